Background: an optimization exercise with open tools, aiming at small area. Do not read the settings as production practice.
Only simulation tests tie the RTL to the original design; equivalence was not proved.
Order is by start time. A run may have started before the one above it ended, and the first run may already hold edits.
The series may have gaps, and a smaller design here may also do less where the tests do not look.
No activity file was given, so power comes from the tool's default toggle rates. The flow treats the clock pin as an ideal source, which a real chip does not have.

### flow/design.v
package udp_rx_pkg;
    typedef struct packed {
        logic [64-1:0] tdata;
        logic [8-1:0] tkeep;
        logic                      tlast;
    } ip_beat_t;
    typedef struct packed {
        logic [15:0] checksum;
        logic [15:0] length;
        logic [15:0] dst_port;
        logic [15:0] src_port;
    } udp_header_t;
    typedef struct packed {
        logic [5:0] beat_cnt;
        logic [5:0] out_beats;
        logic [7:0] last_keep;
        logic       good;
        logic [6:0] pad;
    } udp_verdict_t;
    function automatic logic [15:0] csum_add(input logic [15:0] a, input logic [15:0] b);
        logic [16:0] sum;
        sum = {1'b0, a} + {1'b0, b};
        csum_add = sum[15:0] + {15'd0, sum[16]};
    endfunction
endpackage
`timescale 1ns/1ps
module udp_csum_lane (
    input  logic        rx_axis_aclk,
    input  logic        rx_axis_aresetn,
    input  logic        clear,
    input  logic        add,
    input  logic [15:0] word,
    output logic [15:0] sum
);
    always_ff @(posedge rx_axis_aclk) begin
        if (!rx_axis_aresetn) begin
            sum <= 16'h0000;
        end else if (clear) begin
            if (add) begin
                sum <= word;
            end else begin
                sum <= 16'h0000;
            end
        end else if (add) begin
            sum <= udp_rx_pkg::csum_add(sum, word);
        end
    end
endmodule
`timescale 1ns/1ps
module udp_rx_header_parser (
    input  logic                      rx_axis_aclk,
    input  logic                      rx_axis_aresetn,
    input  udp_rx_pkg::ip_beat_t      in_beat,
    input  logic                      in_valid,
    input  logic                      in_bad,
    input  logic [31:0]               src_ip,
    input  logic [31:0]               dst_ip,
    output logic                      pkt_clear,
    output logic                      lane_add,
    output logic [64-1:0] lane_words,
    output logic                      pkt_end,
    output logic [15:0]               pseudo_sum,
    output logic [15:0]               udp_len,
    output logic [5:0]                beat_cnt,
    output logic                      pkt_bad,
    output logic                      pay_valid,
    output logic [64-1:0] pay_data
);
    typedef enum logic {
        ST_HEADER,
        ST_PAYLOAD
    } state_t;
    state_t                    state;
    logic [64-1:0] masked_words;
    logic [8-1:0] byte_en;
    logic [15:0]               ip_sum;
    logic [15:0]               pseudo_fold;
    logic                      hdr_take;
    logic                      pay_take;
    assign hdr_take = in_valid && (state == ST_HEADER) && !in_beat.tlast;
    assign pay_take = in_valid && (state == ST_PAYLOAD);
    assign byte_en = in_beat.tlast ? in_beat.tkeep : '1;
    for (genvar i = 0; i < 4; i++) begin : g_mask
        assign masked_words[16*i +: 16] = {in_beat.tdata[16*i +: 8] & {8{byte_en[2*i]}},
                                  in_beat.tdata[16*i+8 +: 8] & {8{byte_en[2*i+1]}}};
    end
    always_comb begin
        ip_sum = udp_rx_pkg::csum_add(udp_rx_pkg::csum_add(src_ip[31:16], src_ip[15:0]),
                          udp_rx_pkg::csum_add(dst_ip[31:16], dst_ip[15:0]));
        pseudo_fold = udp_rx_pkg::csum_add(ip_sum, udp_rx_pkg::csum_add(16'd17, udp_len));
    end
    always_ff @(posedge rx_axis_aclk) begin
        if (!rx_axis_aresetn) begin
            state <= ST_HEADER;
        end else if (hdr_take) begin
            state <= ST_PAYLOAD;
        end else if (pay_take && in_beat.tlast) begin
            state <= ST_HEADER;
        end
    end
    always_ff @(posedge rx_axis_aclk) begin
        if (!rx_axis_aresetn) begin
            pkt_clear <= 1'b0;
            lane_add  <= 1'b0;
            pkt_end   <= 1'b0;
            pay_valid <= 1'b0;
            beat_cnt  <= 6'd0;
        end else begin
            pkt_clear <= hdr_take;
            lane_add  <= hdr_take || pay_take;
            pkt_end   <= pay_take && in_beat.tlast;
            pay_valid <= pay_take;
            if (hdr_take) begin
                beat_cnt <= 6'd0;
            end else if (pay_take) begin
                beat_cnt <= beat_cnt + 6'd1;
            end
        end
    end
    always_ff @(posedge rx_axis_aclk) begin
        lane_words <= masked_words;
        pay_data   <= in_beat.tdata;
        if (hdr_take) begin
            udp_len <= {in_beat.tdata[39:32], in_beat.tdata[47:40]};
        end
        if (pay_take && in_beat.tlast) begin
            pseudo_sum <= pseudo_fold;
            pkt_bad    <= in_bad;
        end
    end
endmodule
`timescale 1ns/1ps
module udp_csum_verdict (
    input  logic                     rx_axis_aclk,
    input  logic                     rx_axis_aresetn,
    input  logic                     pkt_end,
    input  logic [64-1:0] lane_sums,
    input  logic [15:0]              pseudo_sum,
    input  logic [15:0]              udp_len,
    input  logic [5:0]               beat_cnt,
    input  logic                     pkt_bad,
    output logic                     verdict_valid,
    output udp_rx_pkg::udp_verdict_t verdict
);
    logic        end_d1;
    logic        end_d2;
    logic [15:0] ps_d1;
    logic [15:0] len_d1;
    logic [15:0] len_d2;
    logic [5:0]  cnt_d1;
    logic [5:0]  cnt_d2;
    logic        bad_d1;
    logic        bad_d2;
    logic [15:0] fold_lo;
    logic [15:0] fold_hi;
    logic [15:0] total;
    logic [15:0] pay_len;
    logic [15:0] beats_need;
    logic [2:0]  tail;
    always_ff @(posedge rx_axis_aclk) begin
        if (!rx_axis_aresetn) begin
            end_d1        <= 1'b0;
            end_d2        <= 1'b0;
            verdict_valid <= 1'b0;
        end else begin
            end_d1        <= pkt_end;
            end_d2        <= end_d1;
            verdict_valid <= end_d2;
        end
    end
    always_ff @(posedge rx_axis_aclk) begin
        if (pkt_end) begin
            ps_d1  <= pseudo_sum;
            len_d1 <= udp_len;
            cnt_d1 <= beat_cnt;
            bad_d1 <= pkt_bad;
        end
    end
    always_ff @(posedge rx_axis_aclk) begin
        fold_lo <= udp_rx_pkg::csum_add(lane_sums[15:0], lane_sums[31:16]);
        fold_hi <= udp_rx_pkg::csum_add(udp_rx_pkg::csum_add(lane_sums[47:32], lane_sums[63:48]), ps_d1);
        len_d2  <= len_d1;
        cnt_d2  <= cnt_d1;
        bad_d2  <= bad_d1;
    end
    always_comb begin
        total      = udp_rx_pkg::csum_add(fold_lo, fold_hi);
        pay_len    = len_d2 - 16'd8;
        beats_need = (pay_len + 16'd7) >> 3;
        tail       = pay_len[2:0];
    end
    always_ff @(posedge rx_axis_aclk) begin
        if (end_d2) begin
            verdict <= {cnt_d2,
                        beats_need[5:0],
                        (tail == 3'd0) ? 8'hff : (8'h01 << tail) - 8'h01,
                        (total == 16'hffff) && !bad_d2 &&
                        (len_d2 >= 16'd8) &&
                        (beats_need <= {10'd0, cnt_d2}),
                        7'd0};
        end
    end
endmodule
`timescale 1ns/1ps
module udp_rx_forwarder (
    input  logic                      rx_axis_aclk,
    input  logic                      rx_axis_aresetn,
    input  logic                      pay_valid,
    input  logic [64-1:0] pay_data,
    input  logic                      verdict_valid,
    input  udp_rx_pkg::udp_verdict_t  verdict,
    output logic [64-1:0] out_tdata,
    output logic [8-1:0] out_tkeep,
    output logic                      out_tvalid,
    output logic                      out_tlast
);
    localparam int DATA_AW = $clog2(64);
    localparam int VERD_AW = $clog2(32);
    typedef enum logic {
        SEND_IDLE,
        SEND_BEATS
    } send_state_t;
    logic [64-1:0] data_mem [64];
    logic [DATA_AW-1:0]        data_wr;
    logic [DATA_AW-1:0]        data_rd;
    logic [27:0]               verd_mem [32];
    logic [VERD_AW:0]          verd_wr;
    logic [VERD_AW:0]          verd_rd;
    logic                      verd_empty;
    send_state_t               state;
    logic [27:0]               cur;
    logic [5:0]                cur_beat_cnt;
    logic [5:0]                cur_out_beats;
    logic [7:0]                cur_last_keep;
    logic                      cur_good;
    logic [5:0]                beat_idx;
    logic                      start;
    logic                      last_read;
    logic                      emit;
    logic                      emit_last;
    always_ff @(posedge rx_axis_aclk) begin
        if (pay_valid) begin
            data_mem[data_wr] <= pay_data;
        end
        if (verdict_valid) begin
            verd_mem[verd_wr[VERD_AW-1:0]] <= verdict;
        end
    end
    assign cur_beat_cnt  = cur[27:22];
    assign cur_out_beats = cur[21:16];
    assign cur_last_keep = cur[15:8];
    assign cur_good      = cur[7];
    assign verd_empty = (verd_wr == verd_rd);
    assign start      = (state == SEND_IDLE) && !verd_empty;
    assign last_read  = (state == SEND_BEATS) && (beat_idx == cur_beat_cnt - 6'd1);
    assign emit       = (state == SEND_BEATS) && cur_good && (beat_idx < cur_out_beats);
    assign emit_last  = emit && (beat_idx == cur_out_beats - 6'd1);
    always_ff @(posedge rx_axis_aclk) begin
        if (!rx_axis_aresetn) begin
            data_wr  <= '0;
            data_rd  <= '0;
            verd_wr  <= '0;
            verd_rd  <= '0;
            state    <= SEND_IDLE;
            beat_idx <= 6'd0;
        end else begin
            if (pay_valid) begin
                data_wr <= data_wr + 1'b1;
            end
            if (verdict_valid) begin
                verd_wr <= verd_wr + 1'b1;
            end
            case (state)
                SEND_IDLE: begin
                    if (start) begin
                        verd_rd  <= verd_rd + 1'b1;
                        beat_idx <= 6'd0;
                        state    <= SEND_BEATS;
                    end
                end
                SEND_BEATS: begin
                    data_rd  <= data_rd + 1'b1;
                    beat_idx <= beat_idx + 6'd1;
                    if (last_read) begin
                        state <= SEND_IDLE;
                    end
                end
                default: begin
                    state <= SEND_IDLE;
                end
            endcase
        end
    end
    always_ff @(posedge rx_axis_aclk) begin
        if (start) begin
            cur <= verd_mem[verd_rd[VERD_AW-1:0]];
        end
    end
    always_ff @(posedge rx_axis_aclk) begin
        if (!rx_axis_aresetn) begin
            out_tvalid <= 1'b0;
            out_tlast  <= 1'b0;
        end else begin
            out_tvalid <= emit;
            out_tlast  <= emit_last;
        end
    end
    always_ff @(posedge rx_axis_aclk) begin
        out_tdata <= data_mem[data_rd];
        out_tkeep <= emit_last ? cur_last_keep : '1;
    end
endmodule
`timescale 1ns/1ps
module udp_rx_top (
    input  logic                      rx_axis_aclk,
    input  logic                      rx_axis_aresetn,
    input  logic [64-1:0] ip_rx_axis_tdata,
    input  logic [8-1:0] ip_rx_axis_tkeep,
    input  logic                      ip_rx_axis_tvalid,
    input  logic                      ip_rx_axis_tlast,
    input  logic                      ip_rx_axis_tuser,
    input  logic [31:0]               recv_dst_ip_addr,
    input  logic [31:0]               recv_src_ip_addr,
    output logic [64-1:0] udp_rx_axis_tdata,
    output logic [8-1:0] udp_rx_axis_tkeep,
    output logic                      udp_rx_axis_tvalid,
    output logic                      udp_rx_axis_tlast
);
    udp_rx_pkg::ip_beat_t                  in_beat;
    logic                      pkt_clear;
    logic                      lane_add;
    logic [64-1:0] lane_words;
    logic [64-1:0] lane_sums;
    logic                      pkt_end;
    logic [15:0]               pseudo_sum;
    logic [15:0]               udp_len;
    logic [5:0]                beat_cnt;
    logic                      pkt_bad;
    logic                      pay_valid;
    logic [64-1:0] pay_data;
    logic                      verdict_valid;
    udp_rx_pkg::udp_verdict_t              verdict;
    assign in_beat = {ip_rx_axis_tdata, ip_rx_axis_tkeep, ip_rx_axis_tlast};
    udp_rx_header_parser i_parser (
        .rx_axis_aclk    (rx_axis_aclk),
        .rx_axis_aresetn (rx_axis_aresetn),
        .in_beat         (in_beat),
        .in_valid        (ip_rx_axis_tvalid),
        .in_bad          (ip_rx_axis_tuser),
        .src_ip          (recv_src_ip_addr),
        .dst_ip          (recv_dst_ip_addr),
        .pkt_clear       (pkt_clear),
        .lane_add        (lane_add),
        .lane_words      (lane_words),
        .pkt_end         (pkt_end),
        .pseudo_sum      (pseudo_sum),
        .udp_len         (udp_len),
        .beat_cnt        (beat_cnt),
        .pkt_bad         (pkt_bad),
        .pay_valid       (pay_valid),
        .pay_data        (pay_data)
    );
    for (genvar g = 0; g < 4; g++) begin : g_lane
        udp_csum_lane i_lane (
            .rx_axis_aclk    (rx_axis_aclk),
            .rx_axis_aresetn (rx_axis_aresetn),
            .clear           (pkt_clear),
            .add             (lane_add),
            .word            (lane_words[16*g +: 16]),
            .sum             (lane_sums[16*g +: 16])
        );
    end
    udp_csum_verdict i_verdict (
        .rx_axis_aclk    (rx_axis_aclk),
        .rx_axis_aresetn (rx_axis_aresetn),
        .pkt_end         (pkt_end),
        .lane_sums       (lane_sums),
        .pseudo_sum      (pseudo_sum),
        .udp_len         (udp_len),
        .beat_cnt        (beat_cnt),
        .pkt_bad         (pkt_bad),
        .verdict_valid   (verdict_valid),
        .verdict         (verdict)
    );
    udp_rx_forwarder i_forwarder (
        .rx_axis_aclk    (rx_axis_aclk),
        .rx_axis_aresetn (rx_axis_aresetn),
        .pay_valid       (pay_valid),
        .pay_data        (pay_data),
        .verdict_valid   (verdict_valid),
        .verdict         (verdict),
        .out_tdata       (udp_rx_axis_tdata),
        .out_tkeep       (udp_rx_axis_tkeep),
        .out_tvalid      (udp_rx_axis_tvalid),
        .out_tlast       (udp_rx_axis_tlast)
    );
endmodule
### flow/run.sh
#!/bin/bash
# synth_recipe.tcl (not shown) runs the flow's synth.tcl, then flattens the netlist and writes it again
# the make line also repeats each setting of config.mk as NAME=value (left out here)
make -C /OpenROAD-flow-scripts/flow DESIGN_CONFIG=/design/flow/config.mk WORK_HOME=/design/flow/orfs CLKGATE_MAP_FILE= SYNTH_SCRIPT=/design/flow/synth_recipe.tcl finish
### flow/config.mk
export PLATFORM = sky130hd
export DESIGN_NAME = udp_rx_top
export DESIGN_NICKNAME = udp_rx_top
export VERILOG_FILES = /design/flow/design.v
export SDC_FILE = /design/flow/constraint.sdc
export NUM_CORES = 4
export LEC_CHECK = 0
export CAP_MARGIN = 20
export CORE_MARGIN = 2
export CORE_UTILIZATION = 40
export SLEW_MARGIN = 20
export SYNTH_MEMORY_MAX_BITS = 8192
### flow/constraint.sdc
create_clock -name core_clock -period 12.0 [get_ports {rx_axis_aclk}]
set_input_delay 2.4000 -clock core_clock [delete_from_list [all_inputs] [get_ports {rx_axis_aclk}]]
set_output_delay 2.4000 -clock core_clock [all_outputs]
set_load 0.01 [all_outputs]
==> results.toml, run 1 <==
[yosys]
synthXorXnorAreaFrac_pct = 1.53
avgSynthCellArea_sq_um = 21.4
ys_seq_elements = 5248
yosys_warnings = 4
seq_area_frac_synth_pct = 74.1
synth-edff-count = 4882
async_flop_share_pct = 0
synthAdderAreaFrac_pct = 1.60
ys.flop_type = "edfxtp_1"
synth_cells = 9699
synthTopCellsByArea = "edfxtp_1 (71%), mux4_2 (17%), dfxtp_1 (3.5%), ha_1 (1.5%), xnor2_1 (0.98%)"
syn-cell-area_sq_mm = 0.208
synth_compound_area_share_pct = 2.08
synthMuxAreaShare_pct = 17.1
synthSimpleGateAreaFrac_pct = 2.56
synth_top_area_cell = "edfxtp_1"
yosys.area.top_type_share_pct = 70.6
synth_fp_nets = 10100
synth_comb_area_leader = "multiplexers"
ys_types = 100

[floorplan]
dieArea_sq_mm = 0.525
boundaryPins = 215
design.core.area_sq_mm = 0.517
rows = 264
die_w_um = 724
start_util_pct = 40.2
die_y_um = 724

[routing]
via_count = 104000
ant_nets = 0
firstDrtPassIters = 5
finalWirelength_mm = 570
wl_per_cell_um = 32.2
drc_errors = 0
drt_iter0_drc = 12100
via_per_inst = 5.88

[place]
globalplace.congestion = 0.831
dp_hpwl_mm = 308
place_area_sq_mm = 0.220
portBuffers = 214

[clock_tree]
cts_tree = "built"
postCtsSetupRepairBufs = 0
hold_buffers = 0
cts_buffer_depth = 4
clk_latency_ps = 1120
cts_sinks = 5248
cts_buffers = 555
ctsResizeCount = 0
htreeDepth = 6
root_buffer = "clkbuf_16"
clkTransAtPathRegs_ps = 50

[timing]
finalSetupViolations = 0
finalHoldViolations = 0
final.setup_skew_ps = 112
worst_pin_slew_ps = 1200
period_share_pct = 92.0
fmax_mhz = 90.6
rsz0062_at_grt = "no"
min_period_ps = 11040
slew_viol_final = 0
slew-limit-headroom_pct = 19.7

[final_layout]
drive_gt1_share_pct = 26.1
nNetsFinal = 10700
area_growth_pct = 14.7
fillers = 42300
final_cell_area_sq_mm = 0.238
final_util_pct = 46.1

[power]
power_density_mw_per_mm2 = 177
p_leak_uw = 0.0731
ir_worst_vdd_uv = 147

[setup_path]
start_kind = "input port"
worst_path_dominant_cell_family = "compound AO/OA/AOI/OAI gates"
cp_num_buf_inv = 2
max_stage_delay_ps = 550
worstPathRequired_ps = 12730
worstSetupEndpointType = "flip-flop"
cpMostUsedCell = "ha_1"
cp_slowest_cell = "o41ai_1"
critical_path_class = "in2reg"
worst-path-max-fanout = 3
crit_arrival_ps = 11770

[outcome]
run_status = "complete, no violations"

[worst_hold_path]
hp-class = "reg2reg"

[global_route]
grt_overflow = 0
grt.total_usage_pct = 21.5
antenna_found_initial = 51
grt_pass1_wl_mm = 800
grt_max_degree = 145
grt_pass1_vias = 105000

[run]
cap_violations = 0
==> layer usage <==
layer	wire length [um]	global-route usage, %	vias up	part of all wire, %
met2	277000	35.0	4646	49
met4	21400	7.28	8	3.7
met3	44100	3.26	955	7.7
met1	228000	29.7	56600	40
li1	-	-	41800	-
met5	97	0	-	0.017
==> cell usage after synthesis (77+ instances only) <==
library cell	instances
and2_1	96
nor3_1	77
xnor2_1	232
edfxtp_1	4882
ha_1	245
dfxtp_1	366
nand3_1	84
xor2_1	122
nor2_1	312
a21oi_1	131
mux4_2	1555
inv_1	102
clkbuf_1	306
buf_1	115
nand2_1	198
o21ai_0	138
==> cells by family after synthesis <==
kind of cell,Yosys count
muxes,1605
xor gates and xnor gates,358
other,1
and+or+nand+nor,1061
AOI/OAI and AO/OA,641
DFF,5248
adders and majority gates,258
buffers and inverters,527
==> per-stage QoR <==
step           hold WS, ps  std cells  worst slack [ps]  power [uW]  setup TNS, ps
3_5_place_dp           327      16600               123       25700              0
6_report               310      17700               961       42200              0
5_1_grt                325      17700               155       43700              0
2_1_floorplan          323       9699              1700       24400              0
3_3_place_gp           325      16600              -154       25600           -154
4_1_cts                310      17700              1100       42600              0
==> worst reg2reg max path: cells and delay by family, from the launching register on <==
family | cells | cell delay (ps)
AO/OA/AOI/OAI | 13 | 3120
XOR/XNOR | 2 | 340
adder cells (fa/ha/maj) | 6 | 1750
buffers and inverters | 1 | 60
flip-flops | 1 | 330
AND/OR/NAND/NOR | 7 | 1170
==> state kept, by name (all words and copies together), names as in the netlist, 21 cells and up <==
name                   count
i_forwarder.verd_mem     672
i_parser.lane_words       64
i_forwarder.data_mem    4096
g_lane.i_lane.sum         64
i_forwarder.cur           21
i_forwarder.out_tdata     64
i_parser.pay_data         64
i_verdict.verdict         21
==> power breakdown <==
| group | internal (uW) | total (uW) | switching [uW] |
|---|---|---|---|
| Clock | 9690 | 17000 | 7330 |
| Sequential | 20100 | 20400 | 260 |
| Combinational | 2490 | 4840 | 2340 |
| Total | 32300 | 42200 | 9930 |
==> area by class of cell <==
type | count | area, sq um | share of cell area (%)
flip-flops and latches | 5248 | 154000 | 64.7
multi-input cells | 3924 | 52400 | 22.0
clock inverters | 269 | 3180 | 1.34
inverters | 104 | 392 | 0.164
repair buffers | 457 | 4380 | 1.84
diodes | 38 | 95.1 | 0.0399
well taps | 6916 | 8650 | 3.63
clock buffers | 746 | 15000 | 6.29
==> path summary, 6_finish.rpt <==
kind | startpoint | to | slack (ps) | cells after the start
worst max-delay path | recv_src_ip_addr[0] | i_parser.pseudo_sum[15] | 960 | 45
worst min-delay path | i_verdict.len_d1[9] | i_verdict.len_d2[9] | 310 | 0
worst max register to register | g_lane[2].i_lane.sum[0] | i_verdict.fold_hi[15] | 5160 | 29
worst min register to register | i_verdict.len_d1[9] | i_verdict.len_d2[9] | 310 | 0
==> layout by cell type, fill, tap and decap left out, types with 96 or more instances in the layout <==
cell and instances:
mux4_2 1555, clkinv_1 96, and2_1 96, clkbuf_1 160, o21ai_0 138, xnor2_1 232
dfxtp_1 306, nand2_1 198, buf_4 207, edfxtp_1 4882, clkbuf_16 562, nor2_1 216
a21oi_1 131, ha_1 245, xor2_1 122, inv_1 102, clkdlybuf4s50_1 212
==> inputs of run 2 (changes only) <==
==> flow/design.v (replaced) <==
package udp_rx_pkg;
    localparam int ENTRY_W = 64 + 2;
endpackage
`timescale 1ns/1ps
module udp_csum_lane (
    input  logic        rx_axis_aclk,
    input  logic        rx_axis_aresetn,
    input  logic        hdr_take,    
    input  logic        pay_take,    
    input  logic        first_pay,   
    input  logic        pkt_last,    
    input  logic [63:0] tdata,
    input  logic [7:0]  byte_en,
    input  logic [31:0] src_ip,
    input  logic [31:0] dst_ip,
    output logic        sum_ok       
);
    logic [18:0] acc;
    logic [15:0] w [4];
    logic [15:0] w2;
    logic [15:0] x;
    logic [15:0] y;
    logic [18:0] sum;
    for (genvar i = 0; i < 4; i++) begin : g_word
        assign w[i] = {tdata[16*i +: 8] & {8{byte_en[2*i]}},
                       tdata[16*i+8 +: 8] & {8{byte_en[2*i+1]}}};
    end
    assign w2 = hdr_take ? {w[2][14:0], w[2][15]} : w[2];
    always_comb begin
        x = 16'h0000;
        y = 16'h0000;
        if (hdr_take) begin
            x = src_ip[31:16];
            y = src_ip[15:0];
        end else if (first_pay) begin
            x = dst_ip[31:16];
            y = dst_ip[15:0];
        end
    end
    assign sum = {3'd0, acc[15:0]} + {16'd0, acc[18:16]}
               + {3'd0, w[0]} + {3'd0, w[1]} + {3'd0, w2} + {3'd0, w[3]}
               + {3'd0, x} + {3'd0, y};
    assign sum_ok = (sum[15:3] == 13'h1fff) && (sum[2:0] == ~sum[18:16]);
    always_ff @(posedge rx_axis_aclk) begin
        if (!rx_axis_aresetn || pkt_last) begin
            acc <= 19'd17;
        end else if (hdr_take || pay_take) begin
            acc <= sum;
        end
    end
endmodule
`timescale 1ns/1ps
module udp_rx_header_parser (
    input  logic        rx_axis_aclk,
    input  logic        rx_axis_aresetn,
    input  logic [63:0] tdata,
    input  logic        tvalid,
    input  logic        tlast,
    output logic        hdr_take,
    output logic        pay_take,
    output logic        first_pay,
    output logic        pkt_last,
    output logic        wr_en,       
    output logic        wr_last,     
    output logic        wr_part,     
    output logic [2:0]  tail,        
    output logic        len_done     
);
    logic        in_pay;
    logic [5:0]  rem;
    logic [15:0] len;
    logic [15:0] len_m1;
    logic        len_ok;
    assign hdr_take = tvalid && !in_pay && !tlast;
    assign pay_take = tvalid && in_pay;
    assign pkt_last = pay_take && tlast;
    assign len    = {tdata[39:32], tdata[47:40]};
    assign len_m1 = len - 16'd1;
    assign len_ok = (len >= 16'd8) &&
                    (len <= 16'd8 + 16'd8 * 16'd32);
    assign wr_en    = pay_take && (rem != 6'd0);
    assign wr_last  = (rem == 6'd1);
    assign wr_part  = wr_last && (tail != 3'd0);
    assign len_done = (rem <= 6'd1);
    always_ff @(posedge rx_axis_aclk) begin
        if (!rx_axis_aresetn) begin
            in_pay <= 1'b0;
        end else if (hdr_take) begin
            in_pay <= 1'b1;
        end else if (pkt_last) begin
            in_pay <= 1'b0;
        end
    end
    always_ff @(posedge rx_axis_aclk) begin
        if (hdr_take) begin
            rem       <= len_ok ? len_m1[8:3] : 6'h3f;
            tail      <= len[2:0];
            first_pay <= 1'b1;
        end else if (pay_take) begin
            if (rem != 6'd0) begin
                rem <= rem - 6'd1;
            end
            first_pay <= 1'b0;
        end
    end
endmodule
`timescale 1ns/1ps
module udp_csum_verdict (
    input  logic sum_ok,
    input  logic tuser,
    input  logic len_done,
    output logic good
);
    assign good = sum_ok && !tuser && len_done;
endmodule
`timescale 1ns/1ps
module udp_rx_forwarder (
    input  logic        rx_axis_aclk,
    input  logic        rx_axis_aresetn,
    input  logic        wr_en,
    input  logic        wr_last,
    input  logic        wr_part,
    input  logic [2:0]  tail,
    input  logic [63:0] wr_data,
    input  logic        pkt_last,
    input  logic        pkt_good,
    output logic [63:0] out_tdata,
    output logic [7:0]  out_tkeep,
    output logic        out_tvalid,
    output logic        out_tlast
);
    localparam int AW = $clog2(32);
    logic [udp_rx_pkg::ENTRY_W-1:0] mem [32];
    logic [udp_rx_pkg::ENTRY_W-1:0] wr_entry;
    logic [udp_rx_pkg::ENTRY_W-1:0] rd_entry;
    logic [AW:0]                    wr;
    logic [AW:0]                    wr_next;
    logic [AW:0]                    cm;
    logic [AW:0]                    rd;
    logic                           rd_part;
    assign wr_entry = {wr_last, wr_part,
                       wr_data[63:59], wr_part ? tail : wr_data[58:56], wr_data[55:0]};
    always_ff @(posedge rx_axis_aclk) begin
        if (wr_en) begin
            mem[wr[AW-1:0]] <= wr_entry;
        end
    end
    assign wr_next = wr + {{AW{1'b0}}, wr_en};
    always_ff @(posedge rx_axis_aclk) begin
        if (!rx_axis_aresetn) begin
            wr <= '0;
            cm <= '0;
            rd <= '0;
        end else begin
            if (pkt_last && !pkt_good) begin
                wr <= cm;
            end else begin
                wr <= wr_next;
            end
            if (pkt_last && pkt_good) begin
                cm <= wr_next;
            end
            if (out_tvalid) begin
                rd <= rd + 1'b1;
            end
        end
    end
    assign rd_entry   = mem[rd[AW-1:0]];
    assign out_tvalid = (rd != cm);
    assign out_tlast  = rd_entry[udp_rx_pkg::ENTRY_W-1];
    assign rd_part    = rd_entry[udp_rx_pkg::ENTRY_W-2];
    assign out_tdata  = rd_entry[63:0];
    assign out_tkeep  = rd_part ? ((8'h01 << rd_entry[58:56]) - 8'h01) : 8'hff;
endmodule
`timescale 1ns/1ps
module udp_rx_top (
    input  logic                      rx_axis_aclk,
    input  logic                      rx_axis_aresetn,
    input  logic [64-1:0] ip_rx_axis_tdata,
    input  logic [8-1:0] ip_rx_axis_tkeep,
    input  logic                      ip_rx_axis_tvalid,
    input  logic                      ip_rx_axis_tlast,
    input  logic                      ip_rx_axis_tuser,
    input  logic [31:0]               recv_dst_ip_addr,
    input  logic [31:0]               recv_src_ip_addr,
    output logic [64-1:0] udp_rx_axis_tdata,
    output logic [8-1:0] udp_rx_axis_tkeep,
    output logic                      udp_rx_axis_tvalid,
    output logic                      udp_rx_axis_tlast
);
    logic        hdr_take;
    logic        pay_take;
    logic        first_pay;
    logic        pkt_last;
    logic        wr_en;
    logic        wr_last;
    logic        wr_part;
    logic [2:0]  tail;
    logic        len_done;
    logic        sum_ok;
    logic        pkt_good;
    logic [7:0]  byte_en;
    assign byte_en = ip_rx_axis_tlast ? ip_rx_axis_tkeep : 8'hff;
    udp_rx_header_parser i_parser (
        .rx_axis_aclk    (rx_axis_aclk),
        .rx_axis_aresetn (rx_axis_aresetn),
        .tdata           (ip_rx_axis_tdata),
        .tvalid          (ip_rx_axis_tvalid),
        .tlast           (ip_rx_axis_tlast),
        .hdr_take        (hdr_take),
        .pay_take        (pay_take),
        .first_pay       (first_pay),
        .pkt_last        (pkt_last),
        .wr_en           (wr_en),
        .wr_last         (wr_last),
        .wr_part         (wr_part),
        .tail            (tail),
        .len_done        (len_done)
    );
    udp_csum_lane i_csum (
        .rx_axis_aclk    (rx_axis_aclk),
        .rx_axis_aresetn (rx_axis_aresetn),
        .hdr_take        (hdr_take),
        .pay_take        (pay_take),
        .first_pay       (first_pay),
        .pkt_last        (pkt_last),
        .tdata           (ip_rx_axis_tdata),
        .byte_en         (byte_en),
        .src_ip          (recv_src_ip_addr),
        .dst_ip          (recv_dst_ip_addr),
        .sum_ok          (sum_ok)
    );
    udp_csum_verdict i_verdict (
        .sum_ok   (sum_ok),
        .tuser    (ip_rx_axis_tuser),
        .len_done (len_done),
        .good     (pkt_good)
    );
    udp_rx_forwarder i_forwarder (
        .rx_axis_aclk    (rx_axis_aclk),
        .rx_axis_aresetn (rx_axis_aresetn),
        .wr_en           (wr_en),
        .wr_last         (wr_last),
        .wr_part         (wr_part),
        .tail            (tail),
        .wr_data         (ip_rx_axis_tdata),
        .pkt_last        (pkt_last),
        .pkt_good        (pkt_good),
        .out_tdata       (udp_rx_axis_tdata),
        .out_tkeep       (udp_rx_axis_tkeep),
        .out_tvalid      (udp_rx_axis_tvalid),
        .out_tlast       (udp_rx_axis_tlast)
    );
endmodule
==> run 2 against run 1 <==
  * Hold slack better by 150 ps
  * Still clean on timing, DRC and antenna
  * Final area is 58% lower
  * Power is 53% lower
  * Highest routed layer unchanged
  * Critical path depth is 21 lower
  * Largest power group unchanged
  * Largest cell class unchanged
==> results.toml, run 2 <==
[outcome]
run_status = "complete, no violations"

[clock_tree]
cts_buffer_depth = 3
hold_buffers = 0
postCtsSetupRepairBufs = 0
ctsResizeCount = 0
clk_latency_ps = 860
root_buffer = "clkbuf_16"
htreeDepth = 4
cts_buffers = 213
clkTransAtPathRegs_ps = 60
cts_sinks = 2165
cts_tree = "built"

[routing]
firstDrtPassIters = 7
drt_iter0_drc = 5154
drc_errors = 0
ant_nets = 0
via_per_inst = 5.79
wl_per_cell_um = 32.3
finalWirelength_mm = 236
via_count = 42300

[final_layout]
final_cell_mix = "edfxtp_1 (2121), mux4_2 (645), clkbuf_16 (213), clkdlybuf4s50_1 (212)"
multi_input_area_sq_mm = 0.0212
nNetsFinal = 4517
largest_reg_flops = 2112
area_growth_pct = 15.4
final_util_pct = 46.5
fillers = 17700
drive_gt1_share_pct = 27.6
final_common_cell = "edfxtp_1"
final_cell_area_sq_mm = 0.100
regArea_sq_mm = 0.0646

[yosys]
ys_top_cells_by_count = "edfxtp_1 (2121), mux4_2 (645), nand2_1 (143), clkbuf_1 (128), inv_1 (88)"
avgSynthCellArea_sq_um = 22.4
yosys.area.top_type_share_pct = 73.5
synth_fp_nets = 4129
synth_cells = 3877
async_flop_share_pct = 0
ys.flop_type = "edfxtp_1"
syn-cell-area_sq_mm = 0.0867
yosys_warnings = 4
yosysMostFrequentCell = "edfxtp_1"
synth_top_area_cell = "edfxtp_1"
seq_area_frac_synth_pct = 74.5
synthTopCellsByArea = "edfxtp_1 (73%), mux4_2 (17%), fa_1 (1.8%), dfxtp_1 (1.0%), mux2_2 (0.84%)"
ys_seq_elements = 2165
synth-edff-count = 2121
ys_types = 70

[power]
power_density_mw_per_mm2 = 198
ir_worst_vdd_uv = 196
p_leak_uw = 0.0305

[global_route]
use_met2_pct = 34.9
grt_max_degree = 146
grt_pass1_wl_mm = 334
grt-busiest-layer = "met2"
grt.total_usage_pct = 21.4
grt_overflow = 0
grt.met3_usage_pct = 3.69
grt_pass1_vias = 43300
antenna_found_initial = 39
grtUsageMet1_pct = 29.1

[place]
dp_hpwl_mm = 131
portBuffers = 214
dp_slack_ps = 2290
place_area_sq_mm = 0.0932
globalplace.congestion = 0.917

[setup_path]
cpMostUsedCell = "fa_1"
critical_path_class = "in2reg"
worstSetupEndpointType = "flip-flop"
worstPathRequired_ps = 12720
crit_arrival_ps = 9890
cp_num_buf_inv = 7
start_kind = "input port"
worst-path-max-fanout = 68
cp_slowest_cell = "clkinv_2"
worst_path_dominant_cell_family = "adder cells"
cp_cell_sequence = "clkdlybuf4s50_1 > buf_4 > inv_1 > nand3b_1 > buf_4 > clkinv_2 > nand2_1 > o21ai_0 > fa_1 > inv_1 > fa_1 > fa_1 > inv_1 > ha_1 > ha_1 > fa_1 > a211oi_1 > o21ai_1 > o2111ai_1 > a311oi_2 > xnor2_1 > nor4_2 > a21oi_2 > mux2i_1"
max_stage_delay_ps = 820

[timing]
slew_viol_final = 0
whs_ps = 461
worst_pin_slew_ps = 1090
setup_ws_ps = 2830
min_period_ps = 9170
rsz0062_at_grt = "no"
final.setup_skew_ps = 44.5
period_share_pct = 76.4
fin_tns_setup_ps = 0
finalSetupViolations = 0
fmax_mhz = 109
finalHoldViolations = 0
slew-limit-headroom_pct = 26.9

[floorplan]
start_util_pct = 40.3
boundaryPins = 215
die_y_um = 470
dieArea_sq_mm = 0.221
die_w_um = 470
rows = 170
design.core.area_sq_mm = 0.215

[run]
cap_violations = 0

[worst_hold_path]
hp-class = "reg2reg"
-- run 2: cell types whose count changed in the layout (fill, tap and decap cells not counted), sizes merged, moves of 101 or more --
cell	change
ha	-213
xnor2	-202
xor2	-101
nor2	-241
edfxtp	-2761
mux4	-895
o21ai	-116
dfxtp	-322
clkbuf	-498
-- run 2: per-layer routing --
| layer | wire length, um | vias to the layer above | part of all wire, % |
|---|---|---|---|
| li1 | - | 17000 | - |
| met4 | 8680 | 16 | 3.7 |
| met2 | 116000 | 1797 | 49 |
| met5 | 92 | - | 0.039 |
| met1 | 94100 | 23100 | 40 |
| met3 | 17500 | 377 | 7.4 |
-- run 2: cells by family (layout without fill, tap and decap cells) --
family | after synthesis | after routing | share of synthesized area (%)
other | 0 | 26 | 0
XOR/XNOR | 52 | 52 | 0.525
AND/OR/NAND/NOR | 370 | 370 | 2.05
AO/OA/AOI/OAI | 159 | 159 | 1.12
buffers and inverters | 284 | 854 | 1.34
flip-flops | 2165 | 2165 | 74.5
adder cells (fa/ha/maj) | 111 | 111 | 2.29
multiplexers | 736 | 736 | 18.2
-- run 2: tightest hold or removal path: stages (launching register included) --
cell     delay (ps)
dfxtp_1         310
nand2_1          50
a21oi_1          50
-- run 2: final cells by class --
type / instances / share of cell area [%]
well taps: 2838 / 3.55
flip-flops and latches: 2165 / 64.5
repair buffers: 368 / 3.45
multi-input cells: 1428 / 21.2
clock inverters: 149 / 1.39
inverters: 89 / 0.335
clock buffers: 248 / 5.46
diodes: 26 / 0.0650
-- run 2: path summary, 6_finish.rpt --
check | startpoint | end | slack (ps) | depth (start not counted)
worst max-delay path | ip_rx_axis_tlast | i_forwarder.wr[1] | 2830 | 24
worst min-delay path | i_csum.acc[13] | i_csum.acc[13] | 460 | 2
worst max register to register | i_parser.in_pay | i_forwarder.wr[1] | 4810 | 21
worst min register to register | i_csum.acc[13] | i_csum.acc[13] | 460 | 2
-- run 2: report_power, final --
group | switching [uW] | total, uW | internal (uW)
Clock | 2900 | 6560 | 3660
Sequential | 67.3 | 8400 | 8330
Combinational | 2560 | 4860 | 2300
-- run 2: metrics by stage --
step / cells / power [uW]
after detailed placement: 6888 / 13400
after floorplan: 3877 / 12200
after CTS: 7285 / 20000
after global routing: 7298 / 20700
after global placement: 6883 / 13400
final: 7311 / 19800
==> inputs of run 3 (changes only) <==
--- a/flow/design.v
+++ b/flow/design.v
@@ -131,4 +131,5 @@
 );
-    localparam int AW = $clog2(32);
-    logic [udp_rx_pkg::ENTRY_W-1:0] mem [32];
+    localparam int DEPTH = 31;
+    localparam int AW    = $clog2(DEPTH);
+    logic [udp_rx_pkg::ENTRY_W-1:0] mem [DEPTH];
     logic [udp_rx_pkg::ENTRY_W-1:0] wr_entry;
@@ -136,2 +137,3 @@
     logic [AW:0]                    wr;
+    logic [AW:0]                    wr_inc;
     logic [AW:0]                    wr_next;
@@ -139,3 +141,11 @@
     logic [AW:0]                    rd;
+    logic [AW:0]                    rd_inc;
     logic                           rd_part;
+    function automatic logic [AW:0] ptr_inc(input logic [AW:0] p);
+        if (p[AW-1:0] == AW'(DEPTH - 1)) begin
+            ptr_inc = {~p[AW], {AW{1'b0}}};
+        end else begin
+            ptr_inc = p + 1'b1;
+        end
+    endfunction
     assign wr_entry = {wr_last, wr_part,
@@ -147,3 +157,5 @@
     end
-    assign wr_next = wr + {{AW{1'b0}}, wr_en};
+    assign wr_inc  = ptr_inc(wr);
+    assign rd_inc  = ptr_inc(rd);
+    assign wr_next = wr_en ? wr_inc : wr;
     always_ff @(posedge rx_axis_aclk) begin
@@ -163,8 +175,13 @@
             if (out_tvalid) begin
-                rd <= rd + 1'b1;
-            end
-        end
-    end
-    assign rd_entry   = mem[rd[AW-1:0]];
-    assign out_tvalid = (rd != cm);
+                rd <= rd_inc;
+            end
+        end
+    end
+    assign out_tvalid = (rd != cm) || (pkt_last && pkt_good && (cm != wr));
+    always_comb begin
+        rd_entry = '0;
+        for (int i = 0; i < DEPTH; i++) begin
+            rd_entry = rd_entry | (mem[i] & {udp_rx_pkg::ENTRY_W{rd[AW-1:0] == i[AW-1:0]}});
+        end
+    end
     assign out_tlast  = rd_entry[udp_rx_pkg::ENTRY_W-1];
==> run 3 against run 2 <==
  * Still clean
  * Register-to-register slack worse by 160 ps
  * Non-clock buffer count up 64
  * Hold slack better by 23 ps
  * Largest cell class unchanged
  * Largest power group unchanged
  * Highest routed layer unchanged
==> results.toml, run 3 <==
[outcome]
run_status = "complete, no violations"

[timing]
rsz0062_at_grt = "no"
min_period_ps = 11610
finalHoldViolations = 0
fin_tns_setup_ps = 0
slew_viol_final = 0
finalSetupViolations = 0
fmax_mhz = 86.1
final.setup_skew_ps = 49.3
worst_pin_slew_ps = 1240
slew-limit-headroom_pct = 17.3
period_share_pct = 96.8
setup_ws_ps = 389

[clock_tree]
htreeDepth = 4
cts_buffer_depth = 3
hold_buffers = 0
clk_latency_ps = 860
root_buffer = "clkbuf_16"
cts_buffers = 198
cts_tree = "built"
ctsResizeCount = 0
clkTransAtPathRegs_ps = 60
cts_sinks = 2094
postCtsSetupRepairBufs = 0

[floorplan]
design.core.area_sq_mm = 0.197
dieArea_sq_mm = 0.202
die_y_um = 449
boundaryPins = 215
rows = 163
die_w_um = 449
start_util_pct = 40.2

[setup_path]
worst-path-max-fanout = 28
cpMostUsedCell = "fa_1"
worstPathRequired_ps = 9600
ff2ff_path_depth = 23
cp_slowest_cell = "clkdlybuf4s50_1"
rrSetupSlack_ps = 4650
r2r-end = "i_forwarder.cm[5]"
start_kind = "input port"
reg2reg_from = "i_csum.acc[1]"
worstSetupEndpointType = "output port"
max_stage_delay_ps = 590
cp_cell_sequence = "clkdlybuf4s50_1 > inv_1 > nand3b_1 > buf_4 > and3_1 > a21oi_1 > fa_1 > fa_1 > inv_1 > fa_1 > inv_1 > fa_1 > fa_1 > nor2b_1 > o2111ai_1 > a21o_1 > a311oi_2 > nand4_1 > or4_4 > nor4_4 > or2b_2 > clkdlybuf4s50_1"
crit_arrival_ps = 9210
critical_path_class = "in2out"

[routing]
firstDrtPassIters = 8
via_count = 49200
drt_iter0_drc = 8909
ant_nets = 0
finalWirelength_mm = 293
drc_errors = 0
wl_per_cell_um = 38.2
via_per_inst = 6.41

[global_route]
grt_max_degree = 67
grt_pass1_wl_mm = 394
antenna_found_initial = 35
grt_overflow = 0
grt_pass1_vias = 46700
grt.total_usage_pct = 28.4

[run]
cap_violations = 0

[place]
dp_slack_ps = 279
dp_hpwl_mm = 153
globalplace.congestion = 0.835
portBuffers = 214
dp.cells = 7314
place_area_sq_mm = 0.0859

[yosys]
seq_area_frac_synth_pct = 78.8
synth_top_area_cell = "edfxtp_1"
syn-cell-area_sq_mm = 0.0793
ys_types = 60
ys_seq_elements = 2094
yosys.area.top_type_share_pct = 77.8
synth-edff-count = 2055
avgSynthCellArea_sq_um = 17.6
async_flop_share_pct = 0
synthTopCellsByArea = "edfxtp_1 (78%), a22oi_1 (5.1%), a22o_1 (2.2%), a221oi_1 (2.1%), fa_1 (2.0%)"
synth_fp_nets = 4765
ys.flop_type = "edfxtp_1"
ys_top_cells_by_count = "edfxtp_1 (2055), a22oi_1 (541), a22o_1 (195), nand4_1 (195), a221oi_1 (193)"
yosysMostFrequentCell = "edfxtp_1"
yosys_warnings = 4
synth_cells = 4508

[power]
pwr-share-seq_pct = 48.8
combPwrFrac_pct = 15.8
p_int_uw = 12200
power_density_mw_per_mm2 = 180
p_leak_uw = 0.0292
power.switching_uw = 4350
ir_worst_vdd_uv = 175
p_clk_share_pct = 35.4
swShare_pct = 26.3

[final_layout]
fillers = 16700
final_common_cell = "edfxtp_1"
nNetsFinal = 5132
final_cell_mix = "edfxtp_1 (2055), a22oi_1 (541), clkdlybuf4s50_1 (214), buf_4 (211), clkbuf_16 (199)"
final_cell_area_sq_mm = 0.0919
instances_no_fill = 7683
area_growth_pct = 15.9
largest_reg_flops = 2046
drive_gt1_share_pct = 10.7

[worst_hold_path]
hold_depth = 2
hp-class = "reg2reg"
hp-start = "i_csum.acc[18]"
holdPathEnd = "i_csum.acc[18]"
## run 3: kinds of logic (layout without fill, tap and decap cells)
group,count (synthesis),count (layout),share of synthesized area [%]
flip-flops,2094,2094,78.8
AO/OA/AOI/OAI,1146,1146,11.4
AND/OR/NAND/NOR,696,696,4.59
buffers and inverters,394,919,1.87
adder cells (fa/ha/maj),116,116,2.58
XOR/XNOR,48,48,0.530
multiplexers,14,14,0.177
other,0,10,0
## run 3: worst max-delay path: cells and delay by family
family | cells | cell delay, ps
AOI/OAI and AO/OA | 4 | 950
adders and majority gates | 5 | 2420
and+or+nand+nor | 7 | 1960
buffers and inverters | 6 | 1460
## run 3: final cells by class
type | count | area [sq um] | area share [%]
diodes | 10 | 25.0 | 0.0272
inverters | 129 | 489 | 0.532
clock buffers | 262 | 5220 | 5.68
well taps | 2640 | 3300 | 3.59
repair buffers | 432 | 3900 | 4.24
multi-input cells | 2020 | 15800 | 17.2
clock inverters | 96 | 719 | 0.783
flip-flops and latches | 2094 | 62500 | 68.0
## run 3: worst max-delay path by stage
stage | startpoint | endpoint | slack, ps | cells past startpoint
global route | ip_rx_axis_tlast | udp_rx_axis_tvalid | 40 | 22
floorplan | ip_rx_axis_tvalid | udp_rx_axis_tvalid | 1330 | 22
finish | ip_rx_axis_tlast | udp_rx_axis_tvalid | 390 | 22
detailed placement | ip_rx_axis_tlast | udp_rx_axis_tvalid | 280 | 23
CTS | ip_rx_axis_tlast | udp_rx_axis_tvalid | 270 | 23
global placement | ip_rx_axis_tlast | udp_rx_axis_tvalid | 410 | 23
## run 3: power groups by stage
stage	Sequential (uW)	Combinational [uW]	Clock (uW)
after floorplan	8230	1820	0
after global placement	8230	2580	0
after detailed placement	8230	2590	0
after CTS	8080	2600	5880
after global routing	8080	2920	6170
final	8080	2620	5870
## run 3: per-stage QoR
step | total power (uW) | hold slack (ps) | util [%]
2_1_floorplan | 10100 | 440 | -
3_3_place_gp | 10800 | 472 | 43.5
3_5_place_dp | 10800 | 481 | 43.6
4_1_cts | 16600 | 490 | 46.6
5_1_grt | 17200 | 508 | 46.6
6_report | 16600 | 484 | 46.6
## run 3: per-layer routing
layer | GRT usage, % | vias to the layer above | routed length, um
li1 | - | 19400 | -
met1 | 38.1 | 25600 | 107000
met2 | 45.8 | 3731 | 137000
met3 | 6.98 | 552 | 38200
met4 | 8.69 | 8 | 10100
met5 | 0 | - | 44
==> inputs of run 4 (changes only) <==
--- a/flow/config.mk
+++ b/flow/config.mk
@@ -7,5 +7,7 @@
 export LEC_CHECK = 0
+export ABC_AREA = 1
 export CAP_MARGIN = 20
 export CORE_MARGIN = 2
-export CORE_UTILIZATION = 40
+export CORE_UTILIZATION = 60
+export CTS_BUF_LIST = sky130_fd_sc_hd__clkbuf_4
 export SLEW_MARGIN = 20
==> run 4 against run 3 <==
  * Sequential power hardly changed
  * Critical path depth is 10 higher
  * Sequential share of layout area is 0.72 points lower
  * Synthesized area is 2.7% higher
  * Combinational power is 71% higher
  * Wire length is 4.5% lower
  * Worst setup slack better by 220 ps
  * Hold slack better by 1.1 ps
  * Die area is 31% lower
  * Critical path type unchanged
==> results.toml, run 4 <==
[outcome]
run_status = "complete, no violations"

[yosys]
ys_types = 59
avgSynthCellArea_sq_um = 14.6
syn-cell-area_sq_mm = 0.0814
ys_seq_elements = 2094
synthTopCellsByArea = "edfxtp_1 (76%), nand2_1 (6.6%), a221oi_1 (2.1%), fa_1 (1.9%), a22o_1 (1.6%)"
ys_top_cells_by_count = "edfxtp_1 (2055), nand2_1 (1433), inv_1 (271), nand3_1 (220), nand4_1 (200)"
async_flop_share_pct = 0
yosysMostFrequentCell = "edfxtp_1"
seq_area_frac_synth_pct = 76.8
ys.flop_type = "edfxtp_1"
synth_fp_nets = 5844
synth_top_area_cell = "edfxtp_1"
synth-edff-count = 2055
yosys_warnings = 4
yosys.area.top_type_share_pct = 75.8
synth_cells = 5587

[timing]
rsz0062_at_grt = "no"
fmax_mhz = 87.8
finalSetupViolations = 0
final.setup_skew_ps = 64.1
period_share_pct = 94.9
finalHoldViolations = 0
slew_viol_final = 0
fin_tns_setup_ps = 0
setup_ws_ps = 607
slew-limit-headroom_pct = 17.3
worst_pin_slew_ps = 1240
min_period_ps = 11390

[clock_tree]
cts_sinks = 2094
root_buffer = "clkbuf_4"
cts_tree = "built"
ctsResizeCount = 0
postCtsSetupRepairBufs = 0
clk_latency_ps = 1360
cts_buffers = 545
hold_buffers = 0
htreeDepth = 6
clkTransAtPathRegs_ps = 70
cts_buffer_depth = 4

[routing]
firstDrtPassIters = 6
finalWirelength_mm = 280
drc_errors = 0
via_count = 54400
via_per_inst = 6.47
ant_nets = 0
drt_iter0_drc = 8466
wl_per_cell_um = 33.3

[final_layout]
final_cell_mix = "edfxtp_1 (2055), nand2_1 (1433), clkbuf_4 (793), inv_1 (255), nand3_1 (220)"
fillers = 9652
area_growth_pct = 14.1
final_common_cell = "edfxtp_1"
largest_reg_flops = 2046
nNetsFinal = 6529
drive_gt1_share_pct = 16.7

[setup_path]
cp_slowest_cell = "clkdlybuf4s50_1"
worst-path-max-fanout = 38
max_stage_delay_ps = 590
cp_num_buf_inv = 9
crit_arrival_ps = 8990
worstPathRequired_ps = 9600
rrSetupSlack_ps = 4850
start_kind = "input port"
worstSetupEndpointType = "output port"
critical_path_class = "in2out"
worst_path_dominant_cell_family = "adder cells"
cpMostUsedCell = "inv_1"

[power]
power_density_mw_per_mm2 = 200
pwr-share-seq_pct = 43.6
power.switching_uw = 5740
swShare_pct = 30.9
combPwrFrac_pct = 24.1
p_leak_uw = 0.0325
p_clk_share_pct = 32.3
ir_worst_vdd_uv = 221
p_int_uw = 12800

[global_route]
grt_max_degree = 54
grt_overflow = 0
antenna_found_initial = 30
grt-busiest-layer = "met2"
grt_pass1_vias = 51900
grt.total_usage_pct = 40.7
grtUsageMet1_pct = 56.0
grt_pass1_wl_mm = 384
use_met2_pct = 60.6
grt.met3_usage_pct = 12.0

[floorplan]
die_w_um = 372
boundaryPins = 215
dieArea_sq_mm = 0.139
start_util_pct = 60.2
design.core.area_sq_mm = 0.135
die_y_um = 372
rows = 135

[worst_hold_path]
hp-class = "reg2reg"

[place]
dp_hpwl_mm = 152
globalplace.congestion = 0.910
dp_slack_ps = 578
portBuffers = 214

[run]
cap_violations = 0
run 4: changes by cell type after synthesis, sizes merged, moves of 28 or more:
cell	delta
inv	+172
a21oi	+47
a222oi	-66
nor2	+38
buf	+83
a2111oi	+34
o21ai	+53
a22o	-47
and3	-28
a22oi	-457
clkbuf	-105
nand3	+187
nand2	+1252
or3	-63
run 4: worst reg2reg max path, delay by kind of cell (launching register included):
kind | cells | cell delay [ps]
adder cells (fa/ha/maj) | 6 | 2610
flip-flops | 1 | 330
AO/OA/AOI/OAI | 3 | 200
XOR/XNOR | 1 | 200
AND/OR/NAND/NOR | 17 | 3280
buffers and inverters | 6 | 400
run 4: worst paths after layout:
check,from,to,depth (start not counted)
max,ip_rx_axis_tvalid,udp_rx_axis_tvalid,32
min,i_csum.acc[0],i_csum.acc[0],2
max reg2reg,i_csum.acc[18],i_forwarder.cm[1],33
min reg2reg,i_csum.acc[0],i_csum.acc[0],2
run 4: kinds of logic (layout without fill, tap and decap cells):
family / after synthesis / after routing / share of synthesized area [%]
compound gates: 728 / 728 / 6.83
xor+xnor: 30 / 30 / 0.323
fa+ha+maj: 116 / 116 / 2.51
buf+inv: 546 / 1565 / 2.71
flops: 2094 / 2094 / 76.8
mux: 3 / 3 / 0.0415
other cells: 0 / 15 / 0
simple gates: 2070 / 2070 / 10.8
run 4: final cells by class:
cell class              count  area (sq um)  share of cell area (%)
clock inverters            88           636                   0.684
diodes                     15          37.5                  0.0404
clock buffers             793          5950                    6.41
inverters                 303          1210                    1.31
multi-input cells        2947         16900                    18.2
flip-flops and latches   2094         62500                    67.3
repair buffers            381          3390                    3.65
well taps                1781          2230                    2.40
run 4: through the flow:
stage | cells | total power [uW] | cell area (sq um) | hold WS [ps] | utilization [%]
4_1_cts | 8387 | 18600 | 92900 | 486 | 68.7
2_1_floorplan | 5587 | 11000 | 81400 | 446 | -
3_5_place_dp | 7506 | 12700 | 86300 | 469 | 63.8
6_report | 8402 | 18600 | 92900 | 485 | 68.7
3_3_place_gp | 7506 | 12700 | 86300 | 464 | 63.8
5_1_grt | 8395 | 19500 | 92900 | 524 | 68.7
run 4: power groups by stage:
stage / Clock, uW / Sequential (uW) / Combinational [uW]
CTS: 6040 / 8090 / 4440
finish: 6000 / 8090 / 4470
detailed placement: 0 / 8250 / 4420
floorplan: 0 / 8240 / 2780
global route: 6430 / 8090 / 4940
global placement: 0 / 8250 / 4410
run 4: per-layer routing:
layer  wire (um)  vias up
met2      124000     4262
met4       13400       30
met5         170        -
met1      101000    26800
li1            -    22600
met3       41200      694
==> inputs of run 5 (changes only) <==
--- a/flow/config.mk
+++ b/flow/config.mk
@@ -7,7 +7,8 @@
 export LEC_CHECK = 0
-export ABC_AREA = 1
 export CAP_MARGIN = 20
 export CORE_MARGIN = 2
-export CORE_UTILIZATION = 60
-export CTS_BUF_LIST = sky130_fd_sc_hd__clkbuf_4
+export CORE_UTILIZATION = 55
+export CTS_BUF_LIST = sky130_fd_sc_hd__clkbuf_8 sky130_fd_sc_hd__clkbuf_16
+export CTS_CLUSTER_DIAMETER = 150
+export CTS_CLUSTER_SIZE = 25
 export SLEW_MARGIN = 20
==> run 5 against run 4 <==
  * Still clean
  * First-iteration DRC count up 8.3%
  * Via count down 11%
  * Register-to-register slack better by 220 ps
  * Clock power down about 40%
  * Critical endpoint unchanged
  * Count of clock-buffer cells in the layout down 699
  * Fmax down 1.4%
==> results.toml, run 5 <==
[outcome]
run_status = "complete, no violations"

[setup_path]
crit_path_start = "ip_rx_axis_tlast"
worstPathRequired_ps = 9600
worst-path-max-fanout = 44
worstSetupEndpointType = "output port"
reg2reg_from = "i_csum.acc[17]"
cp_slowest_cell = "or4_4"
start_kind = "input port"
cp_cell_sequence = "clkdlybuf4s50_1 > inv_1 > nand3b_1 > buf_4 > and3_1 > a21oi_1 > fa_1 > fa_1 > inv_1 > fa_1 > inv_1 > fa_1 > inv_1 > ha_1 > a21o_1 > a31oi_1 > and2_1 > xnor2_1 > nand4_1 > or4_4 > nor4_4 > or2b_2 > clkdlybuf4s50_1"
crit_arrival_ps = 9150
critical_path_class = "in2out"
max_stage_delay_ps = 570

[power]
p_int_uw = 10500
swShare_pct = 27.3
power_density_mw_per_mm2 = 165
p_clk_share_pct = 25.1
p_leak_uw = 0.0275
pwr-share-seq_pct = 56.1
power_uw = 14400
combPwrFrac_pct = 18.8
power.switching_uw = 3930
ir_worst_vdd_uv = 207

[clock_tree]
postCtsSetupRepairBufs = 0
cts_sinks = 2094
root_buffer = "clkbuf_16"
clk_latency_ps = 750
ctsResizeCount = 0
cts_buffers = 93
cts_buffer_depth = 3
clkTransAtPathRegs_ps = 100
hold_buffers = 0
htreeDepth = 3
cts_tree = "built"

[yosys]
synth_comb_area_leader = "compound AO/OA/AOI/OAI gates"
ys_top_cells_by_count = "edfxtp_1 (2055), a22oi_1 (541), a22o_1 (195), nand4_1 (195), a221oi_1 (193)"
ys.flop_type = "edfxtp_1"
ys_types = 60
synth_top_area_cell = "edfxtp_1"
synth_fp_nets = 4765
yosys.area.top_type_share_pct = 77.8
synthSimpleGateAreaFrac_pct = 4.59
synth_compound_area_share_pct = 11.4
synth_cells = 4508
avgSynthCellArea_sq_um = 17.6
synthTopCellsByArea = "edfxtp_1 (78%), a22oi_1 (5.1%), a22o_1 (2.2%), a221oi_1 (2.1%), fa_1 (2.0%)"
synthMuxAreaShare_pct = 0.177
async_flop_share_pct = 0
synthXorXnorAreaFrac_pct = 0.530
synthAdderAreaFrac_pct = 2.58
yosys_warnings = 4
synth-edff-count = 2055
ys_seq_elements = 2094
seq_area_frac_synth_pct = 78.8
yosysMostFrequentCell = "edfxtp_1"
syn-cell-area_sq_mm = 0.0793

[floorplan]
rows = 139
design.core.area_sq_mm = 0.143
boundaryPins = 215
die_w_um = 384
dieArea_sq_mm = 0.147
die_y_um = 384
start_util_pct = 55.3

[timing]
rsz0062_at_grt = "no"
period_share_pct = 96.3
min_period_ps = 11550
fmax_mhz = 86.6
worst_pin_slew_ps = 1240
whs_ps = 479
fin_tns_setup_ps = 0
slew-limit-headroom_pct = 17.6
finalHoldViolations = 0
final.setup_skew_ps = 24.4
finalSetupViolations = 0
slew_viol_final = 0

[global_route]
grt_pass1_vias = 45500
grt_pass1_wl_mm = 382
grt.total_usage_pct = 38.4
antenna_found_initial = 12
grt_overflow = 0
grt_max_degree = 67

[routing]
drc_errors = 0
drt_iter0_drc = 9169
finalWirelength_mm = 284
via_count = 48500
ant_nets = 0
firstDrtPassIters = 8
via_per_inst = 7.27
wl_per_cell_um = 42.6

[run]
cap_violations = 0

[final_layout]
final_cell_area_sq_mm = 0.0873
drive_gt1_share_pct = 7.84
fillers = 10700
largest_reg_flops = 2046
instances_no_fill = 6675
final_common_cell = "edfxtp_1"
final_cell_mix = "edfxtp_1 (2055), a22oi_1 (541), clkdlybuf4s50_1 (214), nand4_1 (195), a22o_1 (194)"
nNetsFinal = 5006
regArea_sq_mm = 0.0625
multi_input_area_sq_mm = 0.0158
area_growth_pct = 10.1

[worst_hold_path]
hp-start = "i_csum.acc[18]"
hp-class = "reg2reg"

[place]
place_area_sq_mm = 0.0848
dp.cells = 6557
dp_hpwl_mm = 150
globalplace.congestion = 0.939
portBuffers = 214
## run 5: per-layer routing
| layer | GRT usage (%) | vias to the layer above | wire [um] | share of wire, % |
|---|---|---|---|---|
| li1 | - | 18900 | - | - |
| met1 | 54.4 | 25300 | 105000 | 37 |
| met5 | 0 | - | 73 | 0.026 |
| met3 | 8.08 | 545 | 36600 | 13 |
| met2 | 59.5 | 3663 | 130000 | 46 |
| met4 | 13.6 | 10 | 11800 | 4.2 |
## run 5: final timing paths
check / endpoint / slack (ps) / depth (start not counted)
worst max-delay path: udp_rx_axis_tvalid / 450 / 23
worst min-delay path: i_csum.acc[18] / 480 / 2
worst max register to register: i_forwarder.cm[2] / 5070 / 23
worst min register to register: i_csum.acc[18] / 480 / 2
## run 5: cells by family after synthesis
logic type               after synthesis
XOR/XNOR                              48
flip-flops                          2094
buffers and inverters                394
AO/OA/AOI/OAI                       1146
adder cells (fa/ha/maj)              116
AND/OR/NAND/NOR                      696
multiplexers                          14
## run 5: through the flow
stage	worst slack, ps	util (%)
detailed placement	466	59.2
floorplan	1330	-
CTS	464	60.9
global route	84.2	60.9
global placement	552	59.2
finish	447	60.9
## run 5: cell type report
class                           instances  share of cell area [%]
Sequential cell                      2094                    71.6
Multi-Input combinational cell       2020                    18.1
Timing Repair Buffer                  411                    4.25
Tap cell                             1903                    2.73
Clock buffer                           94                    2.69
Inverter                              129                   0.557
Clock inverter                         20                   0.136
Antenna cell                            4                  0.0115
## run 5: power groups by stage
stage | clock, uW | combinational, uW | sequential, uW
2_1_floorplan | 0 | 1820 | 8230
3_3_place_gp | 0 | 2660 | 8240
3_5_place_dp | 0 | 2660 | 8240
4_1_cts | 3600 | 2670 | 8080
5_1_grt | 3820 | 2950 | 8080
6_report | 3610 | 2700 | 8080
## run 5: critical path: cells and delay by family
family,cells,cell delay (ps)
AOI/OAI and AO/OA,3,670
buffers and inverters,7,1660
and+or+nand+nor,7,1800
adders and majority gates,5,2400
xor gates and xnor gates,1,170
==> inputs of run 6 (changes only) <==
--- a/flow/design.v
+++ b/flow/design.v
@@ -9,3 +9,2 @@
     input  logic        pay_take,    
-    input  logic        first_pay,   
     input  logic        pkt_last,    
@@ -17,3 +16,3 @@
 );
-    logic [18:0] acc;
+    logic [15:0] acc;
     logic [15:0] w [4];
@@ -22,3 +21,10 @@
     logic [15:0] y;
-    logic [18:0] sum;
+    logic [15:0] s1, c1, s2, c2, s3, c3, s4, c4, s5, c5;
+    logic [16:0] sum;
+    function automatic logic [31:0] csa(input logic [15:0] a, input logic [15:0] b,
+                                        input logic [15:0] c);
+        logic [15:0] m;
+        m   = (a & b) | (a & c) | (b & c);
+        csa = {m[14:0], m[15], a ^ b ^ c};
+    endfunction
     for (genvar i = 0; i < 4; i++) begin : g_word
@@ -34,3 +40,3 @@
             y = src_ip[15:0];
-        end else if (first_pay) begin
+        end else if (pkt_last) begin
             x = dst_ip[31:16];
@@ -39,11 +45,14 @@
     end
-    assign sum = {3'd0, acc[15:0]} + {16'd0, acc[18:16]}
-               + {3'd0, w[0]} + {3'd0, w[1]} + {3'd0, w2} + {3'd0, w[3]}
-               + {3'd0, x} + {3'd0, y};
-    assign sum_ok = (sum[15:3] == 13'h1fff) && (sum[2:0] == ~sum[18:16]);
+    assign {c1, s1} = csa(acc, w[0], w[1]);
+    assign {c2, s2} = csa(w2, w[3], x);
+    assign {c3, s3} = csa(s1, c1, s2);
+    assign {c4, s4} = csa(c2, y, s3);
+    assign {c5, s5} = csa(c3, s4, c4);
+    assign sum_ok = (s5 == ~c5) || ((s5 == c5) && ((s5 == 16'h0000) || (s5 == 16'hffff)));
+    assign sum = {1'b0, s5} + {1'b0, c5};
     always_ff @(posedge rx_axis_aclk) begin
         if (!rx_axis_aresetn || pkt_last) begin
-            acc <= 19'd17;
+            acc <= 16'd17;
         end else if (hdr_take || pay_take) begin
-            acc <= sum;
+            acc <= sum[15:0] + {15'd0, sum[16]};
         end
@@ -60,3 +69,2 @@
     output logic        pay_take,
-    output logic        first_pay,
     output logic        pkt_last,
@@ -95,5 +103,4 @@
         if (hdr_take) begin
-            rem       <= len_ok ? len_m1[8:3] : 6'h3f;
-            tail      <= len[2:0];
-            first_pay <= 1'b1;
+            rem  <= len_ok ? len_m1[8:3] : 6'h3f;
+            tail <= len[2:0];
         end else if (pay_take) begin
@@ -102,3 +109,2 @@
             end
-            first_pay <= 1'b0;
         end
@@ -209,3 +215,2 @@
     logic        pay_take;
-    logic        first_pay;
     logic        pkt_last;
@@ -228,3 +233,2 @@
         .pay_take        (pay_take),
-        .first_pay       (first_pay),
         .pkt_last        (pkt_last),
@@ -241,3 +245,2 @@
         .pay_take        (pay_take),
-        .first_pay       (first_pay),
         .pkt_last        (pkt_last),
==> run 6 against run 5 <==
  * Still clean
  * First-iteration DRC count down 0.95%
  * Final area is 0.42% lower
  * Flip-flop and latch count shrank 4
  * Wire length up 0.19%
  * Worst setup slack improved by 300 ps
  * Via count fell by 0.75%
  * Highest routed layer unchanged
  * Clock power about the same
  * Non-clock buffer count unchanged
==> results.toml, run 6 <==
[outcome]
run_status = "complete, no violations"

[yosys]
synth_fp_nets = 4629
synthAdderAreaFrac_pct = 2.52
ys_types = 68
synthSimpleGateAreaFrac_pct = 4.51
synthTopCellsByArea = "edfxtp_1 (78%), a22oi_1 (5.4%), a22o_1 (2.2%), a221oi_1 (2.1%), fa_1 (2.1%)"
synth-edff-count = 2055
ys.flop_type = "edfxtp_1"
avgSynthCellArea_sq_um = 18.0
synthXorXnorAreaFrac_pct = 0.433
synthMuxAreaShare_pct = 0.195
ys_seq_elements = 2090
synth_compound_area_share_pct = 11.5
yosysMostFrequentCell = "edfxtp_1"
syn-cell-area_sq_mm = 0.0788
yosys_warnings = 4
seq_area_frac_synth_pct = 79.2
yosys.area.top_type_share_pct = 78.3
synth_comb_area_leader = "compound AO/OA/AOI/OAI gates"
async_flop_share_pct = 0
synth_cells = 4378
ys_top_cells_by_count = "edfxtp_1 (2055), a22oi_1 (566), a22o_1 (197), nand4_1 (192), a221oi_1 (191)"
synth_top_area_cell = "edfxtp_1"

[clock_tree]
cts_buffers = 93
ctsResizeCount = 0
clk_latency_ps = 760
clkTransAtPathRegs_ps = 100
cts_sinks = 2090
root_buffer = "clkbuf_16"
cts_buffer_depth = 3
htreeDepth = 3
cts_tree = "built"
hold_buffers = 0
postCtsSetupRepairBufs = 0

[timing]
fmax_mhz = 88.9
worst_pin_slew_ps = 1290
period_share_pct = 93.7
finalHoldViolations = 0
finalSetupViolations = 0
min_period_ps = 11250
final.setup_skew_ps = 43.1
fin_tns_setup_ps = 0
slew-limit-headroom_pct = 12.8
rsz0062_at_grt = "no"
slew_viol_final = 0

[floorplan]
boundaryPins = 215
start_util_pct = 55.5
die_y_um = 383
rows = 138
die_w_um = 383
design.core.area_sq_mm = 0.142
dieArea_sq_mm = 0.146

[routing]
met3_length_mm = 37.2
wl_per_cell_um = 43.4
via_count = 48100
finalWirelength_mm = 285
drc_errors = 0
drt_iter0_drc = 9082
ant_nets = 0
routed-wl-met2_mm = 131
top_layer_used = "met5"
met1_length_mm = 106
via_per_inst = 7.34
firstDrtPassIters = 7

[setup_path]
start_kind = "input port"
crit_path_start = "ip_rx_axis_tlast"
critical_path_class = "in2out"
crit_arrival_ps = 8850
ff2ff_path_depth = 27
reg2reg_from = "i_parser.in_pay"
max_stage_delay_ps = 710
crit_end = "udp_rx_axis_tvalid"
worstSetupEndpointType = "output port"
r2r-end = "i_csum.acc[15]"
worstPathRequired_ps = 9600
cpMostUsedCell = "fa_1"
worst-path-max-fanout = 12
rrSetupSlack_ps = 4060
cp_cell_sequence = "clkdlybuf4s50_1 > clkinv_1 > nor2_1 > clkinv_1 > a31oi_1 > fa_1 > fa_1 > fa_1 > fa_1 > inv_1 > ha_1 > nor4_1 > nand4_1 > a21oi_1 > o211ai_1 > buf_4 > o21ai_0 > buf_4 > clkdlybuf4s50_1"
cp_slowest_cell = "clkdlybuf4s50_1"

[global_route]
grt_pass1_wl_mm = 384
grt_overflow = 0
grt_pass1_vias = 45200
grt_max_degree = 67
antenna_found_initial = 23
grt.total_usage_pct = 38.7

[place]
dp_hpwl_mm = 150
globalplace.congestion = 0.933
portBuffers = 214

[final_layout]
drive_gt1_share_pct = 8.08
area_growth_pct = 10.3
final_util_pct = 61.3
final_cell_mix = "edfxtp_1 (2055), a22oi_1 (566), clkdlybuf4s50_1 (214), a22o_1 (196), nand4_1 (192)"
multi_input_area_sq_mm = 0.0156
final_common_cell = "edfxtp_1"
regArea_sq_mm = 0.0624
largest_reg_flops = 2046
nNetsFinal = 4883
fillers = 10500

[power]
power_density_mw_per_mm2 = 172
ir_worst_vdd_uv = 209
p_leak_uw = 0.0270

[worst_hold_path]
hp-class = "reg2reg"

[run]
cap_violations = 0
## run 6: cell types whose count changed in the layout (fill, tap and decap cells not counted), moves of 6 or more
cell / change
ha_1: -8
a21oi_1: -28
o211ai_1: -6
nand2_1: -80
inv_1: -43
a211oi_1: +7
diode_2: +11
and3_1: -24
nor2b_1: +18
nor2_4: -8
a22oi_1: +25
xor2_1: -11
and2_1: +32
nor3_2: +8
## run 6: power breakdown
group	internal, uW	switching (uW)
Clock	1450	2180
Combinational	1210	2080
Sequential	8030	38.5
Total	10700	4300
## run 6: how the worst min path moves through the flow
stage	startpoint	endpoint	slack (ps)	cells past startpoint
finish	i_csum.acc[11]	i_csum.acc[11]	470	2
global route	i_csum.acc[11]	i_csum.acc[11]	510	2
CTS	i_csum.acc[11]	i_csum.acc[11]	470	2
detailed placement	i_csum.acc[11]	i_csum.acc[11]	450	2
global placement	i_csum.acc[11]	i_csum.acc[11]	450	2
floorplan	i_csum.acc[11]	i_csum.acc[11]	430	2
## run 6: layer usage
metal	global-route usage, %	up-vias
li1	-	18700
met1	55.4	25200
met2	60.1	3801
met3	7.73	497
met4	12.7	14
met5	0	-
## run 6: through the flow
stage                     power (uW)  instances  instance area [sq um]  hold WS [ps]  setup slack (ps)
after floorplan                10200       4378                  78800           432              2370
after global routing           15400       6547                  86900           514               291
after detailed placement       11500       6427                  84400           454               820
after CTS                      14900       6545                  86900           469               779
after global placement         11500       6424                  84300           451               817
final                          15000       6560                  87000           467               751
## run 6: worst max-delay path, delay by kind of cell
family	cells	cell delay [ps]
adder cells (fa/ha/maj)	5	2580
AND/OR/NAND/NOR	3	650
AO/OA/AOI/OAI	4	840
buffers and inverters	7	2380
## run 6: cells by family (layout without fill, tap and decap cells)
kind of cell | Yosys count | count (layout)
buffers and inverters | 337 | 614
XOR/XNOR | 39 | 39
adder cells (fa/ha/maj) | 110 | 110
other | 0 | 15
flip-flops | 2090 | 2090
multiplexers | 14 | 14
AO/OA/AOI/OAI | 1139 | 1139
AND/OR/NAND/NOR | 649 | 649
## run 6: final cells by class
type	count	share of cell area, %
Sequential cell	2090	71.8
Multi-Input combinational cell	1951	17.9
Timing Repair Buffer	411	4.29
Clock buffer	96	2.76
Tap cell	1890	2.72
Inverter	85	0.373
Clock inverter	22	0.142
Antenna cell	15	0.0432
==> inputs of run 7 (changes only) <==
==> flow/flow/run.sh (new file) <==
#!/bin/bash
set -euo pipefail
export BUFFER_PORTS_ARGS="-buffer_cell sky130_fd_sc_hd__buf_1"
export CTS_ARGS="-sink_clustering_enable -repair_clock_nets -dont_use_dummy_load -sink_clustering_size 25 -sink_clustering_max_diameter 150 -buf_list {sky130_fd_sc_hd__clkbuf_8 sky130_fd_sc_hd__clkbuf_16}"
bash standard.sh > make_finish.log 2>&1
==> flow/standard.sh (new file) <==
#!/bin/bash
# synth_recipe.tcl (not shown) runs the flow's synth.tcl, then flattens the netlist and writes it again
# the make line also repeats each setting of config.mk as NAME=value (left out here)
make -C /OpenROAD-flow-scripts/flow DESIGN_CONFIG=/design/flow/config.mk WORK_HOME=/design/flow/orfs CLKGATE_MAP_FILE= SYNTH_SCRIPT=/design/flow/synth_recipe.tcl "${@:-finish}"
--- a/flow/config.mk
+++ b/flow/config.mk
@@ -7,3 +7,3 @@
 export LEC_CHECK = 0
-export CAP_MARGIN = 20
+export CAP_MARGIN = 0
 export CORE_MARGIN = 2
@@ -13,3 +13,3 @@
 export CTS_CLUSTER_SIZE = 25
-export SLEW_MARGIN = 20
+export SLEW_MARGIN = 0
 export SYNTH_MEMORY_MAX_BITS = 8192
removed: flow/run.sh
==> run 7 against run 6 <==
  * Cell count decreased by 0.55%
  * First-iteration DRC count up 3.3%
  * Final area shrank 1.9%
  * Hold slack got worse by 2.0 ps
  * Critical endpoint unchanged
  * Largest cell class unchanged
  * Highest routed layer unchanged
==> results.toml, run 7 <==
[outcome]
run_status = "complete, no violations"

[final_layout]
fillers = 10600
drive_gt1_share_pct = 7.85
final_cell_area_sq_mm = 0.0853
area_growth_pct = 8.18
nNetsFinal = 4878
final_common_cell = "edfxtp_1"
largest_reg_flops = 2046
final_cell_mix = "edfxtp_1 (2055), a22oi_1 (566), buf_1 (214), a22o_1 (197), nand4_1 (192)"

[routing]
via_per_inst = 7.33
drt_iter0_drc = 9381
drc_errors = 0
ant_nets = 0
finalWirelength_mm = 283
firstDrtPassIters = 9
via_count = 47800
wl_per_cell_um = 43.4

[clock_tree]
ctsResizeCount = 0
cts_sinks = 2090
root_buffer = "clkbuf_16"
clkTransAtPathRegs_ps = 100
cts_tree = "built"
clk_latency_ps = 760
cts_buffer_depth = 3
hold_buffers = 0
htreeDepth = 3
cts_buffers = 93
postCtsSetupRepairBufs = 0

[worst_hold_path]
hp-class = "reg2reg"

[setup_path]
worstSetupEndpointType = "output port"
cp_cell_sequence = "buf_1 > nor2_1 > nand2_1 > buf_4 > inv_2 > nor3b_1 > a31oi_1 > fa_1 > fa_1 > fa_1 > fa_1 > inv_1 > ha_1 > nor4_1 > nand4_1 > a21oi_1 > o211ai_1 > o21ai_0 > buf_1"
cp_slowest_cell = "inv_2"
crit_arrival_ps = 8580
worstPathRequired_ps = 9600
start_kind = "input port"
cpMostUsedCell = "fa_1"
critical_path_class = "in2out"
max_stage_delay_ps = 780
worst-path-max-fanout = 55

[timing]
fmax_mhz = 91.1
finalHoldViolations = 0
finalSetupViolations = 0
period_share_pct = 91.5
min_period_ps = 10980
slew_viol_final = 0
slew-limit-headroom_pct = 15.4
worst_pin_slew_ps = 1270
final.setup_skew_ps = 82.0
fin_tns_setup_ps = 0
rsz0062_at_grt = "no"

[place]
portBuffers = 214
place_area_sq_mm = 0.0829
dp_hpwl_mm = 147
globalplace.congestion = 0.932

[yosys]
syn-cell-area_sq_mm = 0.0788
synth_cells = 4378
async_flop_share_pct = 0
synth_top_area_cell = "edfxtp_1"
ys_seq_elements = 2090
seq_area_frac_synth_pct = 79.2
avgSynthCellArea_sq_um = 18.0
ys.flop_type = "edfxtp_1"
ys_top_cells_by_count = "edfxtp_1 (2055), a22oi_1 (566), a22o_1 (197), nand4_1 (192), a221oi_1 (191)"
yosys.area.top_type_share_pct = 78.3
yosysMostFrequentCell = "edfxtp_1"
yosys_warnings = 4
synthTopCellsByArea = "edfxtp_1 (78%), a22oi_1 (5.4%), a22o_1 (2.2%), a221oi_1 (2.1%), fa_1 (2.1%)"
synth-edff-count = 2055
synth_fp_nets = 4629
ys_types = 68

[global_route]
grt_pass1_vias = 44700
grt_overflow = 0
grt_pass1_wl_mm = 380
grt.total_usage_pct = 38.4
grt_max_degree = 67
antenna_found_initial = 18

[floorplan]
die_y_um = 383
die_w_um = 383
dieArea_sq_mm = 0.146
design.core.area_sq_mm = 0.142
boundaryPins = 215
start_util_pct = 55.5
rows = 138

[power]
ir_worst_vdd_uv = 173
p_leak_uw = 0.0262
power_density_mw_per_mm2 = 172

[run]
cap_violations = 0
-- run 7: final cells by class --
cell class | count | area [sq um] | area share (%)
sequential | 2090 | 62400 | 73.2
multi-input combinational | 1951 | 15600 | 18.2
tap | 1890 | 2360 | 2.77
clock buffer | 93 | 2330 | 2.73
timing repair buffer | 406 | 2270 | 2.66
inverter | 85 | 324 | 0.380
antenna | 9 | 22.5 | 0.0264
-- run 7: cells by family after synthesis --
group	share of synthesized area, %
AOI/OAI and AO/OA	11.5
xor gates and xnor gates	0.433
adders and majority gates	2.52
buffers and inverters	1.66
DFF	79.2
muxes	0.195
and+or+nand+nor	4.51
-- run 7: critical path: cells and delay by family --
family | cells | cell delay, ps
buffers and inverters | 5 | 1460
adder cells (fa/ha/maj) | 5 | 2580
AND/OR/NAND/NOR | 5 | 750
AO/OA/AOI/OAI | 4 | 1340
-- run 7: worst paths after layout --
kind / start / end / slack [ps] / cells after the start
hold reg to reg: i_csum.acc[11] / i_csum.acc[11] / 470 / 2
setup / recovery: ip_rx_axis_tlast / udp_rx_axis_tvalid / 1020 / 19
hold / removal: i_csum.acc[11] / i_csum.acc[11] / 470 / 2
setup reg to reg: i_parser.in_pay / i_csum.acc[14] / 3850 / 29
-- run 7: layer usage --
layer	track usage (%)	wire length (um)
met3	7.52	37400
met5	0	78
met4	11.6	10200
met2	59.2	129000
met1	56.1	106000
-- run 7: stage by stage --
step,std cells,total power [uW],util [%],hold WS (ps),worst slack [ps]
2_1_floorplan,4378,10200,-,432,2370
3_3_place_gp,6422,11200,58.4,448,1060
3_5_place_dp,6422,11200,58.4,452,1080
4_1_cts,6515,14600,60.1,466,1060
5_1_grt,6517,15100,60.1,509,685
6_report,6524,14700,60.1,465,1020
-- run 7: report_power, final --
part	internal, uW	total (uW)	leakage, uW	switching [uW]
registers	8030	8070	0.0188	40.0
clock network	1390	3530	0.00115	2140
logic	1080	3040	0.00629	1970
total	10500	14700	0.0262	4150
==> inputs of run 8 (changes only) <==
--- a/flow/design.v
+++ b/flow/design.v
@@ -50,3 +50,3 @@
     assign {c5, s5} = csa(c3, s4, c4);
-    assign sum_ok = (s5 == ~c5) || ((s5 == c5) && ((s5 == 16'h0000) || (s5 == 16'hffff)));
+    assign sum_ok = (s5 == ~c5) || ((s5 == 16'hffff) && (c5 == 16'hffff));
     assign sum = {1'b0, s5} + {1'b0, c5};
==> flow/flow/run.sh (replaced) <==
#!/bin/bash
set -euo pipefail
export BUFFER_PORTS_ARGS="-buffer_cell sky130_fd_sc_hd__buf_1"
export CTS_ARGS="-sink_clustering_enable -repair_clock_nets -dont_use_dummy_load -sink_clustering_size 30 -sink_clustering_max_diameter 100 -buf_list {sky130_fd_sc_hd__clkbuf_8 sky130_fd_sc_hd__clkbuf_16}"
bash standard.sh > make_finish.log 2>&1
==> run 8 against run 7 <==
  * Via count decreased by 0.59%
  * Still clean on timing, DRC and antenna
  * Clock skew increased by 13 ps
  * Flip-flop and latch count unchanged
  * Final area decreased by 0.28%
  * Cell count about the same
  * Highest routed layer unchanged
==> results.toml, run 8 <==
[outcome]
run_status = "complete, no violations"

[clock_tree]
ctsResizeCount = 0
clkTransAtPathRegs_ps = 90
postCtsSetupRepairBufs = 0
hold_buffers = 0
cts_sinks = 2090
htreeDepth = 3
cts_buffer_depth = 3
cts_tree = "built"
root_buffer = "clkbuf_16"
cts_buffers = 81
clk_latency_ps = 750

[final_layout]
drive_gt1_share_pct = 7.50
final_cell_mix = "edfxtp_1 (2055), a22oi_1 (553), buf_1 (214), a22o_1 (203), a221oi_1 (200)"
final_cell_area_sq_mm = 0.0850
final_common_cell = "edfxtp_1"
area_growth_pct = 7.91
largest_reg_flops = 2046
nNetsFinal = 4868

[place]
place_area_sq_mm = 0.0830
dp_slack_ps = 924
portBuffers = 214
dp_hpwl_mm = 146
globalplace.congestion = 0.940

[timing]
rsz0062_at_grt = "no"
slew_viol_final = 0
setup_ws_ps = 860
whs_ps = 556
finalHoldViolations = 0
min_period_ps = 11140
worst_pin_slew_ps = 1390
fmax_mhz = 89.8
period_share_pct = 92.8
final.setup_skew_ps = 94.7
fin_tns_setup_ps = 0
finalSetupViolations = 0
slew-limit-headroom_pct = 7.49

[power]
power_uw = 14000
ir_worst_vdd_uv = 281
power_density_mw_per_mm2 = 164
p_leak_uw = 0.0261

[floorplan]
dieArea_sq_mm = 0.146
design.core.area_sq_mm = 0.142
die_w_um = 383
die_y_um = 383
start_util_pct = 55.5
rows = 138
boundaryPins = 215

[routing]
finalWirelength_mm = 281
via_per_inst = 7.29
via_count = 47600
drc_errors = 0
wl_per_cell_um = 43.1
drt_iter0_drc = 8891
ant_nets = 0
firstDrtPassIters = 8

[global_route]
grt_overflow = 0
grt_pass1_vias = 44500
grt_max_degree = 67
grt.total_usage_pct = 38.2
grt_pass1_wl_mm = 377
antenna_found_initial = 24

[setup_path]
crit_arrival_ps = 8740
start_kind = "input port"
worstSetupEndpointType = "output port"
critical_path_class = "in2out"
worst-path-max-fanout = 41
worstPathRequired_ps = 9600

[worst_hold_path]
hp-class = "reg2reg"

[yosys]
yosysMostFrequentCell = "edfxtp_1"
ys_types = 66
synth_fp_nets = 4629
ys.flop_type = "edfxtp_1"
yosys.area.top_type_share_pct = 78.3
async_flop_share_pct = 0
yosys_warnings = 4
ys_top_cells_by_count = "edfxtp_1 (2055), a22oi_1 (553), a22o_1 (203), a221oi_1 (200), clkbuf_1 (198)"
synth-edff-count = 2055
synth_cells = 4378
synthTopCellsByArea = "edfxtp_1 (78%), a22oi_1 (5.3%), a22o_1 (2.3%), a221oi_1 (2.2%), fa_1 (2.1%)"
syn-cell-area_sq_mm = 0.0788
avgSynthCellArea_sq_um = 18.0
synth_top_area_cell = "edfxtp_1"
seq_area_frac_synth_pct = 79.2
ys_seq_elements = 2090

[run]
cap_violations = 0
[run 8: cell types whose count changed after synthesis, moves of 13 or more]
| cell | change |
|---|---|
| buf_1 | -23 |
| inv_1 | +17 |
| a22oi_1 | -13 |
| nor3_1 | -15 |
| clkbuf_1 | +28 |
[run 8: layout make-up]
class	instances	area [sq um]
diodes	16	40.0
well taps	1890	2360
repair buffers	401	2260
clock buffers	81	2030
fillers	10600	56900
multi-input cells	1942	15600
flip-flops and latches	2090	62400
inverters	101	379
[run 8: cells by family after synthesis]
kind of cell    share of synthesized area (%)
flops                                    79.2
fa+ha+maj                                2.52
compound gates                           11.5
buf+inv                                  1.65
xor+xnor                                0.533
simple gates                             4.36
mux                                     0.243
[run 8: routing by layer]
metal	wire length [um]	GRT usage, %	up-vias
met4	11800	13.1	22
met3	36100	8.68	532
li1	-	-	18600
met5	152	0	-
met2	130000	59.8	3486
met1	104000	53.5	25000
[run 8: path summary, 6_finish.rpt]
path	from	end	slack (ps)	cells after the start
hold / removal	i_csum.acc[0]	i_csum.acc[0]	560	2
setup reg to reg	i_parser.in_pay	i_csum.acc[14]	4680	26
hold reg to reg	i_csum.acc[0]	i_csum.acc[0]	560	2
setup / recovery	ip_rx_axis_tlast	udp_rx_axis_tvalid	860	22
[run 8: per-stage QoR]
step | utilization (%) | instances
CTS | 59.9 | 6505
floorplan | - | 4378
global placement | 58.5 | 6424
detailed placement | 58.5 | 6424
finish | 59.9 | 6521
global route | 59.9 | 6506
[run 8: report_power, final]
part,switching [uW],internal [uW],leakage [uW],total [uW]
logic,1570,992,0.00635,2560
registers,46.0,8030,0.0188,8080
clock network,2110,1220,0.000998,3340
[run 8: worst max-delay path, cell delays in order]
cell	delay [ps]
buf_1	290
nor2_1	170
nand2_1	70
buf_4	230
inv_2	610
buf_4	330
nand2_1	70
nand2_1	80
nand2_1	70
fa_1	470
fa_1	530
fa_1	560
inv_1	50
fa_1	480
ha_1	420
nand2_2	100
nor4_1	290
nand4_1	210
a211oi_4	580
a21oi_1	340
inv_1	150
buf_1	190
==> inputs of run 9 (changes only) <==
==> flow/flow/run.sh (replaced) <==
#!/bin/bash
set -euo pipefail
export BUFFER_PORTS_ARGS="-buffer_cell sky130_fd_sc_hd__buf_1"
export CTS_ARGS="-sink_clustering_enable -repair_clock_nets -dont_use_dummy_load -sink_clustering_size 28 -sink_clustering_max_diameter 120 -buf_list {sky130_fd_sc_hd__clkbuf_8 sky130_fd_sc_hd__clkbuf_16}"
bash standard.sh > make_finish.log 2>&1
--- a/flow/config.mk
+++ b/flow/config.mk
@@ -9,3 +9,3 @@
 export CORE_MARGIN = 2
-export CORE_UTILIZATION = 55
+export CORE_UTILIZATION = 50
 export CTS_BUF_LIST = sky130_fd_sc_hd__clkbuf_8 sky130_fd_sc_hd__clkbuf_16
==> run 9 against run 8 <==
  * Core utilization shrank 5.4 points
  * Clock power is 1% higher
  * Sequential power about the same
  * Hold slack got worse by 20 ps
  * Critical path depth down 2
  * Die area grew 9.9%
  * First-iteration DRC count down 5.7%
  * Worst setup slack better by 310 ps
  * Final area increased by 0.29%
==> results.toml, run 9 <==
[clock_tree]
hold_buffers = 0
root_buffer = "clkbuf_16"
htreeDepth = 3
clkTransAtPathRegs_ps = 90
clk_latency_ps = 760
cts_buffers = 84
ctsResizeCount = 0
cts_buffer_depth = 3
cts_sinks = 2090
postCtsSetupRepairBufs = 0
cts_tree = "built"

[power]
power.switching_uw = 3710
ir_worst_vdd_uv = 188
swShare_pct = 26.5
power_density_mw_per_mm2 = 164
power_uw = 14000
p_leak_uw = 0.0262
p_clk_share_pct = 24.2
combPwrFrac_pct = 18.1
p_int_uw = 10300
pwr-share-seq_pct = 57.7

[yosys]
syn-cell-area_sq_mm = 0.0788
async_flop_share_pct = 0
synth-edff-count = 2055
synthSimpleGateAreaFrac_pct = 4.36
synth_compound_area_share_pct = 11.5
seq_area_frac_synth_pct = 79.2
ys_types = 66
synth_fp_nets = 4629
yosys.area.top_type_share_pct = 78.3
avgSynthCellArea_sq_um = 18.0
synth_top_area_cell = "edfxtp_1"
synth_comb_area_leader = "compound AO/OA/AOI/OAI gates"
synthXorXnorAreaFrac_pct = 0.533
synthMuxAreaShare_pct = 0.243
ys_seq_elements = 2090
synth_cells = 4378
synthTopCellsByArea = "edfxtp_1 (78%), a22oi_1 (5.3%), a22o_1 (2.3%), a221oi_1 (2.2%), fa_1 (2.1%)"
ys.flop_type = "edfxtp_1"
yosysMostFrequentCell = "edfxtp_1"
yosys_warnings = 4
synthAdderAreaFrac_pct = 2.52
ys_top_cells_by_count = "edfxtp_1 (2055), a22oi_1 (553), a22o_1 (203), a221oi_1 (200), clkbuf_1 (198)"

[floorplan]
start_util_pct = 50.4
design.core.area_sq_mm = 0.156
dieArea_sq_mm = 0.161
boundaryPins = 215
rows = 145
die_w_um = 401
die_y_um = 401

[setup_path]
cp_num_buf_inv = 6
cpMostUsedCell = "fa_1"
cp_slowest_cell = "a211oi_4"
worstSetupEndpointType = "output port"
worst_path_dominant_cell_family = "adder cells"
critical_path_class = "in2out"
worst-path-max-fanout = 42
cp_cell_sequence = "buf_1 > buf_4 > nor2_1 > nand2_1 > inv_2 > nand2_1 > a21o_1 > fa_1 > fa_1 > fa_1 > inv_1 > fa_1 > ha_1 > nand3_1 > nor4_1 > nand4_1 > a211oi_4 > a21oi_1 > inv_1 > buf_1"
worstPathRequired_ps = 9600
max_stage_delay_ps = 590
crit_arrival_ps = 8430
start_kind = "input port"

[final_layout]
final_cell_area_sq_mm = 0.0853
drive_gt1_share_pct = 7.62
final_common_cell = "edfxtp_1"
area_growth_pct = 8.23
nNetsFinal = 4872
instances_no_fill = 6685
largest_reg_flops = 2046
final_cell_mix = "edfxtp_1 (2055), a22oi_1 (553), buf_1 (212), a22o_1 (203), a221oi_1 (200)"

[routing]
firstDrtPassIters = 6
wl_per_cell_um = 42.1
ant_nets = 0
drc_errors = 0
via_per_inst = 7.15
drt_iter0_drc = 8386
via_count = 47800
finalWirelength_mm = 282

[place]
place_area_sq_mm = 0.0832
dp.cells = 6593
globalplace.congestion = 0.894
dp_hpwl_mm = 145
portBuffers = 214

[outcome]
run_status = "complete, no violations"

[timing]
period_share_pct = 90.3
rsz0062_at_grt = "no"
worst_pin_slew_ps = 1330
fin_tns_setup_ps = 0
final.setup_skew_ps = 85.4
finalSetupViolations = 0
min_period_ps = 10830
fmax_mhz = 92.3
slew-limit-headroom_pct = 11.3
slew_viol_final = 0
finalHoldViolations = 0

[global_route]
grt_pass1_wl_mm = 379
grt_overflow = 0
grt_max_degree = 67
grt.total_usage_pct = 34.4
grt_pass1_vias = 44800
antenna_found_initial = 17

[run]
cap_violations = 0

[worst_hold_path]
hp-class = "reg2reg"
[run 9: area by class of cell]
class / count / area, sq um
multi-input combinational: 1942 / 15600
fill: 12300 / 71100
sequential: 2090 / 62400
inverter: 101 / 379
antenna: 8 / 20.0
clock buffer: 84 / 2100
timing repair buffer: 402 / 2240
tap: 2058 / 2570
[run 9: worst paths after layout]
check | slack [ps] | startpoint | to | cells after the start
setup / recovery | 1170 | ip_rx_axis_tlast | udp_rx_axis_tvalid | 20
hold / removal | 540 | i_csum.acc[2] | i_csum.acc[2] | 2
setup reg to reg | 5050 | i_parser.in_pay | i_csum.acc[14] | 23
hold reg to reg | 540 | i_csum.acc[2] | i_csum.acc[2] | 2
[run 9: metrics by stage]
step	hold slack [ps]	util, %	worst slack [ps]
after CTS	549	54.5	1220
after global routing	564	54.5	754
after floorplan	457	-	2120
after detailed placement	533	53.2	1250
after global placement	526	53.2	1280
final	536	54.5	1170
[run 9: worst min-delay path, stage by stage (launching register included)]
cell	delay, ps
dfxtp_1	370
nand2_1	70
a21oi_1	50
[run 9: logic make-up (layout without fill, tap and decap cells)]
logic type               after synthesis  in the layout
buffers and inverters                346            587
other                                  0              8
adder cells (fa/ha/maj)              110            110
XOR/XNOR                              48             48
AO/OA/AOI/OAI                       1131           1131
AND/OR/NAND/NOR                      634            634
flip-flops                          2090           2090
multiplexers                          19             19
[run 9: power by group through the flow]
| stage | Clock (uW) | Sequential [uW] | Combinational, uW |
|---|---|---|---|
| 5_1_grt | 3580 | 8080 | 2820 |
| 2_1_floorplan | 0 | 8220 | 1810 |
| 4_1_cts | 3370 | 8080 | 2530 |
| 3_5_place_dp | 0 | 8250 | 2520 |
| 3_3_place_gp | 0 | 8240 | 2500 |
| 6_report | 3380 | 8080 | 2540 |
[run 9: layer usage]
layer / GRT usage (%) / wire length, um
met5: 0 / 120
met3: 7.55 / 36700
met2: 54.4 / 131000
met1: 48.4 / 104000
met4: 10.2 / 9440
==> inputs of run 10 (changes only) <==
==> flow/flow/run.sh (replaced) <==
#!/bin/bash
set -euo pipefail
export BUFFER_PORTS_ARGS="-buffer_cell sky130_fd_sc_hd__buf_1"
export CTS_ARGS="-sink_clustering_enable -repair_clock_nets -dont_use_dummy_load -sink_clustering_size 28 -sink_clustering_max_diameter 120 -buf_list {sky130_fd_sc_hd__clkbuf_8 sky130_fd_sc_hd__clkbuf_16}"
bash standard.sh > standard_finish.log 2>&1
==> run 10 against run 9 <==
  * Still clean
  * Clock power hardly changed
  * Die area unchanged
  * Hold slack did not move
  * Critical endpoint unchanged
  * Largest cell class unchanged
==> results.toml, run 10 <==
[outcome]
run_status = "complete, no violations"

[setup_path]
start_kind = "input port"
r2r-end = "i_csum.acc[14]"
critical_path_class = "in2out"
worstSetupEndpointType = "output port"
reg2reg_from = "i_parser.in_pay"
worstPathRequired_ps = 9600
rrSetupSlack_ps = 5050
worst-path-max-fanout = 42
ff2ff_path_depth = 23
crit_arrival_ps = 8430

[routing]
via_per_inst = 7.15
finalWirelength_mm = 282
drc_errors = 0
via_count = 47800
wl_per_cell_um = 42.1
drt_iter0_drc = 8386
ant_nets = 0
firstDrtPassIters = 6

[final_layout]
area_growth_pct = 8.23
drive_gt1_share_pct = 7.62
final_cell_area_sq_mm = 0.0853
final_common_cell = "edfxtp_1"
final_util_pct = 54.5
nNetsFinal = 4872
largest_reg_flops = 2046
final_cell_mix = "edfxtp_1 (2055), a22oi_1 (553), buf_1 (212), a22o_1 (203), a221oi_1 (200)"

[place]
portBuffers = 214
dp_hpwl_mm = 145
place_area_sq_mm = 0.0832
globalplace.congestion = 0.894

[yosys]
synthAdderAreaFrac_pct = 2.52
yosysMostFrequentCell = "edfxtp_1"
synth_cells = 4378
synth_fp_nets = 4629
synthMuxAreaShare_pct = 0.243
yosys_warnings = 4
ys_top_cells_by_count = "edfxtp_1 (2055), a22oi_1 (553), a22o_1 (203), a221oi_1 (200), clkbuf_1 (198)"
synth-edff-count = 2055
synth_comb_area_leader = "compound AO/OA/AOI/OAI gates"
synth_top_area_cell = "edfxtp_1"
synthXorXnorAreaFrac_pct = 0.533
ys_types = 66
avgSynthCellArea_sq_um = 18.0
syn-cell-area_sq_mm = 0.0788
ys_seq_elements = 2090
seq_area_frac_synth_pct = 79.2
ys.flop_type = "edfxtp_1"
synthTopCellsByArea = "edfxtp_1 (78%), a22oi_1 (5.3%), a22o_1 (2.3%), a221oi_1 (2.2%), fa_1 (2.1%)"
yosys.area.top_type_share_pct = 78.3
async_flop_share_pct = 0
synth_compound_area_share_pct = 11.5
synthSimpleGateAreaFrac_pct = 4.36

[global_route]
grt_pass1_wl_mm = 379
grtUsageMet1_pct = 48.4
antenna_found_initial = 17
grt_max_degree = 67
grt_overflow = 0
use_met2_pct = 54.4
grt.met3_usage_pct = 7.55
grt_pass1_vias = 44800
grt-busiest-layer = "met2"
grt.total_usage_pct = 34.4

[clock_tree]
cts_tree = "built"
root_buffer = "clkbuf_16"
hold_buffers = 0
cts_buffers = 84
clk_latency_ps = 760
clkTransAtPathRegs_ps = 90
ctsResizeCount = 0
cts_sinks = 2090
htreeDepth = 3
postCtsSetupRepairBufs = 0
cts_buffer_depth = 3

[timing]
slew-limit-headroom_pct = 11.3
min_period_ps = 10830
rsz0062_at_grt = "no"
fmax_mhz = 92.3
finalHoldViolations = 0
period_share_pct = 90.3
final.setup_skew_ps = 85.4
worst_pin_slew_ps = 1330
whs_ps = 536
slew_viol_final = 0
fin_tns_setup_ps = 0
finalSetupViolations = 0

[power]
power_uw = 14000
p_leak_uw = 0.0262
power.switching_uw = 3710
ir_worst_vdd_uv = 188
combPwrFrac_pct = 18.1
power_density_mw_per_mm2 = 164
pwr-share-seq_pct = 57.7
p_int_uw = 10300
p_clk_share_pct = 24.2
swShare_pct = 26.5

[run]
cap_violations = 0

[floorplan]
die_y_um = 401
rows = 145
design.core.area_sq_mm = 0.156
boundaryPins = 215
start_util_pct = 50.4
dieArea_sq_mm = 0.161
die_w_um = 401

[worst_hold_path]
holdPathEnd = "i_csum.acc[2]"
hp-class = "reg2reg"
hp-start = "i_csum.acc[2]"
hold_depth = 2
## run 10: cell counts after synthesis
No cell type changed its count.
## run 10: worst max-delay path by stage
stage	from	to	slack, ps	depth (start not counted)
after CTS	ip_rx_axis_tlast	udp_rx_axis_tvalid	1220	20
after floorplan	ip_rx_axis_tlast	udp_rx_axis_tvalid	2120	21
final	ip_rx_axis_tlast	udp_rx_axis_tvalid	1170	20
after global placement	ip_rx_axis_tlast	udp_rx_axis_tvalid	1280	21
after detailed placement	ip_rx_axis_tlast	udp_rx_axis_tvalid	1250	20
after global routing	ip_rx_axis_tlast	udp_rx_axis_tvalid	750	21
## run 10: worst max-delay path, stage by stage
cell and delay, ps:
buf_1 70, buf_4 180, nor2_1 90, nand2_1 80
inv_2 570, nand2_1 120, a21o_1 210, fa_1 500
fa_1 550, fa_1 550, inv_1 50, fa_1 500
ha_1 430, nand3_1 170, nor4_1 310, nand4_1 230
a211oi_4 590, a21oi_1 370, inv_1 150, buf_1 280
## run 10: layout make-up
class,count,area [sq um]
multi-input cells,1942,15600
clock buffers,84,2100
flip-flops and latches,2090,62400
inverters,101,379
diodes,8,20.0
fillers,12300,71100
well taps,2058,2570
repair buffers,402,2240
## run 10: power groups by stage
stage	registers [uW]	logic (uW)	clock network, uW
after global routing	8080	2820	3580
after floorplan	8220	1810	0
after global placement	8240	2500	0
after detailed placement	8250	2520	0
final	8080	2540	3380
after CTS	8080	2530	3370
## run 10: layer usage
layer  vias to the layer above  part of all wire (%)  wire (um)
met5                         -                 0.043        120
met4                        16                   3.4       9440
met3                       459                    13      36700
met2                      3582                    47     131000
met1                     25200                    37     104000
li1                      18600                     -          -
## run 10: logic make-up after synthesis
kind of cell | Yosys count
flops | 2090
compound gates | 1131
simple gates | 634
mux | 19
fa+ha+maj | 110
xor+xnor | 48
buf+inv | 346
## run 10: through the flow
stage	setup slack, ps	std cells
6_report	1170	6685
5_1_grt	754	6677
4_1_cts	1220	6677
2_1_floorplan	2120	4378
3_5_place_dp	1250	6593
3_3_place_gp	1280	6593
==> inputs of run 11 (changes only) <==
==> flow/flow/run.sh (replaced) <==
#!/bin/bash
set -euo pipefail
here=$(pwd)
cat > "$here/area_synth.tcl" <<TCL
proc abc {args} {
  set i [lsearch -exact \$args -script]
  if { \$i >= 0 } {
    set args [lreplace \$args [expr {\$i + 1}] [expr {\$i + 1}] $here/flow/abc_area_nf.script]
  }
  yosys abc {*}\$args
}
source $here/synth_recipe.tcl
TCL
sed "s|SYNTH_SCRIPT=[^ ]*|SYNTH_SCRIPT=$here/area_synth.tcl|" standard.sh > area_standard.sh
grep -q "SYNTH_SCRIPT=$here/area_synth.tcl" area_standard.sh
export BUFFER_PORTS_ARGS="-buffer_cell sky130_fd_sc_hd__buf_1"
export CTS_ARGS="-sink_clustering_enable -repair_clock_nets -dont_use_dummy_load -sink_clustering_size 28 -sink_clustering_max_diameter 120 -buf_list {sky130_fd_sc_hd__clkbuf_8 sky130_fd_sc_hd__clkbuf_16}"
bash area_standard.sh > standard_finish.log 2>&1
==> flow/flow/abc_area_nf.script (new file) <==
strash
&get -n
&st
&dch
&nf -R 1000 -p
&st
&dch
&nf -R 1000 -p
&put
topo
stime -c
==> run 11 against run 10 <==
  * Sequential power about the same
  * Clock skew shrank 27 ps
  * Largest power group unchanged
  * Wire length down 1.5%
  * Global-route usage rose by 0.45 points
  * Die area down 2.4%
  * Sequential share of layout area grew 0.99 points
  * Synthesized area fell by 2.4%
  * Count of clock-buffer cells in the layout increased by 1
  * Register-to-register slack lost 1100 ps
==> results.toml, run 11 <==
[clock_tree]
postCtsSetupRepairBufs = 0
ctsResizeCount = 0
cts_sinks = 2090
clkTransAtPathRegs_ps = 110
cts_buffers = 85
htreeDepth = 3
clk_latency_ps = 750
cts_tree = "built"
cts_buffer_depth = 3
hold_buffers = 0
root_buffer = "clkbuf_16"

[place]
globalplace.congestion = 0.933
place_area_sq_mm = 0.0820
portBuffers = 214
dp.cells = 6452
dp_hpwl_mm = 145

[yosys]
ys_seq_elements = 2090
ys_top_cells_by_count = "edfxtp_1 (2055), a22oi_1 (364), a222oi_1 (327), nand2_1 (188), nand4_1 (148)"
ys.flop_type = "edfxtp_1"
synthTopCellsByArea = "edfxtp_1 (80%), a222oi_1 (4.3%), a22oi_1 (3.6%), fa_1 (2.1%), nand4_1 (1.2%)"
async_flop_share_pct = 0
yosys_warnings = 4
yosys.area.top_type_share_pct = 80.2
avgSynthCellArea_sq_um = 19.1
yosysMostFrequentCell = "edfxtp_1"
synth_top_area_cell = "edfxtp_1"
syn-cell-area_sq_mm = 0.0769
synth_cells = 4030
synth-edff-count = 2055
synth_fp_nets = 4281
ys_types = 46
seq_area_frac_synth_pct = 81.2

[setup_path]
max_stage_delay_ps = 650
cpMostUsedCell = "fa_1"
crit_path_start = "ip_rx_axis_tlast"
reg2reg_from = "i_parser.in_pay"
cp_cell_sequence = "buf_1 > nand2b_1 > or2_0 > inv_2 > buf_4 > a22oi_1 > fa_1 > fa_1 > fa_1 > clkinv_1 > fa_1 > ha_1 > nand4_1 > nor4_1 > a21oi_1 > nor3_1 > and2_0 > a211o_1 > buf_1"
worstPathRequired_ps = 9600
critical_path_class = "in2out"
worst_path_dominant_cell_family = "adder cells"
start_kind = "input port"
cp_slowest_cell = "and2_0"
worst-path-max-fanout = 40
cp_num_buf_inv = 5
worstSetupEndpointType = "output port"
crit_arrival_ps = 8890

[power]
ir_worst_vdd_uv = 240
power_uw = 15300
power_density_mw_per_mm2 = 182
p_leak_uw = 0.0255

[global_route]
grt.total_usage_pct = 34.9
grt_pass1_wl_mm = 373
grt_max_degree = 44
grt_overflow = 0
antenna_found_initial = 20
grt_pass1_vias = 44300

[routing]
finalWirelength_mm = 277
via_count = 47300
ant_nets = 0
drt_iter0_drc = 10000
firstDrtPassIters = 8
via_per_inst = 7.23
wl_per_cell_um = 42.4
drc_errors = 0

[timing]
worst_pin_slew_ps = 1440
final.setup_skew_ps = 58.6
fin_tns_setup_ps = 0
finalHoldViolations = 0
fmax_mhz = 88.6
period_share_pct = 94.1
rsz0062_at_grt = "no"
slew-limit-headroom_pct = 3.74
finalSetupViolations = 0
slew_viol_final = 0
min_period_ps = 11290

[final_layout]
drive_gt1_share_pct = 7.30
largest_reg_flops = 2046
final_cell_area_sq_mm = 0.0842
nNetsFinal = 4760
final_cell_mix = "edfxtp_1 (2055), a22oi_1 (364), a222oi_1 (327), buf_1 (214), nand2_1 (188)"
instances_no_fill = 6542
final_util_pct = 55.3
area_growth_pct = 9.43
fillers = 11700
final_common_cell = "edfxtp_1"

[floorplan]
dieArea_sq_mm = 0.157
boundaryPins = 215
design.core.area_sq_mm = 0.152
start_util_pct = 50.5
die_y_um = 396
die_w_um = 396
rows = 143

[worst_hold_path]
hp-start = "i_csum.acc[0]"
hp-class = "reg2reg"

[run]
cap_violations = 0

[outcome]
run_status = "complete, no violations"
## run 11: layout make-up
type	count	area (sq um)	area share [%]
Tap cell	2030	2540	3.02
Clock buffer	85	2130	2.53
Antenna cell	5	12.5	0.0149
Multi-Input combinational cell	1844	14600	17.3
Sequential cell	2090	62400	74.2
Timing Repair Buffer	392	2140	2.54
Inverter	96	363	0.431
## run 11: worst paths after layout
kind,cells past startpoint,end,slack [ps]
worst max-delay path,19,udp_rx_axis_tvalid,710
worst min-delay path,2,i_csum.acc[0],480
worst max register to register,30,i_csum.acc[15],3950
worst min register to register,2,i_csum.acc[0],480
## run 11: stage by stage
| stage | hold WS (ps) | setup slack [ps] |
|---|---|---|
| 2_1_floorplan | 443 | 1280 |
| 3_3_place_gp | 459 | 924 |
| 3_5_place_dp | 464 | 808 |
| 4_1_cts | 478 | 801 |
| 5_1_grt | 509 | 406 |
| 6_report | 481 | 711 |
## run 11: layer usage
layer	wire length, um	global-route usage [%]	vias to the layer above
met3	41200	9.27	416
met4	8350	10.1	22
li1	-	-	18200
met1	106000	51.5	24800
met2	122000	51.4	3821
met5	192	0.246	-
## run 11: worst min-delay path: stages (launching register included)
cell and delay (ps):
dfxtp_1 340, nand2_1 60, nand2_1 40
## run 11: power breakdown
group | total (uW) | internal [uW] | switching [uW] | leakage, uW
combinational | 3840 | 1270 | 2580 | 0.00578
sequential | 8090 | 8040 | 49.3 | 0.0187
clock | 3400 | 1280 | 2120 | 0.00105
## run 11: cell families after synthesis
| group | synth area share [%] |
|---|---|
| fa+ha+maj | 2.58 |
| simple gates | 4.58 |
| compound gates | 10.7 |
| flops | 81.2 |
| xor+xnor | 0.478 |
| buf+inv | 0.469 |
| mux | 0.0423 |
==> inputs of run 12 (changes only) <==
--- a/flow/flow/run.sh
+++ b/flow/flow/run.sh
@@ -16,3 +16,3 @@
 export BUFFER_PORTS_ARGS="-buffer_cell sky130_fd_sc_hd__buf_1"
-export CTS_ARGS="-sink_clustering_enable -repair_clock_nets -dont_use_dummy_load -sink_clustering_size 28 -sink_clustering_max_diameter 120 -buf_list {sky130_fd_sc_hd__clkbuf_8 sky130_fd_sc_hd__clkbuf_16}"
+export CTS_ARGS="-sink_clustering_enable -repair_clock_nets -dont_use_dummy_load -sink_clustering_size 30 -sink_clustering_max_diameter 100 -buf_list {sky130_fd_sc_hd__clkbuf_8 sky130_fd_sc_hd__clkbuf_16}"
 bash area_standard.sh > standard_finish.log 2>&1
==> flow/flow/abc_area_nf.script (replaced) <==
strash
dch
map -a
strash
&get -n
&st
&dch
&nf -R 1000 -p
&st
&dch
&nf -R 1000 -p
&put
topo
stime -c
==> run 12 against run 11 <==
  * Global-route usage up 0.61 points
  * Final area about the same
  * Worst setup slack worse by 78 ps
  * Clock power down 3%
  * Fmax down 0.68%
  * Cell count up 0.64%
  * Sequential share of layout area about the same
  * Count of clock-buffer cells in the layout down 5
  * Largest cell class unchanged
  * Non-clock buffer count up 18
  * Flip-flop and latch count unchanged
  * First-iteration DRC count up 5.2%
  * Clock skew up 22 ps
==> results.toml, run 12 <==
[routing]
drt_iter0_drc = 10500
drc_errors = 0
ant_nets = 0
via_per_inst = 7.27
via_count = 47900
firstDrtPassIters = 9
wl_per_cell_um = 42.7
finalWirelength_mm = 281

[power]
p_leak_uw = 0.0256
ir_worst_vdd_uv = 162
power_density_mw_per_mm2 = 175
power_uw = 14800

[run]
cap_violations = 0

[floorplan]
boundaryPins = 215
start_util_pct = 50.5
die_w_um = 396
dieArea_sq_mm = 0.157
design.core.area_sq_mm = 0.152
die_y_um = 396
rows = 143

[setup_path]
worst-path-max-fanout = 40
start_kind = "input port"
max_stage_delay_ps = 580
worstPathRequired_ps = 9600
worstSetupEndpointType = "output port"
cpMostUsedCell = "fa_1"
worst_path_dominant_cell_family = "adder cells"
critical_path_class = "in2out"
cp_slowest_cell = "inv_2"
cp_num_buf_inv = 8
crit_arrival_ps = 8970
cp_cell_sequence = "buf_1 > clkinv_1 > nand2_1 > or2_0 > inv_2 > buf_4 > a22oi_1 > fa_1 > fa_1 > fa_1 > clkinv_1 > fa_1 > ha_1 > nand4_1 > or4_1 > a211oi_1 > and2_0 > buf_4 > a21oi_1 > clkinv_1 > buf_1"

[yosys]
synth-edff-count = 2055
seq_area_frac_synth_pct = 81.2
ys_types = 47
ys_top_cells_by_count = "edfxtp_1 (2055), a22oi_1 (381), a222oi_1 (332), nand2_1 (203), nand4_1 (144)"
yosysMostFrequentCell = "edfxtp_1"
synth_fp_nets = 4295
synthTopCellsByArea = "edfxtp_1 (80%), a222oi_1 (4.3%), a22oi_1 (3.7%), fa_1 (2.1%), nand4_1 (1.2%)"
synth_cells = 4044
yosys_warnings = 4
syn-cell-area_sq_mm = 0.0769
ys_seq_elements = 2090
synth_top_area_cell = "edfxtp_1"
ys.flop_type = "edfxtp_1"
avgSynthCellArea_sq_um = 19.0
async_flop_share_pct = 0
yosys.area.top_type_share_pct = 80.3

[final_layout]
final_common_cell = "edfxtp_1"
nNetsFinal = 4787
largest_reg_flops = 2046
drive_gt1_share_pct = 7.50
final_util_pct = 55.3
area_growth_pct = 9.56
final_cell_mix = "edfxtp_1 (2055), a22oi_1 (381), a222oi_1 (332), buf_1 (214), nand2_1 (203)"

[timing]
finalHoldViolations = 0
min_period_ps = 11370
final.setup_skew_ps = 80.6
rsz0062_at_grt = "no"
fin_tns_setup_ps = 0
slew_viol_final = 0
slew-limit-headroom_pct = 18.5
fmax_mhz = 88.0
finalSetupViolations = 0
period_share_pct = 94.7
worst_pin_slew_ps = 1220
setup_ws_ps = 634

[clock_tree]
root_buffer = "clkbuf_16"
ctsResizeCount = 0
hold_buffers = 0
htreeDepth = 3
cts_tree = "built"
cts_buffers = 80
clkTransAtPathRegs_ps = 110
clk_latency_ps = 740
cts_sinks = 2090
postCtsSetupRepairBufs = 0
cts_buffer_depth = 3

[global_route]
grt.total_usage_pct = 35.5
grt_max_degree = 67
grt_overflow = 0
grt_pass1_wl_mm = 379
grt_pass1_vias = 45200
antenna_found_initial = 39

[outcome]
run_status = "complete, no violations"

[worst_hold_path]
hp-class = "reg2reg"

[place]
dp_hpwl_mm = 144
globalplace.congestion = 0.930
dp_slack_ps = 744
portBuffers = 214
==> run 12: area by class of cell <==
class	count	area, sq um
Timing Repair Buffer	410	2310
Sequential cell	2090	62400
Multi-Input combinational cell	1850	14500
Inverter	104	393
Fill cell	11700	68100
Clock buffer	80	2000
Tap cell	2030	2540
Antenna cell	20	50.0
==> run 12: final timing paths <==
kind         slack (ps)            endpoint  cells after the start         startpoint
min                 510   i_forwarder.rd[5]                      1  i_forwarder.rd[5]
max reg2reg        3790      i_csum.acc[14]                     33    i_parser.in_pay
min reg2reg         510   i_forwarder.rd[5]                      1  i_forwarder.rd[5]
max                 630  udp_rx_axis_tvalid                     21   ip_rx_axis_tlast
==> run 12: where the power goes <==
part	switching (uW)	internal, uW	leakage, uW
combinational	2260	1120	0.00589
clock	2100	1210	0.000986
sequential	36.8	8040	0.0187
total	4400	10400	0.0256
==> run 12: cells by family (layout without fill, tap and decap cells) <==
group	Yosys count	in the layout	synth area share [%]
DFF	2090	2090	81.2
AOI/OAI and AO/OA	1003	1003	10.7
and+or+nand+nor	697	697	4.54
adders and majority gates	110	110	2.58
buffers and inverters	104	594	0.508
xor gates and xnor gates	38	38	0.433
muxes	2	2	0.0293
other	0	20	0
==> run 12: per-layer routing <==
layer  share of wire, %  wire length [um]  GRT usage [%]  vias to the layer above
met5              0.067               189              0                        -
li1                   -                 -              -                    18300
met1                 37            104000           51.7                    24900
met4                3.6             10100           11.0                       32
met3                 16             44000           9.56                      525
met2                 44            123000           52.5                     4072
==> run 12: stage by stage <==
stage / area, sq um / hold slack (ps) / cells
after floorplan: 76900 / 441 / 4044
after global placement: 82200 / 475 / 6484
after detailed placement: 82200 / 476 / 6484
after CTS: 84200 / 510 / 6564
after global routing: 84200 / 528 / 6565
final: 84200 / 510 / 6584

-- port drivers added, routing unchanged --
Ports are ideal in the flow. The routed layouts listed here were re-timed in OpenROAD.
Step 1, drivers: a clkbuf_16 drives rx_axis_aclk and a buf_2 each remaining input, both assumed.
Step 2 adds t to the input delays and takes it off the output delays; t is the mean of the earliest and latest rising clock arrival at the registers after step 1. Input paths then give back, and output paths get back, about the clock's delay inside the block.
a / b / c = ideal ports / drivers / drivers and shift; a / b = the first two.
run	t, ns	setup WS [ns]	latest minus earliest clock arrival (ns)	worst register clock-pin slew, ns
run 1	1.166	0.961 / 1.049 / -0.116	0.148 / 0.147	0.07 / 0.07
run 2	0.935	2.833 / 2.899 / 1.964	0.054 / 0.055	0.07 / 0.07
run 3	0.928	0.389 / 0.364 / 0.364	0.051 / 0.051	0.07 / 0.07
run 4	1.399	0.607 / 0.584 / 0.584	0.084 / 0.084	0.08 / 0.08
run 5	0.829	0.447 / 0.403 / 0.403	0.025 / 0.025	0.11 / 0.11
run 6	0.825	0.751 / 0.729 / 0.729	0.045 / 0.045	0.10 / 0.10
run 7	0.811	1.021 / 1.000 / 1.000	0.083 / 0.083	0.11 / 0.11
run 8	0.795	0.860 / 0.839 / 0.839	0.096 / 0.096	0.12 / 0.12
run 9	0.805	1.167 / 1.143 / 1.143	0.092 / 0.093	0.11 / 0.11
run 10	0.805	1.167 / 1.143 / 1.143	0.092 / 0.093	0.11 / 0.11
run 11	0.814	0.711 / 0.636 / 0.636	0.079 / 0.079	0.11 / 0.11
run 12	0.786	0.634 / 0.546 / 0.546	0.080 / 0.081	0.12 / 0.12
With both steps, setup timing fails in run 1, where it was met with ideal ports. For run 1, which loses most, drivers alone change the setup slack by +0.088 ns; drivers and shift together by -1.077 ns.
